What follows belongs to an exercise in optimizing a design on an open flow for small area and a short achievable clock period; a production flow would make more cautious choices. In this exercise RTL edits were held to simulation tests only and were not proved equivalent to the original. Order is by start time. A run may have started before the one above it ended, and the first run may already hold edits. Some runs may be left out. An edit can pass the tests and still lose a function that they never use. No activity file was given, so power comes from the tool's default toggle rates.

==> flow/design.v <==
package rv32i_pkg;
    typedef logic [32-1:0] word_t;
    typedef logic [5-1:0] reg_addr_t;
    typedef enum logic [3:0] {
        ALU_ADD    = 4'd0,
        ALU_SUB    = 4'd1,
        ALU_SLL    = 4'd2,
        ALU_SLT    = 4'd3,
        ALU_SLTU   = 4'd4,
        ALU_XOR    = 4'd5,
        ALU_SRL    = 4'd6,
        ALU_SRA    = 4'd7,
        ALU_OR     = 4'd8,
        ALU_AND    = 4'd9,
        ALU_PASS_B = 4'd10
    } alu_op_t;
endpackage
`timescale 1ns/1ns
module register_file (
    input  logic             clk,
    input  logic             reset,
    input  logic [31:1]      sel_a,
    input  logic [31:1]      sel_b,
    output rv32i_pkg::word_t rd_a,
    output rv32i_pkg::word_t rd_b,
    input  logic [31:1]      wr_en,      
    input  rv32i_pkg::word_t wr_data
);
    logic [31*32-1:0] regs;
    rv32i_pkg::word_t wdata;
    assign wdata = reset ? '0 : wr_data;
    genvar gi;
    for (gi = 1; gi < 32; gi++) begin : g_reg
        logic we;
        assign we = reset || wr_en[gi];
        always_ff @(posedge clk) begin
            if (we)
                regs[(gi-1)*32 +: 32] <= wdata;
        end
    end
    always_comb begin
        rd_a = '0;
        rd_b = '0;
        for (int i = 1; i < 32; i++) begin
            rd_a = rd_a | ({32{sel_a[i]}} & regs[(i-1)*32 +: 32]);
            rd_b = rd_b | ({32{sel_b[i]}} & regs[(i-1)*32 +: 32]);
        end
    end
endmodule
`timescale 1ns/1ns
module forwarding_unit (
    input  logic                 en,
    input  rv32i_pkg::reg_addr_t src,
    input  logic [31:1]          ex_hit,
    output logic [31:1]          sel_reg,
    output logic                 sel_ex
);
    logic [31:1] dec;
    always_comb begin
        for (int i = 1; i < 32; i++)
            dec[i] = en && (src == i);
    end
    assign sel_reg = dec & ~ex_hit;
    assign sel_ex  = |(dec & ex_hit);
endmodule
`timescale 1ns/1ns
module decode_stage (
    input  rv32i_pkg::word_t inst,
    output logic             ok,        
    output logic             use_a,     
    output logic             use_b,     
    output rv32i_pkg::word_t imm,       
    output logic             inv_b,     
    output logic             s_add,     
    output logic             s_p,       
    output logic             s_g,       
    output logic             s_sl,      
    output logic             s_sr,      
    output logic             s_lt,      
    output logic             lt_signed,
    output logic             sra        
);
    logic [6:0] opcode;
    logic [2:0] f3;
    logic [6:0] funct7;
    logic is_op, is_imm, is_lui, f7_zero, f7_alt;
    assign opcode  = inst[6:0];
    assign f3      = inst[14:12];
    assign funct7  = inst[31:25];
    assign is_op   = (opcode == 7'b011_0011);
    assign is_imm  = (opcode == 7'b001_0011);
    assign is_lui  = (opcode == 7'b011_0111);
    assign f7_zero = (funct7 == 7'b0);
    assign f7_alt  = (funct7 == 7'b010_0000);
    always_comb begin
        ok = 1'b0;
        if (is_op)
            ok = f7_zero || (f7_alt && ((f3 == 3'b000) || (f3 == 3'b101)));
        else if (is_imm)
            ok = (f3 == 3'b001) ? f7_zero :
                 (f3 == 3'b101)  ? (f7_zero || f7_alt) : 1'b1;
        else if (is_lui)
            ok = 1'b1;
    end
    assign use_a = !is_lui;
    assign use_b = is_op;
    assign imm   = is_op  ? '0 :
                   is_lui ? {inst[31:12], 12'b0} :
                            {{20{inst[31]}}, inst[31:20]};
    assign inv_b = !is_lui && ((f3 == 3'b010) || (f3 == 3'b011) ||
                               (is_op && (f3 == 3'b000) && f7_alt));
    assign s_add     = is_lui || (f3 == 3'b000);
    assign s_p       = !is_lui && ((f3 == 3'b100) || (f3 == 3'b110));
    assign s_g       = !is_lui && ((f3 == 3'b111) || (f3 == 3'b110));
    assign s_sl      = !is_lui && (f3 == 3'b001);
    assign s_sr      = !is_lui && (f3 == 3'b101);
    assign s_lt      = !is_lui && ((f3 == 3'b010) || (f3 == 3'b011));
    assign lt_signed = (f3 == 3'b010);
    assign sra       = f7_alt;
endmodule
`timescale 1ns/1ns
module execute_stage (
    input  rv32i_pkg::word_t a,       
    input  rv32i_pkg::word_t b,       
    input  logic             cin,
    input  logic [4:0]       sh,      
    input  logic             fill,    
    input  logic             s_add,
    input  logic             s_p,
    input  logic             s_g,
    input  logic             s_sl,
    input  logic             s_sr,
    input  logic             s_lt,
    input  logic             lt_signed,
    output rv32i_pkg::word_t result
);
    rv32i_pkg::word_t sum, p, g, shr, shl, sh1, sh2, sh3, sh4;
    logic        cout, lt;
    assign p = a ^ b;
    assign g = a & b;
    assign {cout, sum} = {1'b0, a} + {1'b0, b} + {32'b0, cin};
    assign lt = (lt_signed ? (a[31] ^ b[31]) : 1'b1) ^ cout;
    assign sh1 = sh[4] ? {{16{fill}}, a[31:16]}   : a;
    assign sh2 = sh[3] ? {{8{fill}},  sh1[31:8]}  : sh1;
    assign sh3 = sh[2] ? {{4{fill}},  sh2[31:4]}  : sh2;
    assign sh4 = sh[1] ? {{2{fill}},  sh3[31:2]}  : sh3;
    assign shr = sh[0] ? {fill,       sh4[31:1]}  : sh4;
    always_comb begin
        for (int i = 0; i < 32; i++)
            shl[i] = shr[31-i];
    end
    assign result = ({32{s_add}} & sum) |
                    ({32{s_p}}   & p)   |
                    ({32{s_g}}   & g)   |
                    ({32{s_sr}}  & shr) |
                    ({32{s_sl}}  & shl) |
                    {31'b0, s_lt & lt};
endmodule
`timescale 1ns/1ns
module rv32i_core (
    input  logic                 clk,
    input  logic                 reset,
    input  rv32i_pkg::word_t     inst,
    input  logic                 inst_valid,
    output logic                 wb_valid,
    output rv32i_pkg::reg_addr_t wb_rd,
    output rv32i_pkg::word_t     wb_result,
    output rv32i_pkg::word_t     ex_result
);
    logic             dec_ok, use_a, use_b, inv_b, sra;
    logic             s_add, s_p, s_g, s_sl, s_sr, s_lt, lt_signed;
    rv32i_pkg::word_t imm;
    logic                 ex_valid;
    rv32i_pkg::reg_addr_t ex_rd;
    rv32i_pkg::word_t     ex_a, ex_b;
    logic                 ex_inv_b, ex_fill;
    logic                 ex_s_add, ex_s_p, ex_s_g, ex_s_sl, ex_s_sr, ex_s_lt, ex_lt_signed;
    logic [31:1]      sel_a, sel_b;
    logic             fwd_a, fwd_b;
    rv32i_pkg::word_t rd_a, rd_b, op_a, op_b, op_a_rev;
    logic [31:1]      ex_hit;
    logic [4:0]       ex_sh;
    always_comb begin
        for (int i = 1; i < 32; i++)
            ex_hit[i] = ex_valid && (ex_rd == i);
    end
    decode_stage decode_inst (
        .inst(inst),
        .ok(dec_ok),
        .use_a(use_a),
        .use_b(use_b),
        .imm(imm),
        .inv_b(inv_b),
        .s_add(s_add),
        .s_p(s_p),
        .s_g(s_g),
        .s_sl(s_sl),
        .s_sr(s_sr),
        .s_lt(s_lt),
        .lt_signed(lt_signed),
        .sra(sra)
    );
    forwarding_unit fwd_a_inst (
        .en(use_a),
        .src(inst[19:15]),
        .ex_hit(ex_hit),
        .sel_reg(sel_a),
        .sel_ex(fwd_a)
    );
    forwarding_unit fwd_b_inst (
        .en(use_b),
        .src(inst[24:20]),
        .ex_hit(ex_hit),
        .sel_reg(sel_b),
        .sel_ex(fwd_b)
    );
    register_file register_file_inst (
        .clk(clk),
        .reset(reset),
        .sel_a(sel_a),
        .sel_b(sel_b),
        .rd_a(rd_a),
        .rd_b(rd_b),
        .wr_en(ex_hit),
        .wr_data(ex_result)
    );
    assign op_a = rd_a | ({32{fwd_a}} & ex_result);
    assign op_b = rd_b | ({32{fwd_b}} & ex_result) | imm;
    always_comb begin
        for (int i = 0; i < 32; i++)
            op_a_rev[i] = op_a[31-i];
    end
    always_ff @(posedge clk) begin
        if (reset)
            ex_valid <= 1'b0;
        else
            ex_valid <= inst_valid && dec_ok;
    end
    always_ff @(posedge clk) begin
        ex_rd    <= inst[11:7];
        ex_a     <= s_sl ? op_a_rev : op_a;
        ex_b     <= inv_b ? ~op_b : op_b;
        ex_inv_b <= inv_b;
        ex_sh    <= (s_sl || s_sr) ? op_b[4:0] : 5'b0;
        ex_fill  <= s_sr && sra && op_a[31];
        ex_s_add <= s_add;
        ex_s_p   <= s_p;
        ex_s_g   <= s_g;
        ex_s_sl  <= s_sl;
        ex_s_sr  <= s_sr;
        ex_s_lt  <= s_lt;
        ex_lt_signed <= lt_signed;
    end
    execute_stage execute_inst (
        .a(ex_a),
        .b(ex_b),
        .cin(ex_inv_b),
        .sh(ex_sh),
        .fill(ex_fill),
        .s_add(ex_s_add),
        .s_p(ex_s_p),
        .s_g(ex_s_g),
        .s_sl(ex_s_sl),
        .s_sr(ex_s_sr),
        .s_lt(ex_s_lt),
        .lt_signed(ex_lt_signed),
        .result(ex_result)
    );
    always_ff @(posedge clk) begin
        if (reset)
            wb_valid <= 1'b0;
        else
            wb_valid <= ex_valid;
    end
    always_ff @(posedge clk) begin
        wb_rd     <= ex_rd;
        wb_result <= ex_result;
    end
endmodule
==> flow/flow/run.sh <==
#!/bin/bash
set -euo pipefail
here=$(pwd)
bash standard.sh \
  "BUFFER_PORTS_ARGS=-buffer_cell sky130_fd_sc_hd__buf_4" \
  "FASTROUTE_TCL=$here/flow/fastroute.tcl" \
  finish > standard.log 2>&1
==> flow/flow/fastroute.tcl <==
# Global routing layers and capacity derating. met1 and met2 carry most pin
# access, so they are derated more than the platform's flat 0.2, which pushes
# longer routes up to met3 and met4 and leaves room for the detailed router.
set_global_routing_layer_adjustment met1 0.45
set_global_routing_layer_adjustment met2 0.35
set_global_routing_layer_adjustment met3-$::env(MAX_ROUTING_LAYER) 0.2

set_routing_layers -clock $::env(MIN_CLK_ROUTING_LAYER)-$::env(MAX_ROUTING_LAYER)
set_routing_layers -signal $::env(MIN_ROUTING_LAYER)-$::env(MAX_ROUTING_LAYER)
==> flow/standard.sh <==
#!/bin/bash
# synth_recipe.tcl (not shown) runs the flow's synth.tcl, then flattens the netlist and writes it again
# the make line also repeats each setting of config.mk as NAME=value (left out here)
make -C /OpenROAD-flow-scripts/flow DESIGN_CONFIG=/design/flow/config.mk WORK_HOME=/design/flow/orfs CLKGATE_MAP_FILE= SYNTH_SCRIPT=/design/flow/synth_recipe.tcl "${@:-finish}"
==> flow/config.mk <==
export PLATFORM = sky130hd
export DESIGN_NAME = rv32i_core
export DESIGN_NICKNAME = rv32i_core
export VERILOG_FILES = /design/flow/design.v
export SDC_FILE = /design/flow/constraint.sdc
export NUM_CORES = 4
export LEC_CHECK = 0
export CAP_MARGIN = 20
export CELL_PAD_IN_SITES_DETAIL_PLACEMENT = 1
export CELL_PAD_IN_SITES_GLOBAL_PLACEMENT = 2
export CORE_MARGIN = 2
export CORE_UTILIZATION = 30
export PLACE_DENSITY = 0.5
export SETUP_SLACK_MARGIN = 3
export SLEW_MARGIN = 20
==> flow/constraint.sdc <==
create_clock -name core_clock -period 8.5 [get_ports {clk}]
set_input_delay 1.7000 -clock core_clock [delete_from_list [all_inputs] [get_ports {clk}]]
set_output_delay 1.7000 -clock core_clock [all_outputs]
set_load 0.01 [all_outputs]
==> summary.txt, run 1 <==
Clocking
  • Clock root cell: clkbuf_16
  • CTS tree: done
  • Clock tree buffer depth: 3
  • Clock slew at the register clock pins of the worst setup and hold paths: 0.06 ns
  • Number of H-tree levels: 4
  • Number of buffers created by CTS: 131
  • Latest clock arrival within the worst-skew pair: 0.81 ns
  • Clock tree sinks: 1114

Timing
  • Fin. Hold Viols: 0
  • Max transition margin: 0.170
  • Slew @ Worst Pin: 1.25 ns
  • Unrepaired setup endpoints after global routing: yes
  • Minimum clock period after layout: 5.46 ns
  • Final Slew Violations: 0
  • Final worst-path cycle share: 0.642
  • Post-Route Setup TNS: 0 ns
  • Slack of the critical path: 3.04 ns
  • F_max: 183 MHz
  • Final clock skew: 0.0464 ns
  • Setup violators final: 0

Final layout
  • Area Overhead vs Synth: 19.5%
  • Fraction of final layout cells with drive strength greater than 1: 0.213
  • Leading cell type in the layout, fill and taps excluded: edfxtp_1
  • Fin nets: 4022
  • Commonest cells after routing, fill and taps aside: edfxtp_1, a22oi_1, buf_4, a221oi_1, a22o_1

Power
  • Power density relative to cell area: 314 mW/mm^2
  • Max rail drop VDD: 0.206 mV
  • Leakage Power: 20.7 nW

Global routing
  • Congestion Overflow GR: 0
  • Total track usage: 0.443
  • Vias in the first global route: 46500
  • Initial antenna violation count: 47
  • First-pass GRT wire length: 431000 um
  • Pin count of the biggest net entering global routing: 53

Yosys
  • Seq cells post-synth: 1114
  • Synth top area cells: edfxtp_1, a22oi_1, dfxtp_1
  • Net count of the mapped netlist: 3859
  • Sequential area share after synthesis: 0.629
  • Number of synthesized flops with an enable pin: 992
  • Primary FF master, synth: edfxtp_1
  • Cell area after synthesis: 0.0512 mm^2
  • Post-synth top area cell: edfxtp_1
  • Yosys top cell area share: 0.581
  • Post-synthesis average cell area: 13.5 um^2
  • Async set-or-reset flop fraction in the synthesized netlist: 0
  • Count of synthesis-stage warnings from yosys: 5
  • Count of different cell masters after synthesis: 95
  • Number of cells produced by synthesis: 3790

Route
  • Total wire length after detailed routing: 327000 um
  • DRC viols: 0
  • DR pass1 iterations: 9
  • Number of DRC markers in iteration 0: 5062
  • Detailed-route vias per instance: 6.97
  • Number of nets still failing antenna checks after routing: 0
  • WL per Instance: 51.9 um
  • Overall via count from detail_route: 43900

Worst hold path
  • Worst hold start: ex_rd[1]
  • Class of the tightest hold or removal check: flip-flop to flip-flop

Setup path
  • Critical Path End Type: output port
  • Critical setup path kind: flip-flop to output port
  • Crit path launch: ex_a[0]
  • Critical path data arrival time: 3.76 ns
  • Kind of launch point of the worst setup path: flip-flop
  • Biggest fanout along the worst timing path: 5
  • Startpoint of the worst register-to-register path: ex_valid
  • Worst path required time: 6.80 ns

Floorplan
  • Die Height: 417 um
  • Die area: 0.174 mm^2
  • Top-Level Pins: 105
  • Starting utilization of the core area: 0.302
  • Die X-Extent: 417 um
  • Placement Rows: 151
  • Core box area: 0.169 mm^2

Outcome
  • Result of the run: no timing/DRC/antenna violations

Placement
  • Final HPWL DP: 193000 um
  • Setup slack at placement: 1.80 ns
  • Count of port buffers added during placement: 104
  • RD Place Congestion: 0.992

Flow run
  • Max Cap Violations: 0
power by group:
group	switching, mW	total, mW	internal, mW	leakage [nW]
combinational	3.28	4.95	1.67	7.43
sequential	1.03	8.65	7.62	11.2
clock	2.44	5.63	3.19	2.03
registers in the layout, summed over array words and instances, names as in the netlist:
register,cells
wb_result,32
ex_a,32
wb_valid,1
ex_b,32
ex_rd,5
ex_s_g,1
register_file_inst.regs,992
ex_sh,5
ex_inv_b,1
ex_s_p,1
ex_s_add,1
ex_s_sl,1
ex_s_lt,1
ex_fill,1
ex_valid,1
ex_lt_signed,1
wb_rd,5
ex_s_sr,1
final timing paths:
kind,to,slack (ns),depth (start not counted)
worst min-delay path,wb_rd[1],0.49,0
worst max register to register,ex_a[22],3.53,11
worst max-delay path,ex_result[22],3.04,15
worst min register to register,wb_rd[1],0.49,0
critical path, stage by stage (launching register included):
cell and delay [ns]:
dfxtp_4 0.36, fa_2 0.24, inv_2 0.05, fa_2 0.39, nor2b_4 0.15, o2111ai_4 0.13
buf_12 0.17, a211oi_4 0.24, nor3_1 0.08, buf_4 0.18, buf_12 0.13, a21boi_2 0.14
xnor2_1 0.08, o211ai_1 0.21, buf_6 0.24, buf_4 0.16
per-layer routing:
layer  track usage  vias to the layer above  part of all wire
met1         0.568                    22300              0.35
li1              -                    16500                 -
met4         0.319                       54             0.092
met5        0.0108                        -            0.0020
met2         0.621                     3596              0.40
met3         0.259                     1398              0.15
cell type report:
type | instances | area [um^2]
Inverter | 25 | 95.1
Tap cell | 2218 | 2780
Multi-Input combinational cell | 2329 | 18800
Clock inverter | 57 | 509
Fill cell | 17400 | 108000
Clock buffer | 179 | 3640
Sequential cell | 1114 | 32300
Antenna cell | 24 | 60.1
Timing Repair Buffer | 352 | 3090
cell usage after synthesis (7+ instances only):
library cell	number
or2_2	21
a22oi_1	368
a31oi_1	21
nor4_1	29
xor2_1	8
buf_4	8
nand4_1	130
and2_1	9
nand2b_1	29
or3_1	32
o211ai_1	26
buf_1	10
clkbuf_1	219
a21oi_1	105
xnor2_1	39
buf_2	81
a21o_1	28
a2111oi_0	8
nor2_1	94
inv_1	20
a221o_1	7
a211oi_1	50
ha_1	32
a221oi_1	251
a222oi_1	145
nand4b_1	9
nor2b_1	42
o21a_1	8
and4_1	11
o22ai_1	8
o21ai_0	50
nand3_1	93
edfxtp_1	992
mux2_2	19
mux4_2	28
mux2i_1	66
and3_1	29
a22o_1	199
dfxtp_1	122
nor3_1	51
nand2_1	156
timing repair:
item                                    4_1_cts  5_1_grt
gates cloned                                  0        1
hold buffers                                  0        0
setup buffers                                29       23
gates resized for setup                     130       42
endpoints found under the setup margin       45       28
pin swaps                                    22       23
cell families after synthesis:
family	count (synthesis)	synth area share
compound gates	1352	0.212
flops	1114	0.629
simple gates	782	0.0839
buf+inv	347	0.0286
mux	114	0.0297
xor+xnor	47	0.00803
fa+ha+maj	34	0.00860
stage by stage:
stage	cell area, um^2	instances	utilization	hold slack (ns)	total power, mW
after floorplan	51200	3790	-	0.326	10.3
after global placement	55600	5979	0.328	0.478	12.9
after detailed placement	55600	5979	0.328	0.470	13.0
after CTS	60600	6244	0.358	0.483	18.9
after global routing	61200	6276	0.361	0.495	19.8
final	61200	6298	0.361	0.485	19.2
==> run 2: changes to the inputs <==
--- a/flow/design.v
+++ b/flow/design.v
@@ -49,7 +49,6 @@
 endmodule
 `timescale 1ns/1ns
 module forwarding_unit (
-    input  logic                 en,
     input  rv32i_pkg::reg_addr_t src,
     input  logic [31:1]          ex_hit,
     output logic [31:1]          sel_reg,
@@ -58,7 +57,7 @@
     logic [31:1] dec;
     always_comb begin
         for (int i = 1; i < 32; i++)
-            dec[i] = en && (src == i);
+            dec[i] = (src == i);
     end
     assign sel_reg = dec & ~ex_hit;
     assign sel_ex  = |(dec & ex_hit);
@@ -135,10 +134,28 @@
     output rv32i_pkg::word_t result
 );
     rv32i_pkg::word_t sum, p, g, shr, shl, sh1, sh2, sh3, sh4;
+    logic [32:0] gx [0:6];
+    logic [32:0] px [0:6];
     logic        cout, lt;
     assign p = a ^ b;
     assign g = a & b;
-    assign {cout, sum} = {1'b0, a} + {1'b0, b} + {32'b0, cin};
+    always_comb begin
+        gx[0] = {g, cin};
+        px[0] = {p, 1'b0};
+        for (int l = 0; l < 6; l++) begin
+            for (int i = 0; i < 33; i++) begin
+                if (i >= (1 << l)) begin
+                    gx[l+1][i] = gx[l][i] | (px[l][i] & gx[l][i - (1 << l)]);
+                    px[l+1][i] = px[l][i] & px[l][i - (1 << l)];
+                end else begin
+                    gx[l+1][i] = gx[l][i];
+                    px[l+1][i] = px[l][i];
+                end
+            end
+        end
+    end
+    assign sum  = p ^ gx[6][31:0];
+    assign cout = gx[6][32];
     assign lt = (lt_signed ? (a[31] ^ b[31]) : 1'b1) ^ cout;
     assign sh1 = sh[4] ? {{16{fill}}, a[31:16]}   : a;
     assign sh2 = sh[3] ? {{8{fill}},  sh1[31:8]}  : sh1;
@@ -201,14 +218,12 @@
         .sra(sra)
     );
     forwarding_unit fwd_a_inst (
-        .en(use_a),
         .src(inst[19:15]),
         .ex_hit(ex_hit),
         .sel_reg(sel_a),
         .sel_ex(fwd_a)
     );
     forwarding_unit fwd_b_inst (
-        .en(use_b),
         .src(inst[24:20]),
         .ex_hit(ex_hit),
         .sel_reg(sel_b),
@@ -224,8 +239,8 @@
         .wr_en(ex_hit),
         .wr_data(ex_result)
     );
-    assign op_a = rd_a | ({32{fwd_a}} & ex_result);
-    assign op_b = rd_b | ({32{fwd_b}} & ex_result) | imm;
+    assign op_a = {32{use_a}} & (rd_a | ({32{fwd_a}} & ex_result));
+    assign op_b = use_b ? (rd_b | ({32{fwd_b}} & ex_result)) : imm;
     always_comb begin
         for (int i = 0; i < 32; i++)
             op_a_rev[i] = op_a[31-i];
==> flow/flow/run.sh (replaced) <==
#!/bin/bash
set -euo pipefail
here=$(pwd)
bash standard.sh \
  "BUFFER_PORTS_ARGS=-buffer_cell sky130_fd_sc_hd__buf_4" \
  "FASTROUTE_TCL=$here/flow/fastroute.tcl" \
  "CTS_ARGS=-sink_clustering_enable -repair_clock_nets -sink_clustering_size 25 -sink_clustering_max_diameter 100 -buf_list sky130_fd_sc_hd__clkbuf_16 -dont_use_dummy_load" \
  finish > standard.log 2>&1
--- a/flow/config.mk
+++ b/flow/config.mk
@@ -11,5 +11,5 @@
 export CORE_MARGIN = 2
 export CORE_UTILIZATION = 30
 export PLACE_DENSITY = 0.5
-export SETUP_SLACK_MARGIN = 3
+export SETUP_SLACK_MARGIN = 4
 export SLEW_MARGIN = 20
==> run 2 against run 1 <==
  * Worst setup slack improved by 0.023 ns
  * Highest routed layer unchanged
  * Clock power fell by 46%
  * Combinational power fell by 23%
  * Critical path type unchanged
  * Largest cell class unchanged
  * Area after synthesis rose by 0.84%
  * Hold slack improved by 0.020 ns
  * Sequential power fell by 12%
  * Clock skew rose by 0.026 ns
  * Via count fell by 0.59%
  * Wire length rose by 0.81%
  * Global-route usage fell by 0.058 points
==> summary.txt, run 2 <==
Outcome
  • Result of the run: no timing/DRC/antenna violations (unchanged)

Global routing
  • First-pass GRT wire length: 432000 um (was 431000 um)
  • Initial antenna violation count: 24 (was 47)
  • Pin count of the biggest net entering global routing: 40 (was 53)
  • Vias in the first global route: 46200 (was 46500)
  • Congestion Overflow GR: 0 (unchanged)
  • Total track usage: 0.443 (about the same)

Yosys
  • Post-synthesis average cell area: 12.8 um^2 (was 13.5 um^2)
  • Post-synth top area cell: edfxtp_1 (unchanged)
  • Async set-or-reset flop fraction in the synthesized netlist: 0 (unchanged)
  • Number of synthesized flops with an enable pin: 992 (unchanged)
  • Most used standard cells in the synthesized netlist: edfxtp_1, a22oi_1, nand2_1 (was edfxtp_1, a22oi_1, a221oi_1)
  • Primary FF master, synth: edfxtp_1 (unchanged)
  • Count of different cell masters after synthesis: 91 (was 95)
  • Count of synthesis-stage warnings from yosys: 7 (was 5)
  • Number of cells produced by synthesis: 4048 (was 3790)
  • Cell area after synthesis: 0.0517 mm^2 (was 0.0512 mm^2)
  • Yosys top cell area share: 0.577 (was 0.581)
  • Synth top area cells: edfxtp_1, a22oi_1, dfxtp_1 (unchanged)
  • Net count of the mapped netlist: 4116 (was 3859)
  • Most frequent cell after synthesis: edfxtp_1 (unchanged)
  • Sequential area share after synthesis: 0.624 (was 0.629)
  • Seq cells post-synth: 1114 (unchanged)

Clocking
  • Cts hold-fix bufs: 0 (unchanged)
  • Number of H-tree levels: 2 (was 4)
  • Clock slew at the register clock pins of the worst setup and hold paths: 0.09 ns (was 0.06 ns)
  • Clock tree sinks: 1114 (unchanged)
  • Number of buffers created by CTS: 57 (was 131)
  • Clock tree buffer depth: 3 (unchanged)
  • Latest clock arrival within the worst-skew pair: 0.76 ns (was 0.81 ns)
  • Clock root cell: clkbuf_16 (unchanged)
  • CTS tree: done (unchanged)

Placement
  • Final HPWL DP: 197000 um (was 193000 um)
  • RD Place Congestion: 0.952 (was 0.992)
  • Count of port buffers added during placement: 104 (unchanged)
  • Setup slack at placement: 2.62 ns (was 1.80 ns)

Timing
  • Slew @ Worst Pin: 1.24 ns (was 1.25 ns)
  • Post-Route Setup TNS: 0 ns (unchanged)
  • Max transition margin: 0.167 (was 0.170)
  • Slack of the critical path: 3.07 ns (was 3.04 ns)
  • Final worst-path cycle share: 0.639 (was 0.642)
  • Unrepaired setup endpoints after global routing: yes (unchanged)
  • F_max: 184 MHz (was 183 MHz)
  • Fin. Hold Viols: 0 (unchanged)
  • Setup violators final: 0 (unchanged)
  • Final Slew Violations: 0 (unchanged)
  • Minimum clock period after layout: 5.43 ns (was 5.46 ns)
  • Final clock skew: 0.0724 ns (was 0.0464 ns)

Setup path
  • Critical path, cell by cell: fa_2, a21o_1, a221o_2, a21oi_4, buf_6, o31ai_4, xor2_1, a221oi_2, buf_6, clkinvlp_4, buf_6 (was fa_2, inv_2, fa_2, nor2b_4, o2111ai_4, buf_12, a211oi_4, nor3_1, buf_4, buf_12, a21boi_2, xnor2_1, o211ai_1, buf_6, buf_4)
  • Critical Path Max Stage Delay: 0.46 ns (was 0.39 ns)
  • Slowest CP cell: a221o_2 (was fa_2)
  • Worst path required time: 6.80 ns (about the same)
  • Cell repeated most along the worst path: buf_6
  • Kind of launch point of the worst setup path: flip-flop (unchanged)
  • Startpoint of the worst register-to-register path: ex_rd[0] (was ex_valid)
  • Biggest fanout along the worst timing path: 3 (was 5)
  • Critical Path End Type: output port (unchanged)
  • Critical setup path kind: flip-flop to output port (unchanged)
  • Critical path data arrival time: 3.73 ns (was 3.76 ns)
  • Crit path launch: ex_a[0] (unchanged)

Route
  • Number of DRC markers in iteration 0: 4098 (was 5062)
  • Overall via count from detail_route: 43700 (was 43900)
  • DRC viols: 0 (unchanged)
  • Total wire length after detailed routing: 329000 um (was 327000 um)
  • Detailed-route vias per instance: 6.63 (was 6.97)
  • Number of nets still failing antenna checks after routing: 0 (unchanged)
  • DR pass1 iterations: 6 (was 9)
  • WL per Instance: 50.0 um (was 51.9 um)

Final layout
  • Count of filler cells inserted in the layout: 17800 (was 17400)
  • Most flop-heavy register: register_file_inst.regs (unchanged)
  • Final Core Density: 0.360 (was 0.361)
  • Max reg flops: 992 (unchanged)
  • Area Overhead vs Synth: 19.5% (about the same)
  • Fin nets: 4324 (was 4022)
  • Fraction of final layout cells with drive strength greater than 1: 0.231 (was 0.213)
  • Commonest cells after routing, fill and taps aside: edfxtp_1, a22oi_1, buf_4, nand2_1, nand4_1 (was edfxtp_1, a22oi_1, buf_4, a221oi_1, a22o_1)
  • Leading cell type in the layout, fill and taps excluded: edfxtp_1 (unchanged)

Worst hold path
  • Class of the tightest hold or removal check: flip-flop to flip-flop (unchanged)
  • Worst hold start: ex_rd[4] (was ex_rd[1])

Power
  • Total chip power: 14.5 mW (was 19.2 mW)
  • Power density relative to cell area: 235 mW/mm^2 (was 314 mW/mm^2)
  • Leakage Power: 20.7 nW (about the same)
  • Max rail drop VDD: 0.165 mV (was 0.206 mV)

Floorplan
  • Die X-Extent: 419 um (was 417 um)
  • Placement Rows: 152 (was 151)
  • Die area: 0.176 mm^2 (was 0.174 mm^2)
  • Die Height: 419 um (was 417 um)
  • Top-Level Pins: 105 (unchanged)
  • Starting utilization of the core area: 0.302 (about the same)
  • Core box area: 0.171 mm^2 (was 0.169 mm^2)

Flow run
  • Max Cap Violations: 0 (unchanged)
==> run 2: cell count changes in the layout (fill, tap and decap cells not counted), sizes merged, moves of 30 or more <==
cell / change
a22o: -138
clkinv: -37
buf: +134
nand2: +95
clkbuf: -124
a221oi: -215
a21oi: +35
a22oi: +467
a211oi: +30
a222oi: -100
==> run 2: cell families after synthesis <==
| family | Yosys count | share of synthesized area |
|---|---|---|
| XOR/XNOR | 42 | 0.00712 |
| buffers and inverters | 387 | 0.0303 |
| flip-flops | 1114 | 0.624 |
| multiplexers | 93 | 0.0253 |
| adder cells (fa/ha/maj) | 33 | 0.00814 |
| AO/OA/AOI/OAI | 1535 | 0.221 |
| AND/OR/NAND/NOR | 844 | 0.0846 |
==> run 2: worst paths after layout <==
check                        to  slack (ns)  depth (start not counted)
setup / recovery  ex_result[15]        3.07                         11
hold / removal         wb_rd[4]        0.50                          0
setup reg to reg       ex_b[17]        4.18                         11
hold reg to reg        wb_rd[4]        0.50                          0
==> run 2: per-layer routing <==
| layer | routed length, um | vias to the layer above | global-route usage |
|---|---|---|---|
| met2 | 134000 | 2950 | 0.632 |
| met4 | 30100 | 38 | 0.305 |
| met3 | 45800 | 1205 | 0.225 |
| met1 | 119000 | 22400 | 0.592 |
| li1 | - | 17000 | - |
| met5 | 843 | - | 0.0306 |
==> run 2: critical path: cells and delay by family (launching register included) <==
family	cells	cell delay [ns]
adder cells (fa/ha/maj)	1	0.41
buffers and inverters	4	0.77
flip-flops	1	0.37
AO/OA/AOI/OAI	5	1.26
XOR/XNOR	1	0.17
==> run 2: report_power, final <==
part	leakage, nW	switching, mW	internal, mW
Clock	0.702	1.87	1.19
Sequential	11.2	0.600	7.03
Combinational	8.76	2.48	1.35
==> run 2: layout make-up <==
class                      count  area [um^2]  share of cell area
sequential                  1114        32300               0.523
multi-input combinational   2547        20500               0.332
timing repair buffer         488         4340              0.0703
tap                         2310         2890              0.0468
clock buffer                  57         1430              0.0231
inverter                      48          213             0.00345
antenna                       16         40.0            0.000649
==> run 2: repair_timing <==
item / CTS / global route
setup endpoints to repair: 93 / 55
pin swaps: 62 / 60
setup buffers: 108 / 54
gates resized for setup: 276 / 129
cloned: 6 / 0
==> run 2: stage by stage <==
step	instance area [um^2]	cells	hold WS, ns
6_report	61700	6580	0.505
5_1_grt	61700	6570	0.523
4_1_cts	60600	6509	0.575
3_5_place_dp	57000	6338	0.565
3_3_place_gp	56900	6337	0.560
2_1_floorplan	51700	4048	0.326
==> run 3: changes to the inputs <==
--- a/flow/design.v
+++ b/flow/design.v
@@ -16,6 +16,30 @@
     } alu_op_t;
 endpackage
 `timescale 1ns/1ns
+module rf_aoi222 (
+    input  logic a1, a2, b1, b2, c1, c2,
+    output logic y
+);
+    assign y = ~((a1 & a2) | (b1 & b2) | (c1 & c2));
+endmodule
+module rf_read_bit (
+    input  logic [31:1] sel,
+    input  logic [31:1] d,
+    output logic        y
+);
+    logic [10:0] n;    
+    genvar k;
+    for (k = 0; k < 10; k++) begin : g_grp
+        rf_aoi222 u (
+            .a1(sel[3*k+1]), .a2(d[3*k+1]),
+            .b1(sel[3*k+2]), .b2(d[3*k+2]),
+            .c1(sel[3*k+3]), .c2(d[3*k+3]),
+            .y(n[k])
+        );
+    end
+    assign n[10] = ~(sel[31] & d[31]);
+    assign y = ~(&n);
+endmodule
 module register_file (
     input  logic             clk,
     input  logic             reset,
@@ -29,7 +53,7 @@
     logic [31*32-1:0] regs;
     rv32i_pkg::word_t wdata;
     assign wdata = reset ? '0 : wr_data;
-    genvar gi;
+    genvar gi, gb;
     for (gi = 1; gi < 32; gi++) begin : g_reg
         logic we;
         assign we = reset || wr_en[gi];
@@ -38,13 +62,13 @@
                 regs[(gi-1)*32 +: 32] <= wdata;
         end
     end
-    always_comb begin
-        rd_a = '0;
-        rd_b = '0;
-        for (int i = 1; i < 32; i++) begin
-            rd_a = rd_a | ({32{sel_a[i]}} & regs[(i-1)*32 +: 32]);
-            rd_b = rd_b | ({32{sel_b[i]}} & regs[(i-1)*32 +: 32]);
+    for (gb = 0; gb < 32; gb++) begin : g_bit
+        logic [31:1] col;
+        for (gi = 1; gi < 32; gi++) begin : g_col
+            assign col[gi] = regs[(gi-1)*32 + gb];
         end
+        rf_read_bit u_a (.sel(sel_a), .d(col), .y(rd_a[gb]));
+        rf_read_bit u_b (.sel(sel_b), .d(col), .y(rd_b[gb]));
     end
 endmodule
 `timescale 1ns/1ns
@@ -119,8 +143,8 @@
 endmodule
 `timescale 1ns/1ns
 module execute_stage (
-    input  rv32i_pkg::word_t a,       
-    input  rv32i_pkg::word_t b,       
+    input  rv32i_pkg::word_t p,       
+    input  rv32i_pkg::word_t g,       
     input  logic             cin,
     input  logic [4:0]       sh,      
     input  logic             fill,    
@@ -133,12 +157,10 @@
     input  logic             lt_signed,
     output rv32i_pkg::word_t result
 );
-    rv32i_pkg::word_t sum, p, g, shr, shl, sh1, sh2, sh3, sh4;
+    rv32i_pkg::word_t sum, shr, shl, sh1, sh2, sh3, sh4;
     logic [32:0] gx [0:6];
     logic [32:0] px [0:6];
     logic        cout, lt;
-    assign p = a ^ b;
-    assign g = a & b;
     always_comb begin
         gx[0] = {g, cin};
         px[0] = {p, 1'b0};
@@ -156,8 +178,8 @@
     end
     assign sum  = p ^ gx[6][31:0];
     assign cout = gx[6][32];
-    assign lt = (lt_signed ? (a[31] ^ b[31]) : 1'b1) ^ cout;
-    assign sh1 = sh[4] ? {{16{fill}}, a[31:16]}   : a;
+    assign lt = (lt_signed ? p[31] : 1'b1) ^ cout;
+    assign sh1 = sh[4] ? {{16{fill}}, p[31:16]}   : p;
     assign sh2 = sh[3] ? {{8{fill}},  sh1[31:8]}  : sh1;
     assign sh3 = sh[2] ? {{4{fill}},  sh2[31:4]}  : sh2;
     assign sh4 = sh[1] ? {{2{fill}},  sh3[31:2]}  : sh3;
@@ -189,12 +211,12 @@
     rv32i_pkg::word_t imm;
     logic                 ex_valid;
     rv32i_pkg::reg_addr_t ex_rd;
-    rv32i_pkg::word_t     ex_a, ex_b;
+    rv32i_pkg::word_t     ex_p, ex_g;
     logic                 ex_inv_b, ex_fill;
     logic                 ex_s_add, ex_s_p, ex_s_g, ex_s_sl, ex_s_sr, ex_s_lt, ex_lt_signed;
     logic [31:1]      sel_a, sel_b;
     logic             fwd_a, fwd_b;
-    rv32i_pkg::word_t rd_a, rd_b, op_a, op_b, op_a_rev;
+    rv32i_pkg::word_t rd_a, rd_b, op_a, op_b, op_bx, op_a_rev;
     logic [31:1]      ex_hit;
     logic [4:0]       ex_sh;
     always_comb begin
@@ -241,6 +263,7 @@
     );
     assign op_a = {32{use_a}} & (rd_a | ({32{fwd_a}} & ex_result));
     assign op_b = use_b ? (rd_b | ({32{fwd_b}} & ex_result)) : imm;
+    assign op_bx = inv_b ? ~op_b : op_b;
     always_comb begin
         for (int i = 0; i < 32; i++)
             op_a_rev[i] = op_a[31-i];
@@ -253,8 +276,8 @@
     end
     always_ff @(posedge clk) begin
         ex_rd    <= inst[11:7];
-        ex_a     <= s_sl ? op_a_rev : op_a;
-        ex_b     <= inv_b ? ~op_b : op_b;
+        ex_p     <= s_sl ? op_a_rev : s_sr ? op_a : (op_a ^ op_bx);
+        ex_g     <= op_a & op_bx;
         ex_inv_b <= inv_b;
         ex_sh    <= (s_sl || s_sr) ? op_b[4:0] : 5'b0;
         ex_fill  <= s_sr && sra && op_a[31];
@@ -267,8 +290,8 @@
         ex_lt_signed <= lt_signed;
     end
     execute_stage execute_inst (
-        .a(ex_a),
-        .b(ex_b),
+        .p(ex_p),
+        .g(ex_g),
         .cin(ex_inv_b),
         .sh(ex_sh),
         .fill(ex_fill),
--- a/flow/config.mk
+++ b/flow/config.mk
@@ -13,3 +13,5 @@
 export PLACE_DENSITY = 0.5
 export SETUP_SLACK_MARGIN = 4
 export SLEW_MARGIN = 20
+export SYNTH_HIERARCHICAL = 1
+export SYNTH_MINIMUM_KEEP_SIZE = 0
==> run 3 against run 2 <==
  * Register-to-register slack got worse by 0.08 ns
  * Sequential share of layout area grew 1.6 points
  * Synthesized cell count shrank 16%
  * Largest cell class unchanged
  * First-iteration DRC count grew 45%
  * Still clean
  * Cell area decreased by 2.9%
==> summary.txt, run 3 <==
Outcome
  • Result of the run: no timing/DRC/antenna violations (unchanged)

Yosys
  • Count of different cell masters after synthesis: 87 (was 91)
  • Synth top area cells: edfxtp_1, a222oi_1, dfxtp_1 (was edfxtp_1, a22oi_1, dfxtp_1)
  • Post-synth top area cell: edfxtp_1 (unchanged)
  • Yosys top cell area share: 0.602 (was 0.577)
  • Most frequent cell after synthesis: edfxtp_1 (unchanged)
  • Sequential area share after synthesis: 0.651 (was 0.624)
  • Number of synthesized flops with an enable pin: 992 (unchanged)
  • Cell area after synthesis: 0.0495 mm^2 (was 0.0517 mm^2)
  • Async set-or-reset flop fraction in the synthesized netlist: 0 (unchanged)
  • Post-synthesis average cell area: 14.6 um^2 (was 12.8 um^2)
  • Net count of the mapped netlist: 3464 (was 4116)
  • Seq cells post-synth: 1114 (unchanged)
  • Count of synthesis-stage warnings from yosys: 13 (was 7)
  • Number of cells produced by synthesis: 3396 (was 4048)
  • Most used standard cells in the synthesized netlist: edfxtp_1, a222oi_1, nand2_1 (was edfxtp_1, a22oi_1, nand2_1)
  • Primary FF master, synth: edfxtp_1 (unchanged)

Route
  • Total wire length after detailed routing: 278000 um (was 329000 um)
  • Highest signal layer in the routed design: met5 (unchanged)
  • DRC viols: 0 (unchanged)
  • Detailed-route vias per instance: 6.86 (was 6.63)
  • DR WL met3: 39500 um (was 45800 um)
  • WL per Instance: 46.6 um (was 50.0 um)
  • Routed length on met1: 101000 um (was 119000 um)
  • DR pass1 iterations: 10 (was 6)
  • Met2 wire len: 113000 um (was 134000 um)
  • Number of DRC markers in iteration 0: 5958 (was 4098)
  • Overall via count from detail_route: 40900 (was 43700)
  • Number of nets still failing antenna checks after routing: 0 (unchanged)

Power
  • Portion of total power attributed to combinational logic: 0.257 (was 0.264)
  • Sw frac: 0.332 (was 0.341)
  • Max rail drop VDD: 0.157 mV (was 0.165 mV)
  • Leakage Power: 20.6 nW (was 20.7 nW)
  • Part of the power in registers: 0.535 (was 0.525)
  • Cell Int Power: 9.50 mW (was 9.57 mW)
  • Fraction of power consumed by the clock network: 0.209 (was 0.211)
  • Power density relative to cell area: 237 mW/mm^2 (was 235 mW/mm^2)
  • Net switching power figure: 4.73 mW (was 4.95 mW)

Floorplan
  • Starting utilization of the core area: 0.301 (was 0.302)
  • Die Height: 410 um (was 419 um)
  • Placement Rows: 149 (was 152)
  • Top-Level Pins: 105 (unchanged)
  • Die X-Extent: 410 um (was 419 um)
  • Core box area: 0.164 mm^2 (was 0.171 mm^2)
  • Die area: 0.168 mm^2 (was 0.176 mm^2)

Worst hold path
  • Worst hold start: ex_rd[0] (was ex_rd[4])
  • Class of the tightest hold or removal check: flip-flop to flip-flop (unchanged)

Final layout
  • Post-route non-filler standard cell count: 5960 (was 6580)
  • Fin nets: 3839 (was 4324)
  • Fraction of final layout cells with drive strength greater than 1: 0.251 (was 0.231)
  • Most flop-heavy register: register_file_inst.regs (unchanged)
  • Leading cell type in the layout, fill and taps excluded: edfxtp_1 (unchanged)
  • Area Overhead vs Synth: 21.1% (was 19.5%)
  • Multi-input gate area in the final layout: 0.0188 mm^2 (was 0.0205 mm^2)
  • Count of filler cells inserted in the layout: 16800 (was 17800)
  • Max reg flops: 992 (unchanged)
  • Commonest cells after routing, fill and taps aside: edfxtp_1, a222oi_1, buf_4, nand2_1, nand4_1 (was edfxtp_1, a22oi_1, buf_4, nand2_1, nand4_1)
  • Final Core Density: 0.364 (was 0.360)
  • Area occupied by registers: 0.0323 mm^2 (about the same)

Placement
  • Count of port buffers added during placement: 104 (unchanged)
  • Placed cells: 5724 (was 6338)
  • RD Place Congestion: 0.948 (was 0.952)
  • Final HPWL DP: 166000 um (was 197000 um)

Clocking
  • Clock root cell: clkbuf_16 (unchanged)
  • Clock tree buffer depth: 3 (unchanged)
  • Latest clock arrival within the worst-skew pair: 0.73 ns (was 0.76 ns)
  • Clock slew at the register clock pins of the worst setup and hold paths: 0.11 ns (was 0.09 ns)
  • CTS tree: done (unchanged)
  • Number of buffers created by CTS: 56 (was 57)
  • Number of H-tree levels: 2 (unchanged)
  • Clock tree sinks: 1114 (unchanged)
  • Cts hold-fix bufs: 0 (unchanged)

Setup path
  • Critical Path Max Stage Delay: 0.52 ns (was 0.46 ns)
  • Kind of launch point of the worst setup path: flip-flop (unchanged)
  • Startpoint of the worst register-to-register path: ex_valid (was ex_rd[0])
  • Critical path, cell by cell: buf_12, buf_16, mux2_4, mux4_2, buf_6, nor2_4, or3_4, o21ai_4, a22oi_2, o211ai_1, buf_6, buf_6 (was fa_2, a21o_1, a221o_2, a21oi_4, buf_6, o31ai_4, xor2_1, a221oi_2, buf_6, clkinvlp_4, buf_6)
  • Crit path launch: ex_sh[1] (was ex_a[0])
  • Worst path required time: 6.80 ns (about the same)
  • FF-to-FF path depth: 13 (was 11)
  • Slowest CP cell: mux4_2 (was a221o_2)
  • Critical Path End Type: output port (unchanged)
  • CP endpoint: ex_result[8] (was ex_result[15])
  • Slack of the worst reg-to-reg path: 4.10 ns (was 4.18 ns)
  • Endpoint of the most critical register-to-register path: ex_p[9] (was ex_b[17])
  • Critical setup path kind: flip-flop to output port (unchanged)
  • Critical path data arrival time: 3.39 ns (was 3.73 ns)
  • Biggest fanout along the worst timing path: 7 (was 3)
  • Cell repeated most along the worst path: buf_6 (unchanged)

Global routing
  • Congestion Overflow GR: 0 (unchanged)
  • Vias in the first global route: 43400 (was 46200)
  • Pin count of the biggest net entering global routing: 38 (was 40)
  • Initial antenna violation count: 19 (was 24)
  • First-pass GRT wire length: 372000 um (was 432000 um)
  • Total track usage: 0.385 (was 0.443)

Timing
  • Slew @ Worst Pin: 1.11 ns (was 1.24 ns)
  • F_max: 197 MHz (was 184 MHz)
  • Unrepaired setup endpoints after global routing: yes (unchanged)
  • Setup violators final: 0 (unchanged)
  • Post-Route Setup TNS: 0 ns (unchanged)
  • Final clock skew: 0.0734 ns (was 0.0724 ns)
  • Fin. Hold Viols: 0 (unchanged)
  • Max transition margin: 0.258 (was 0.167)
  • Final Slew Violations: 0 (unchanged)
  • Final worst-path cycle share: 0.599 (was 0.639)
  • Minimum clock period after layout: 5.09 ns (was 5.43 ns)

Flow run
  • Max Cap Violations: 0 (unchanged)
==> run 3: cell count changes in the layout (fill, tap and decap cells not counted), moves of 61 or more <==
cell,delta
buf_4,-88
nor3_4,+61
nand2_1,-96
a2111o_1,+65
a211oi_4,-64
a22oi_1,-819
a222oi_1,+613
==> run 3: timing repair <==
item                                    4_1_cts  5_1_grt
endpoints found under the setup margin      314       72
resized for setup                           387      159
pin swaps                                    88       77
cloned                                        9        2
setup buffers                               106       61
==> run 3: power groups by stage <==
stage	combinational [mW]	clock, mW	sequential, mW
2_1_floorplan	1.49	0	7.41
4_1_cts	3.43	3.03	7.58
6_report	3.65	2.97	7.61
3_3_place_gp	2.88	0	7.66
5_1_grt	3.84	3.18	7.69
3_5_place_dp	2.91	0	7.71
==> run 3: how the worst min path moves through the flow <==
stage / endpoint / slack (ns) / cells past startpoint
after global placement: wb_rd[0] / 0.39 / 0
after CTS: wb_rd[0] / 0.41 / 0
after global routing: wb_rd[0] / 0.42 / 0
final: wb_rd[0] / 0.40 / 0
after detailed placement: wb_rd[0] / 0.39 / 0
after floorplan: wb_rd[0] / 0.37 / 0
==> run 3: cell type report <==
class,instances,share of cell area
flip-flops and latches,1114,0.539
multi-input cells,2121,0.314
repair buffers,458,0.0757
well taps,2189,0.0457
clock buffers,56,0.0234
inverters,20,0.00142
diodes,2,0.0000835
==> run 3: metrics by stage <==
step,cell area [um^2],power (mW),setup slack (ns),hold WS (ns)
detailed placement,54600,10.6,2.28,0.394
finish,59900,14.2,3.41,0.405
CTS,58600,14.0,3.41,0.406
global placement,54600,10.5,2.25,0.389
floorplan,50100,8.91,4.01,0.367
global route,59900,14.7,3.34,0.425
==> run 3: Yosys stat by module (local to each module, per instance) <==
module           cells  cell area [um^2]  flip-flops and latches  copies in the design
rv32i_core         501              4800                     122                     1
decode_stage        69               462                       0                     1
rf_aoi222            1              10.0                       0                   640
register_file     1061             30200                     992                     1
rf_read_bit          4              27.5                       0                    64
forwarding_unit    106               662                       0                     2
execute_stage      657              4530                       0                     1
==> run 3: kinds of logic (layout without fill, tap and decap cells) <==
logic type,Yosys count,after routing,share of synthesized area
other,0,2,0
multiplexers,97,97,0.0263
XOR/XNOR,49,49,0.00867
adder cells (fa/ha/maj),33,33,0.00834
buffers and inverters,161,534,0.0157
AO/OA/AOI/OAI,1194,1194,0.211
flip-flops,1114,1114,0.651
AND/OR/NAND/NOR,748,748,0.0789
==> run 3: critical path: cells and delay by family, from the launching register on <==
kind | cells | cell delay (ns)
buffers and inverters | 5 | 0.74
AND/OR/NAND/NOR | 2 | 0.28
AO/OA/AOI/OAI | 3 | 0.42
flip-flops | 1 | 0.40
multiplexers | 2 | 0.82
==> run 3: metal layers <==
layer / vias up / global-route usage
li1: 16000 / -
met4: 22 / 0.252
met1: 21000 / 0.538
met5: - / 0.00805
met3: 910 / 0.180
met2: 2924 / 0.553
==> run 4: changes to the inputs <==
--- a/flow/design.v
+++ b/flow/design.v
@@ -157,15 +157,15 @@
     input  logic             lt_signed,
     output rv32i_pkg::word_t result
 );
-    rv32i_pkg::word_t sum, shr, shl, sh1, sh2, sh3, sh4;
-    logic [32:0] gx [0:6];
-    logic [32:0] px [0:6];
+    rv32i_pkg::word_t shr, shl, sh1, sh2, sh3, sh4, carry, early_0, early_1;
+    logic [31:0] gx [0:5];
+    logic [31:0] px [0:5];
     logic        cout, lt;
     always_comb begin
-        gx[0] = {g, cin};
-        px[0] = {p, 1'b0};
-        for (int l = 0; l < 6; l++) begin
-            for (int i = 0; i < 33; i++) begin
+        gx[0] = g;
+        px[0] = p;
+        for (int l = 0; l < 5; l++) begin
+            for (int i = 0; i < 32; i++) begin
                 if (i >= (1 << l)) begin
                     gx[l+1][i] = gx[l][i] | (px[l][i] & gx[l][i - (1 << l)]);
                     px[l+1][i] = px[l][i] & px[l][i - (1 << l)];
@@ -176,8 +176,8 @@
             end
         end
     end
-    assign sum  = p ^ gx[6][31:0];
-    assign cout = gx[6][32];
+    assign carry = {gx[5][30:0], cin};
+    assign cout  = gx[5][31];
     assign lt = (lt_signed ? p[31] : 1'b1) ^ cout;
     assign sh1 = sh[4] ? {{16{fill}}, p[31:16]}   : p;
     assign sh2 = sh[3] ? {{8{fill}},  sh1[31:8]}  : sh1;
@@ -188,12 +188,21 @@
         for (int i = 0; i < 32; i++)
             shl[i] = shr[31-i];
     end
-    assign result = ({32{s_add}} & sum) |
-                    ({32{s_p}}   & p)   |
-                    ({32{s_g}}   & g)   |
-                    ({32{s_sr}}  & shr) |
-                    ({32{s_sl}}  & shl) |
-                    {31'b0, s_lt & lt};
+    assign early_0 = ({32{s_add}} & p)  |
+                     ({32{s_p}}   & p)  |
+                     ({32{s_g}}   & g)  |
+                     ({32{s_sr}}  & shr) |
+                     ({32{s_sl}}  & shl);
+    assign early_1 = ({32{s_add}} & ~p) |
+                     ({32{s_p}}   & p)  |
+                     ({32{s_g}}   & g)  |
+                     ({32{s_sr}}  & shr) |
+                     ({32{s_sl}}  & shl);
+    always_comb begin
+        for (int i = 0; i < 32; i++)
+            result[i] = carry[i] ? early_1[i] : early_0[i];
+        result[0] = result[0] | (s_lt & lt);
+    end
 endmodule
 `timescale 1ns/1ns
 module rv32i_core (
@@ -277,7 +286,7 @@
     always_ff @(posedge clk) begin
         ex_rd    <= inst[11:7];
         ex_p     <= s_sl ? op_a_rev : s_sr ? op_a : (op_a ^ op_bx);
-        ex_g     <= op_a & op_bx;
+        ex_g     <= (op_a & op_bx) | {31'b0, (op_a[0] ^ op_bx[0]) & inv_b};
         ex_inv_b <= inv_b;
         ex_sh    <= (s_sl || s_sr) ? op_b[4:0] : 5'b0;
         ex_fill  <= s_sr && sra && op_a[31];
==> flow/flow/run.sh (replaced) <==
#!/bin/bash
set -euo pipefail
here=$(pwd)
bash standard.sh \
  "BUFFER_PORTS_ARGS=-buffer_cell sky130_fd_sc_hd__buf_4" \
  "FASTROUTE_TCL=$here/flow/fastroute.tcl" \
  "CTS_ARGS=-sink_clustering_enable -repair_clock_nets -sink_clustering_size 20 -sink_clustering_max_diameter 80 -buf_list sky130_fd_sc_hd__clkbuf_16 -dont_use_dummy_load" \
  finish > standard.log 2>&1
==> run 4 against run 3 <==
  * Critical path depth decreased by 2
  * Clock power grew 24%
  * Clock skew decreased by 0.0056 ns
  * Die area is 0.41% lower
  * First-iteration DRC count fell by 7.2%
  * Via count decreased by 1.6%
  * Power increased by 4.0%
  * Hold slack got worse by 0.010 ns
  * Global-route usage down 2.9 points
==> summary.txt, run 4 <==
Setup path
  • Kind of launch point of the worst setup path: flip-flop (unchanged)
  • Biggest fanout along the worst timing path: 6 (was 7)
  • Startpoint of the worst register-to-register path: ex_rd[2] (was ex_valid)
  • FF-to-FF path depth: 14 (was 13)
  • Endpoint of the most critical register-to-register path: ex_p[8] (was ex_p[9])
  • Worst path required time: 6.80 ns (about the same)
  • Critical path data arrival time: 3.41 ns (was 3.39 ns)
  • Critical setup path kind: flip-flop to output port (unchanged)
  • Critical Path End Type: output port (unchanged)
  • Slack of the worst reg-to-reg path: 4.09 ns (was 4.10 ns)

Global routing
  • Congestion Overflow GR: 0 (unchanged)
  • M3 GR Usage: 0.170 (was 0.180)
  • Initial antenna violation count: 24 (was 19)
  • First-pass GRT wire length: 347000 um (was 372000 um)
  • Vias in the first global route: 41400 (was 43400)
  • Met1 track demand over resource: 0.495 (was 0.538)
  • Met2 track demand over resource in global routing: 0.540 (was 0.553)
  • Total track usage: 0.356 (was 0.385)
  • Pin count of the biggest net entering global routing: 68 (was 38)
  • GR peak layer: met2 (unchanged)

Yosys
  • Sequential area share after synthesis: 0.654 (was 0.651)
  • Primary FF master, synth: edfxtp_1 (unchanged)
  • Yosys top cell area share: 0.604 (was 0.602)
  • Number of cells produced by synthesis: 3404 (was 3396)
  • Cell area after synthesis: 0.0493 mm^2 (was 0.0495 mm^2)
  • Count of synthesis-stage warnings from yosys: 13 (unchanged)
  • Number of synthesized flops with an enable pin: 992 (unchanged)
  • Seq cells post-synth: 1114 (unchanged)
  • Post-synth top area cell: edfxtp_1 (unchanged)
  • Most frequent cell after synthesis: edfxtp_1 (unchanged)
  • Net count of the mapped netlist: 3470 (was 3464)
  • Post-synthesis average cell area: 14.5 um^2 (was 14.6 um^2)
  • Count of different cell masters after synthesis: 86 (was 87)
  • Most used standard cells in the synthesized netlist: edfxtp_1, a222oi_1, nand2_1 (unchanged)
  • Synth top area cells: edfxtp_1, a222oi_1, dfxtp_1 (unchanged)
  • Async set-or-reset flop fraction in the synthesized netlist: 0 (unchanged)

Floorplan
  • Die X-Extent: 409 um (was 410 um)
  • Placement Rows: 148 (was 149)
  • Die Height: 409 um (was 410 um)
  • Starting utilization of the core area: 0.303 (was 0.301)
  • Die area: 0.168 mm^2 (about the same)
  • Top-Level Pins: 105 (unchanged)
  • Core box area: 0.163 mm^2 (was 0.164 mm^2)

Clocking
  • Number of H-tree levels: 3 (was 2)
  • CTS tree: done (unchanged)
  • Clock tree sinks: 1114 (unchanged)
  • Clock slew at the register clock pins of the worst setup and hold paths: 0.07 ns (was 0.11 ns)
  • Number of buffers created by CTS: 86 (was 56)
  • Latest clock arrival within the worst-skew pair: 0.72 ns (was 0.73 ns)
  • Clock root cell: clkbuf_16 (unchanged)
  • Clock tree buffer depth: 3 (unchanged)
  • Cts hold-fix bufs: 0 (unchanged)

Final layout
  • Multi-input gate area in the final layout: 0.0184 mm^2 (was 0.0188 mm^2)
  • Area occupied by registers: 0.0323 mm^2 (about the same)
  • Leading cell type in the layout, fill and taps excluded: edfxtp_1 (unchanged)
  • Count of filler cells inserted in the layout: 16600 (was 16800)
  • Max reg flops: 992 (unchanged)
  • Final Core Density: 0.374 (was 0.364)
  • Area Overhead vs Synth: 23.6% (was 21.1%)
  • Commonest cells after routing, fill and taps aside: edfxtp_1, a222oi_1, buf_4, nand2_1, nand4_1 (unchanged)
  • Fraction of final layout cells with drive strength greater than 1: 0.259 (was 0.251)
  • Most flop-heavy register: register_file_inst.regs (unchanged)
  • Fin nets: 3932 (was 3839)

Timing
  • Final worst-path cycle share: 0.601 (was 0.599)
  • Setup violators final: 0 (unchanged)
  • Unrepaired setup endpoints after global routing: yes (unchanged)
  • Final Slew Violations: 0 (unchanged)
  • Minimum clock period after layout: 5.11 ns (was 5.09 ns)
  • Slew @ Worst Pin: 1.40 ns (was 1.11 ns)
  • Max transition margin: 0.0627 (was 0.258)
  • Fin. Hold Viols: 0 (unchanged)
  • F_max: 196 MHz (was 197 MHz)
  • Post-Route Setup TNS: 0 ns (unchanged)
  • Final clock skew: 0.0678 ns (was 0.0734 ns)

Placement
  • RD Place Congestion: 0.937 (was 0.948)
  • Count of port buffers added during placement: 104 (unchanged)
  • Final HPWL DP: 155000 um (was 166000 um)

Route
  • DR pass1 iterations: 14 (was 10)
  • Number of DRC markers in iteration 0: 5527 (was 5958)
  • DRC viols: 0 (unchanged)
  • Number of nets still failing antenna checks after routing: 0 (unchanged)
  • Total wire length after detailed routing: 263000 um (was 278000 um)
  • Overall via count from detail_route: 40200 (was 40900)
  • Detailed-route vias per instance: 6.65 (was 6.86)
  • WL per Instance: 43.5 um (was 46.6 um)

Power
  • Leakage Power: 21.0 nW (was 20.6 nW)
  • Power density relative to cell area: 243 mW/mm^2 (was 237 mW/mm^2)
  • Max rail drop VDD: 0.154 mV (was 0.157 mV)

Outcome
  • Result of the run: no timing/DRC/antenna violations (unchanged)

Flow run
  • Max Cap Violations: 0 (unchanged)

Worst hold path
  • Class of the tightest hold or removal check: flip-flop to flip-flop (unchanged)
  • Number of stages on the worst hold path: 0 (unchanged)
  • Worst hold start: ex_rd[0] (unchanged)
  • Hold worst-path end: wb_rd[0] (unchanged)
-- run 4: changes by cell type in the layout (fill, tap and decap cells not counted), sizes merged, moves of 8 or more --
cell    previous run  this run
o21ai             57       105
buf              450       494
clkbuf            58       101
nand2            173       211
o22ai             41         4
a21o              73        39
mux2i             49        80
diode              2        10
-- run 4: timing repair --
item,CTS,global route
gates cloned,11,17
pin swaps,85,227
gates resized for setup,265,259
setup endpoints to repair,194,64
setup buffers,95,108
-- run 4: how the worst max path moves through the flow --
stage	startpoint	to	slack, ns	cells after the start
after floorplan	inst[24]	ex_p[31]	4.00	14
after global placement	inst[20]	ex_p[27]	2.50	13
after detailed placement	inst[20]	ex_p[27]	2.44	13
after CTS	ex_sh[2]	ex_result[24]	3.39	10
after global routing	ex_sh[2]	ex_result[3]	3.34	11
final	ex_sh[2]	ex_result[24]	3.39	10
-- run 4: kinds of logic (layout without fill, tap and decap cells) --
family / count (synthesis) / count (layout) / synth area share
multiplexers: 116 / 116 / 0.0289
adder cells (fa/ha/maj): 31 / 31 / 0.00787
AND/OR/NAND/NOR: 775 / 776 / 0.0804
other: 0 / 10 / 0
AO/OA/AOI/OAI: 1157 / 1157 / 0.205
flip-flops: 1114 / 1114 / 0.654
XOR/XNOR: 52 / 52 / 0.00924
buffers and inverters: 159 / 618 / 0.0148
-- run 4: area by class of cell --
| cell class | count | area share |
|---|---|---|
| flip-flops and latches | 1114 | 0.530 |
| clock buffers | 86 | 0.0353 |
| well taps | 2175 | 0.0447 |
| diodes | 10 | 0.000411 |
| multi-input cells | 2132 | 0.301 |
| repair buffers | 512 | 0.0870 |
| inverters | 20 | 0.00142 |
-- run 4: per-module statistics from Yosys (local to each module, per instance) --
module	flops+latches	copies in the design	cell area, um^2
forwarding_unit	0	2	662
rv32i_core	122	1	4940
execute_stage	0	1	4180
rf_aoi222	0	640	10.0
rf_read_bit	0	64	27.5
decode_stage	0	1	462
register_file	992	1	30200
-- run 4: per-stage QoR --
stage | hold slack [ns] | instance area [um^2] | worst slack (ns) | power (mW) | instances
after floorplan | 0.367 | 50000 | 4.00 | 8.87 | 3404
after global placement | 0.392 | 54400 | 2.50 | 10.5 | 5722
after detailed placement | 0.391 | 54400 | 2.44 | 10.6 | 5722
after CTS | 0.401 | 58700 | 3.39 | 14.6 | 5914
after global routing | 0.421 | 60900 | 3.34 | 15.3 | 6041
final | 0.394 | 60900 | 3.39 | 14.8 | 6049
-- run 4: critical path: stages (launching register included) --
cell and delay (ns):
dfxtp_4 0.45, buf_12 0.17, mux2_4 0.34, nor2_2 0.09, nor3_1 0.05, a31oi_1 0.19, o21ai_2 0.11, a222oi_1 0.62
nand4_1 0.16, or3_4 0.40, buf_6 0.14
-- run 4: routing by layer --
layer / part of all wire / vias up
met4: 0.068 / 42
met2: 0.43 / 2569
met1: 0.36 / 20700
met3: 0.14 / 747
met5: 0.0034 / -
li1: - / 16200
-- run 4: power breakdown --
| part | switching, mW | total (mW) | internal [mW] | leakage (nW) |
|---|---|---|---|---|
| sequential | 0.572 | 7.58 | 7.01 | 11.2 |
| combinational | 2.28 | 3.53 | 1.25 | 8.73 |
| clock | 1.91 | 3.69 | 1.78 | 1.06 |
| total | 4.77 | 14.8 | 10.0 | 21.0 |
==> run 5: changes to the inputs <==
==> flow/design.v: back to that of run 3 <==
--- a/flow/config.mk
+++ b/flow/config.mk
@@ -11,7 +11,7 @@
 export CORE_MARGIN = 2
 export CORE_UTILIZATION = 30
 export PLACE_DENSITY = 0.5
-export SETUP_SLACK_MARGIN = 4
+export SETUP_SLACK_MARGIN = 3.5
 export SLEW_MARGIN = 20
 export SYNTH_HIERARCHICAL = 1
 export SYNTH_MINIMUM_KEEP_SIZE = 0
==> run 5 against run 4 <==
  * Global-route usage increased by 2.4 points
  * Clock power is essentially flat
  * First-iteration DRC count up 9.7%
  * Highest routed layer unchanged
==> summary.txt, run 5 <==
Timing
  • Minimum clock period after layout: 5.24 ns (was 5.11 ns)
  • Fin. Hold Viols: 0 (unchanged)
  • Unrepaired setup endpoints after global routing: yes (unchanged)
  • Slew @ Worst Pin: 1.17 ns (was 1.40 ns)
  • Final clock skew: 0.0856 ns (was 0.0678 ns)
  • Max transition margin: 0.220 (was 0.0627)
  • Final worst-path cycle share: 0.617 (was 0.601)
  • Setup violators final: 0 (unchanged)
  • F_max: 191 MHz (was 196 MHz)
  • Final Slew Violations: 0 (unchanged)
  • Post-Route Setup TNS: 0 ns (unchanged)

Worst hold path
  • Worst hold start: ex_rd[1] (was ex_rd[0])
  • Number of stages on the worst hold path: 0 (unchanged)
  • Hold worst-path end: wb_rd[1] (was wb_rd[0])
  • Class of the tightest hold or removal check: flip-flop to flip-flop (unchanged)

Global routing
  • First-pass GRT wire length: 365000 um (was 347000 um)
  • Total track usage: 0.379 (was 0.356)
  • Vias in the first global route: 43000 (was 41400)
  • Initial antenna violation count: 15 (was 24)
  • Congestion Overflow GR: 0 (unchanged)
  • Pin count of the biggest net entering global routing: 44 (was 68)

Floorplan
  • Placement Rows: 149 (was 148)
  • Die X-Extent: 410 um (was 409 um)
  • Starting utilization of the core area: 0.301 (was 0.303)
  • Die Height: 410 um (was 409 um)
  • Core box area: 0.164 mm^2 (was 0.163 mm^2)
  • Die area: 0.168 mm^2 (about the same)
  • Top-Level Pins: 105 (unchanged)

Setup path
  • Worst path required time: 6.80 ns (about the same)
  • Critical Path End Type: output port (unchanged)
  • Kind of launch point of the worst setup path: flip-flop (unchanged)
  • Critical path, cell by cell: buf_12, mux4_2, mux2_4, mux2i_4, o21ai_4, a222oi_1, o311ai_4, buf_6 (was buf_12, mux2_4, nor2_2, nor3_1, a31oi_1, o21ai_2, a222oi_1, nand4_1, or3_4, buf_6)
  • FF-to-FF path depth: 13 (was 14)
  • Buffers plus inverters on the worst setup path: 2 (unchanged)
  • Slowest CP cell: a222oi_1 (unchanged)
  • Critical setup path kind: flip-flop to output port (unchanged)
  • Endpoint of the most critical register-to-register path: ex_p[6] (was ex_p[8])
  • Crit path launch: ex_sh[1] (was ex_sh[2])
  • Slack of the worst reg-to-reg path: 3.71 ns (was 4.09 ns)
  • Startpoint of the worst register-to-register path: ex_valid (was ex_rd[2])
  • Biggest fanout along the worst timing path: 9 (was 6)
  • CP top delay family: compound AO/OA/AOI/OAI gates (unchanged)
  • Critical path data arrival time: 3.54 ns (was 3.41 ns)
  • Critical Path Max Stage Delay: 0.67 ns (was 0.62 ns)

Clocking
  • Latest clock arrival within the worst-skew pair: 0.73 ns (was 0.72 ns)
  • Number of H-tree levels: 3 (unchanged)
  • Cts hold-fix bufs: 0 (unchanged)
  • Clock slew at the register clock pins of the worst setup and hold paths: 0.06 ns (was 0.07 ns)
  • CTS tree: done (unchanged)
  • Clock tree sinks: 1114 (unchanged)
  • Number of buffers created by CTS: 85 (was 86)
  • Clock root cell: clkbuf_16 (unchanged)
  • Clock tree buffer depth: 3 (unchanged)

Final layout
  • Post-route cell area: 0.0584 mm^2 (was 0.0609 mm^2)
  • Most flop-heavy register: register_file_inst.regs (unchanged)
  • Leading cell type in the layout, fill and taps excluded: edfxtp_1 (unchanged)
  • Fin nets: 3767 (was 3932)
  • Max reg flops: 992 (unchanged)
  • Area occupied by registers: 0.0323 mm^2 (about the same)
  • Count of filler cells inserted in the layout: 16900 (was 16600)
  • Fraction of final layout cells with drive strength greater than 1: 0.210 (was 0.259)
  • Post-route non-filler standard cell count: 5899 (was 6049)
  • Area Overhead vs Synth: 17.9% (was 23.6%)
  • Final Core Density: 0.355 (was 0.374)
  • Multi-input gate area in the final layout: 0.0181 mm^2 (was 0.0184 mm^2)
  • Commonest cells after routing, fill and taps aside: edfxtp_1, a222oi_1, buf_4, nand2_1, nand4_1 (unchanged)

Yosys
  • Number of synthesized flops with an enable pin: 992 (unchanged)
  • Number of cells produced by synthesis: 3396 (was 3404)
  • Cell area after synthesis: 0.0495 mm^2 (was 0.0493 mm^2)
  • Yosys top cell area share: 0.602 (was 0.604)
  • Post-synthesis average cell area: 14.6 um^2 (was 14.5 um^2)
  • Net count of the mapped netlist: 3464 (was 3470)
  • Count of synthesis-stage warnings from yosys: 13 (unchanged)
  • Synth top area cells: edfxtp_1, a222oi_1, dfxtp_1 (unchanged)
  • Post-synth top area cell: edfxtp_1 (unchanged)
  • Most used standard cells in the synthesized netlist: edfxtp_1, a222oi_1, nand2_1 (unchanged)
  • Seq cells post-synth: 1114 (unchanged)
  • Sequential area share after synthesis: 0.651 (was 0.654)
  • Most frequent cell after synthesis: edfxtp_1 (unchanged)
  • Count of different cell masters after synthesis: 87 (was 86)
  • Primary FF master, synth: edfxtp_1 (unchanged)
  • Async set-or-reset flop fraction in the synthesized netlist: 0 (unchanged)

Placement
  • Count of port buffers added during placement: 104 (unchanged)
  • Final HPWL DP: 167000 um (was 155000 um)
  • Placed cells: 5715 (was 5722)
  • RD Place Congestion: 0.904 (was 0.937)
  • Post-placement cell area: 0.0545 mm^2 (was 0.0544 mm^2)

Route
  • DRC viols: 0 (unchanged)
  • Overall via count from detail_route: 40400 (was 40200)
  • Number of nets still failing antenna checks after routing: 0 (unchanged)
  • Number of DRC markers in iteration 0: 6063 (was 5527)
  • DR pass1 iterations: 12 (was 14)
  • Total wire length after detailed routing: 273000 um (was 263000 um)
  • WL per Instance: 46.2 um (was 43.5 um)
  • Detailed-route vias per instance: 6.84 (was 6.65)

Power
  • Fraction of power consumed by the clock network: 0.252 (was 0.250)
  • Net switching power figure: 4.75 mW (was 4.77 mW)
  • Total chip power: 14.6 mW (was 14.8 mW)
  • Cell Int Power: 9.90 mW (was 10.0 mW)
  • Power density relative to cell area: 251 mW/mm^2 (was 243 mW/mm^2)
  • Max rail drop VDD: 0.139 mV (was 0.154 mV)
  • Portion of total power attributed to combinational logic: 0.226 (was 0.238)
  • Part of the power in registers: 0.521 (was 0.512)
  • Sw frac: 0.324 (was 0.322)
  • Leakage Power: 20.0 nW (was 21.0 nW)

Outcome
  • Result of the run: no timing/DRC/antenna violations (unchanged)

Flow run
  • Max Cap Violations: 0 (unchanged)
run 5: changes by cell type after synthesis, sizes merged, moves of 6 or more:
| cell | delta |
|---|---|
| a21o | +34 |
| a21oi | -6 |
| a222oi | -7 |
| and2 | +6 |
| mux2 | +7 |
| mux2i | -31 |
| nand2 | -38 |
| o21ai | -48 |
| o22ai | +37 |
run 5: logic make-up (layout without fill, tap and decap cells):
kind of cell | after synthesis | after routing | synth area share
buf+inv | 161 | 462 | 0.0157
fa+ha+maj | 33 | 33 | 0.00834
other cells | 0 | 13 | 0
simple gates | 748 | 748 | 0.0789
mux | 97 | 97 | 0.0263
xor+xnor | 49 | 49 | 0.00867
compound gates | 1194 | 1194 | 0.211
flops | 1114 | 1114 | 0.651
run 5: worst max-delay path by stage:
stage	endpoint	slack, ns	depth (start not counted)
after floorplan	ex_p[31]	3.52	11
after global placement	ex_p[6]	2.38	12
after detailed placement	ex_p[19]	2.34	13
after CTS	ex_result[6]	3.18	9
after global routing	ex_result[6]	3.18	9
final	ex_result[6]	3.26	8
run 5: area by class of cell:
class	count	area share
antenna	13	0.000557
clock buffer	85	0.0364
inverter	20	0.00148
multi-input combinational	2121	0.311
sequential	1114	0.553
tap	2189	0.0469
timing repair buffer	356	0.0504
timing repair inverter	1	0.000129
run 5: worst reg2reg max path, delay by kind of cell, from the launching register on:
family                     cells  cell delay, ns
AOI/OAI and AO/OA              5            1.67
xor gates and xnor gates       1            0.18
adders and majority gates      1            0.33
buffers and inverters          1            0.40
DFF                            1            0.44
and+or+nand+nor                5            1.71
run 5: modules after synthesis, one instance, submodules excluded:
module           flip-flops and latches  cells inside  copies in the design
decode_stage                          0            69                     1
execute_stage                         0           657                     1
forwarding_unit                       0           106                     2
register_file                       992          1061                     1
rf_aoi222                             0             1                   640
rf_read_bit                           0             4                    64
rv32i_core                          122           501                     1
run 5: timing repair:
item | 4_1_cts | 5_1_grt
gates resized for setup | 131 | 92
cloned | 4 | 1
setup endpoints to repair | 74 | 41
setup buffers | 47 | 34
pin swaps | 26 | 34
run 5: routing by layer:
metal,wire (um),share of wire,GRT usage,up-vias
li1,-,-,-,15900
met1,94800,0.35,0.496,20600
met2,117000,0.43,0.576,2850
met3,36100,0.13,0.170,1026
met4,24400,0.090,0.261,14
met5,434,0.0016,0.0124,-
run 5: power by group through the flow:
stage                     clock [mW]  combinational [mW]  sequential (mW)
after global routing            3.93                3.51             7.71
after detailed placement           0                2.93             7.72
after global placement             0                2.89             7.68
after floorplan                    0                1.48             7.41
final                           3.69                3.32             7.64
after CTS                       3.76                3.12             7.61
run 5: metrics by stage:
stage,hold WS [ns],setup WS [ns]
after floorplan,0.367,3.52
after global placement,0.378,2.38
after detailed placement,0.382,2.34
after CTS,0.391,3.18
after global routing,0.413,3.18
final,0.388,3.26
==> run 6: changes to the inputs <==
--- a/flow/config.mk
+++ b/flow/config.mk
@@ -9,9 +9,9 @@
 export CELL_PAD_IN_SITES_DETAIL_PLACEMENT = 1
 export CELL_PAD_IN_SITES_GLOBAL_PLACEMENT = 2
 export CORE_MARGIN = 2
-export CORE_UTILIZATION = 30
-export PLACE_DENSITY = 0.5
-export SETUP_SLACK_MARGIN = 3.5
+export CORE_UTILIZATION = 36
+export PLACE_DENSITY = 0.56
+export SETUP_SLACK_MARGIN = 4
 export SLEW_MARGIN = 20
 export SYNTH_HIERARCHICAL = 1
 export SYNTH_MINIMUM_KEEP_SIZE = 0
==> run 6 against run 5 <==
  * Combinational power is 8.7% higher
  * Die area is 17% lower
  * Clock power shrank 8.9%
  * Final cell count fell by 5.1%
  * Highest routed layer unchanged
  * Global-route usage rose by 4.2 points
  * Utilization is 8.2 points higher
  * Sequential power rose by 0.5%
  * Area after synthesis did not move
==> summary.txt, run 6 <==
Timing
  • Unrepaired setup endpoints after global routing: yes (unchanged)
  • Minimum clock period after layout: 5.13 ns (was 5.24 ns)
  • Fin. Hold Viols: 0 (unchanged)
  • Max transition margin: 0.243 (was 0.220)
  • F_max: 195 MHz (was 191 MHz)
  • Final worst-path cycle share: 0.603 (was 0.617)
  • Post-Route Setup TNS: 0 ns (unchanged)
  • Final clock skew: 0.0957 ns (was 0.0856 ns)
  • Final Slew Violations: 0 (unchanged)
  • Slew @ Worst Pin: 1.13 ns (was 1.17 ns)
  • Setup violators final: 0 (unchanged)
  • Slack of the critical path: 3.37 ns (was 3.26 ns)

Setup path
  • Slowest CP cell: mux4_2 (was a222oi_1)
  • Biggest fanout along the worst timing path: 5 (was 9)
  • Kind of launch point of the worst setup path: flip-flop (unchanged)
  • Critical path data arrival time: 3.43 ns (was 3.54 ns)
  • FF-to-FF path depth: 13 (unchanged)
  • Worst path required time: 6.80 ns (about the same)
  • Critical setup path kind: flip-flop to output port (unchanged)
  • Critical Path End Type: output port (unchanged)
  • Critical path, cell by cell: buf_12, mux4_2, mux2_4, mux2_4, nand2_2, nand2_2, a222oi_1, o311ai_2, buf_4, buf_6 (was buf_12, mux4_2, mux2_4, mux2i_4, o21ai_4, a222oi_1, o311ai_4, buf_6)
  • Critical Path Max Stage Delay: 0.49 ns (was 0.67 ns)

Yosys
  • Count of synthesis-stage warnings from yosys: 13 (unchanged)
  • Number of synthesized flops with an enable pin: 992 (unchanged)
  • Number of cells produced by synthesis: 3396 (unchanged)
  • Primary FF master, synth: edfxtp_1 (unchanged)
  • Post-synth top area cell: edfxtp_1 (unchanged)
  • Post-synthesis average cell area: 14.6 um^2 (unchanged)
  • Yosys top cell area share: 0.602 (unchanged)
  • Sequential area share after synthesis: 0.651 (unchanged)
  • Seq cells post-synth: 1114 (unchanged)
  • Async set-or-reset flop fraction in the synthesized netlist: 0 (unchanged)
  • Most frequent cell after synthesis: edfxtp_1 (unchanged)
  • Synth top area cells: edfxtp_1, a222oi_1, dfxtp_1 (unchanged)
  • Net count of the mapped netlist: 3464 (unchanged)
  • Count of different cell masters after synthesis: 87 (unchanged)
  • Cell area after synthesis: 0.0495 mm^2 (unchanged)
  • Most used standard cells in the synthesized netlist: edfxtp_1, a222oi_1, nand2_1 (unchanged)

Outcome
  • Result of the run: no timing/DRC/antenna violations (unchanged)

Global routing
  • M3 GR Usage: 0.183 (was 0.170)
  • GR peak layer: met2 (unchanged)
  • Met2 track demand over resource in global routing: 0.618 (was 0.576)
  • Initial antenna violation count: 19 (was 15)
  • Vias in the first global route: 42600 (was 43000)
  • Pin count of the biggest net entering global routing: 66 (was 44)
  • Total track usage: 0.422 (was 0.379)
  • Congestion Overflow GR: 0 (unchanged)
  • First-pass GRT wire length: 345000 um (was 365000 um)
  • Met1 track demand over resource: 0.603 (was 0.496)

Floorplan
  • Core box area: 0.137 mm^2 (was 0.164 mm^2)
  • Die Height: 375 um (was 410 um)
  • Die area: 0.140 mm^2 (was 0.168 mm^2)
  • Placement Rows: 136 (was 149)
  • Top-Level Pins: 105 (unchanged)
  • Die X-Extent: 375 um (was 410 um)
  • Starting utilization of the core area: 0.361 (was 0.301)

Clocking
  • Number of buffers created by CTS: 74 (was 85)
  • Clock root cell: clkbuf_16 (unchanged)
  • CTS tree: done (unchanged)
  • Number of H-tree levels: 3 (unchanged)
  • Clock tree sinks: 1114 (unchanged)
  • Latest clock arrival within the worst-skew pair: 0.72 ns (was 0.73 ns)
  • Clock tree buffer depth: 3 (unchanged)
  • Clock slew at the register clock pins of the worst setup and hold paths: 0.07 ns (was 0.06 ns)

Route
  • Number of DRC markers in iteration 0: 5696 (was 6063)
  • DR pass1 iterations: 10 (was 12)
  • Total wire length after detailed routing: 256000 um (was 273000 um)
  • Overall via count from detail_route: 40700 (was 40400)
  • WL per Instance: 45.7 um (was 46.2 um)
  • Number of nets still failing antenna checks after routing: 0 (unchanged)
  • Detailed-route vias per instance: 7.27 (was 6.84)
  • DRC viols: 0 (unchanged)

Placement
  • Setup slack at placement: 2.51 ns (was 2.34 ns)
  • Final HPWL DP: 148000 um (was 167000 um)
  • Post-placement cell area: 0.0538 mm^2 (was 0.0545 mm^2)
  • RD Place Congestion: 0.949 (was 0.904)
  • Count of port buffers added during placement: 104 (unchanged)

Final layout
  • Area occupied by registers: 0.0323 mm^2 (about the same)
  • Leading cell type in the layout, fill and taps excluded: edfxtp_1 (unchanged)
  • Count of filler cells inserted in the layout: 13500 (was 16900)
  • Post-route cell area: 0.0598 mm^2 (was 0.0584 mm^2)
  • Multi-input gate area in the final layout: 0.0187 mm^2 (was 0.0181 mm^2)
  • Area Overhead vs Synth: 20.9% (was 17.9%)
  • Max reg flops: 992 (unchanged)
  • Fraction of final layout cells with drive strength greater than 1: 0.255 (was 0.210)
  • Commonest cells after routing, fill and taps aside: edfxtp_1, a222oi_1, buf_4, nand2_1, nand4_1 (unchanged)
  • Fin nets: 3866 (was 3767)
  • Most flop-heavy register: register_file_inst.regs (unchanged)

Worst hold path
  • Class of the tightest hold or removal check: flip-flop to flip-flop (unchanged)
  • Number of stages on the worst hold path: 0 (unchanged)

Flow run
  • Max Cap Violations: 0 (unchanged)

Power
  • Power density relative to cell area: 245 mW/mm^2 (was 251 mW/mm^2)
  • Max rail drop VDD: 0.184 mV (was 0.139 mV)
  • Leakage Power: 20.8 nW (was 20.0 nW)
-- run 6: cell types whose count changed in the layout (fill, tap and decap cells not counted), moves of 13 or more --
| cell | delta |
|---|---|
| buf_12 | +28 |
| buf_4 | +21 |
| nor2_1 | -22 |
| buf_6 | +37 |
| dfxtp_1 | -13 |
| a21oi_1 | -15 |
| nor2b_2 | +13 |
-- run 6: logic make-up (layout without fill, tap and decap cells) --
| logic type | Yosys count | after routing | synth area share |
|---|---|---|---|
| XOR/XNOR | 49 | 49 | 0.00867 |
| adder cells (fa/ha/maj) | 33 | 33 | 0.00834 |
| AND/OR/NAND/NOR | 748 | 748 | 0.0789 |
| AO/OA/AOI/OAI | 1194 | 1194 | 0.211 |
| multiplexers | 97 | 97 | 0.0263 |
| flip-flops | 1114 | 1114 | 0.651 |
| buffers and inverters | 161 | 561 | 0.0157 |
| other | 0 | 9 | 0 |
-- run 6: what timing repair did --
item,4_1_cts,5_1_grt
pin swaps,72,98
setup buffers,104,90
setup endpoints to repair,230,69
hold buffers,0,0
gates cloned,10,8
resized for setup,319,194
-- run 6: metal layers --
| metal | up-vias | wire length [um] | part of all wire |
|---|---|---|---|
| li1 | 16100 | - | - |
| met1 | 20900 | 92800 | 0.36 |
| met2 | 2853 | 106000 | 0.41 |
| met3 | 862 | 36700 | 0.14 |
| met4 | 32 | 20400 | 0.080 |
| met5 | - | 333 | 0.0013 |
-- run 6: layout make-up --
type,instances,area share
flip-flops and latches,1114,0.540
repair inverters,1,0.0000836
multi-input cells,2121,0.312
well taps,1794,0.0375
clock buffers,74,0.0309
diodes,9,0.000376
inverters,20,0.00148
repair buffers,466,0.0773
-- run 6: critical path, delay by kind of cell (launching register included) --
kind | cells | cell delay, ns
compound gates | 2 | 0.72
flops | 1 | 0.42
buf+inv | 3 | 0.45
mux | 3 | 1.08
simple gates | 2 | 0.11
-- run 6: power by group --
group | switching (mW) | internal, mW
combinational | 2.24 | 1.37
clock | 1.82 | 1.54
sequential | 0.668 | 7.01
total | 4.73 | 9.92
-- run 6: Yosys stat by module, one instance, submodules excluded --
module	flip-flops and latches	times used	area (um^2)	cells
register_file	992	1	30200	1061
rv32i_core	122	1	4800	501
execute_stage	0	1	4530	657
forwarding_unit	0	2	662	106
decode_stage	0	1	462	69
rf_read_bit	0	64	27.5	4
rf_aoi222	0	640	10.0	1
-- run 6: path summary, 6_finish.rpt --
path,slack [ns],end,from
worst max-delay path,3.37,ex_result[5],ex_sh[1]
worst max register to register,4.19,ex_p[1],ex_valid
worst min-delay path,0.41,wb_rd[0],ex_rd[0]
worst min register to register,0.41,wb_rd[0],ex_rd[0]
-- run 6: metrics by stage --
stage	total power, mW	utilization	hold slack (ns)	cells
2_1_floorplan	8.91	-	0.367	3396
3_3_place_gp	10.5	0.393	0.401	5303
3_5_place_dp	10.6	0.393	0.403	5303
4_1_cts	14.4	0.424	0.418	5491
5_1_grt	15.1	0.437	0.431	5590
6_report	14.6	0.437	0.409	5599
==> run 7: changes to the inputs <==
--- a/flow/config.mk
+++ b/flow/config.mk
@@ -9,9 +9,9 @@
 export CELL_PAD_IN_SITES_DETAIL_PLACEMENT = 1
 export CELL_PAD_IN_SITES_GLOBAL_PLACEMENT = 2
 export CORE_MARGIN = 2
-export CORE_UTILIZATION = 36
-export PLACE_DENSITY = 0.56
-export SETUP_SLACK_MARGIN = 4
+export CORE_UTILIZATION = 30
+export PLACE_DENSITY = 0.5
+export SETUP_SLACK_MARGIN = 3.75
 export SLEW_MARGIN = 20
 export SYNTH_HIERARCHICAL = 1
 export SYNTH_MINIMUM_KEEP_SIZE = 0
==> run 7 against run 6 <==
  * Still clean on timing, DRC and antenna
  * Hold slack got worse by 0.011 ns
  * Final cell count rose by 6.4%
  * Worst setup slack got worse by 0.023 ns
  * Power rose by 1.9%
  * Wire length rose by 5.4%
  * Register-to-register slack got worse by 0.27 ns
  * Area after synthesis did not move
  * First-iteration DRC count rose by 4.1%
  * Synthesized cell count did not move
  * Largest power group unchanged
==> summary.txt, run 7 <==
Power
  • Power density relative to cell area: 250 mW/mm^2 (was 245 mW/mm^2)
  • Cell Int Power: 10.1 mW (was 9.92 mW)
  • Sw frac: 0.322 (was 0.323)
  • Fraction of power consumed by the clock network: 0.256 (was 0.230)
  • Net switching power figure: 4.81 mW (was 4.73 mW)
  • Leakage Power: 20.6 nW (was 20.8 nW)
  • Total chip power: 14.9 mW (was 14.6 mW)
  • Part of the power in registers: 0.511 (was 0.524)
  • Max rail drop VDD: 0.137 mV (was 0.184 mV)
  • Portion of total power attributed to combinational logic: 0.234 (was 0.246)

Yosys
  • Count of synthesis-stage warnings from yosys: 13 (unchanged)
  • Post-synth top area cell: edfxtp_1 (unchanged)
  • Async set-or-reset flop fraction in the synthesized netlist: 0 (unchanged)
  • Post-synthesis average cell area: 14.6 um^2 (unchanged)
  • Primary FF master, synth: edfxtp_1 (unchanged)
  • Seq cells post-synth: 1114 (unchanged)
  • Cell area after synthesis: 0.0495 mm^2 (unchanged)
  • Number of synthesized flops with an enable pin: 992 (unchanged)
  • Net count of the mapped netlist: 3464 (unchanged)
  • Yosys top cell area share: 0.602 (unchanged)
  • Count of different cell masters after synthesis: 87 (unchanged)
  • Most frequent cell after synthesis: edfxtp_1 (unchanged)
  • Number of cells produced by synthesis: 3396 (unchanged)
  • Most used standard cells in the synthesized netlist: edfxtp_1, a222oi_1, nand2_1 (unchanged)
  • Sequential area share after synthesis: 0.651 (unchanged)
  • Synth top area cells: edfxtp_1, a222oi_1, dfxtp_1 (unchanged)

Clocking
  • Number of buffers created by CTS: 90 (was 74)
  • CTS tree: done (unchanged)
  • Latest clock arrival within the worst-skew pair: 0.75 ns (was 0.72 ns)
  • Clock root cell: clkbuf_16 (unchanged)
  • Clock tree sinks: 1114 (unchanged)
  • Number of H-tree levels: 3 (unchanged)
  • Clock slew at the register clock pins of the worst setup and hold paths: 0.06 ns (was 0.07 ns)
  • Clock tree buffer depth: 3 (unchanged)

Setup path
  • Slowest CP cell: mux4_2 (unchanged)
  • Biggest fanout along the worst timing path: 8 (was 5)
  • Slack of the worst reg-to-reg path: 3.92 ns (was 4.19 ns)
  • Worst path required time: 6.80 ns (about the same)
  • Endpoint of the most critical register-to-register path: ex_p[10] (was ex_p[1])
  • CP endpoint: ex_result[6] (was ex_result[5])
  • Crit path launch: ex_sh[1] (unchanged)
  • Critical setup path kind: flip-flop to output port (unchanged)
  • CP top delay family: multiplexers (unchanged)
  • Critical path, cell by cell: buf_12, buf_16, mux4_2, mux2_4, mux2i_4, o21ai_4, a222oi_1, o311ai_2, buf_6, buf_6 (was buf_12, mux4_2, mux2_4, mux2_4, nand2_2, nand2_2, a222oi_1, o311ai_2, buf_4, buf_6)
  • Critical path data arrival time: 3.45 ns (was 3.43 ns)
  • Critical Path End Type: output port (unchanged)
  • Logic depth of the worst path, buffers included: 10 (unchanged)
  • Buffers plus inverters on the worst setup path: 4 (was 3)
  • Cell repeated most along the worst path: buf_6
  • FF-to-FF path depth: 13 (unchanged)
  • Kind of launch point of the worst setup path: flip-flop (unchanged)
  • Startpoint of the worst register-to-register path: ex_valid (unchanged)
  • Critical Path Max Stage Delay: 0.50 ns (was 0.49 ns)

Timing
  • Final Slew Violations: 0 (unchanged)
  • Slew @ Worst Pin: 1.14 ns (was 1.13 ns)
  • Worst hold margin: 0.398 ns (was 0.409 ns)
  • Final clock skew: 0.104 ns (was 0.0957 ns)
  • F_max: 194 MHz (was 195 MHz)
  • Post-Route Setup TNS: 0 ns (unchanged)
  • Max transition margin: 0.242 (was 0.243)
  • Slack of the critical path: 3.35 ns (was 3.37 ns)
  • Unrepaired setup endpoints after global routing: yes (unchanged)
  • Final worst-path cycle share: 0.606 (was 0.603)
  • Fin. Hold Viols: 0 (unchanged)
  • Minimum clock period after layout: 5.15 ns (was 5.13 ns)
  • Setup violators final: 0 (unchanged)

Route
  • WL per Instance: 45.3 um (was 45.7 um)
  • Total wire length after detailed routing: 270000 um (was 256000 um)
  • Detailed-route vias per instance: 6.83 (was 7.27)
  • Number of DRC markers in iteration 0: 5930 (was 5696)
  • DRC viols: 0 (unchanged)
  • DR pass1 iterations: 12 (was 10)
  • Overall via count from detail_route: 40700 (about the same)
  • Number of nets still failing antenna checks after routing: 0 (unchanged)

Final layout
  • Most flop-heavy register: register_file_inst.regs (unchanged)
  • Multi-input gate area in the final layout: 0.0185 mm^2 (was 0.0187 mm^2)
  • Area occupied by registers: 0.0323 mm^2 (about the same)
  • Count of filler cells inserted in the layout: 16800 (was 13500)
  • Final Core Density: 0.363 (was 0.437)
  • Fin nets: 3825 (was 3866)
  • Area Overhead vs Synth: 20.6% (was 20.9%)
  • Fraction of final layout cells with drive strength greater than 1: 0.237 (was 0.255)
  • Max reg flops: 992 (unchanged)
  • Leading cell type in the layout, fill and taps excluded: edfxtp_1 (unchanged)
  • Commonest cells after routing, fill and taps aside: edfxtp_1, a222oi_1, buf_4, nand2_1, nand4_1 (unchanged)

Global routing
  • First-pass GRT wire length: 362000 um (was 345000 um)
  • Total track usage: 0.374 (was 0.422)
  • Congestion Overflow GR: 0 (unchanged)
  • Vias in the first global route: 43100 (was 42600)
  • Initial antenna violation count: 13 (was 19)
  • Pin count of the biggest net entering global routing: 42 (was 66)

Placement
  • Final HPWL DP: 161000 um (was 148000 um)
  • Setup slack at placement: 2.50 ns (was 2.51 ns)
  • Count of port buffers added during placement: 104 (unchanged)
  • RD Place Congestion: 0.929 (was 0.949)

Floorplan
  • Die Height: 410 um (was 375 um)
  • Core box area: 0.164 mm^2 (was 0.137 mm^2)
  • Starting utilization of the core area: 0.301 (was 0.361)
  • Top-Level Pins: 105 (unchanged)
  • Placement Rows: 149 (was 136)
  • Die area: 0.168 mm^2 (was 0.140 mm^2)
  • Die X-Extent: 410 um (was 375 um)

Worst hold path
  • Worst hold start: ex_rd[1] (was ex_rd[0])
  • Class of the tightest hold or removal check: flip-flop to flip-flop (unchanged)

Flow run
  • Max Cap Violations: 0 (unchanged)

Outcome
  • Result of the run: no timing/DRC/antenna violations (unchanged)
run 7: cell counts after synthesis:
Identical to the previous run, type by type.
run 7: cell families (layout without fill, tap and decap cells):
group           count (synthesis)  after routing  synth area share
xor+xnor                       49             49           0.00867
buf+inv                       161            520            0.0157
fa+ha+maj                      33             33           0.00834
simple gates                  748            748            0.0789
other cells                     0             11                 0
flops                        1114           1114             0.651
compound gates               1194           1194             0.211
mux                            97             97            0.0263
run 7: power groups by stage:
stage               registers, mW  clock network [mW]  logic, mW
floorplan                    7.41                   0       1.49
global placement             7.65                   0       2.86
detailed placement           7.71                   0       2.89
CTS                          7.60                3.90       3.23
global route                 7.71                4.04       3.67
finish                       7.62                3.81       3.49
run 7: worst min path at each step:
| stage | endpoint | slack [ns] | depth (start not counted) |
|---|---|---|---|
| after floorplan | wb_rd[0] | 0.37 | 0 |
| after global placement | wb_rd[0] | 0.39 | 0 |
| after detailed placement | wb_rd[1] | 0.40 | 0 |
| after CTS | wb_rd[1] | 0.41 | 0 |
| after global routing | wb_rd[1] | 0.42 | 0 |
| final | wb_rd[1] | 0.40 | 0 |
run 7: metal layers:
| layer | track usage | wire length (um) | share of wire | vias up |
|---|---|---|---|---|
| li1 | - | - | - | 16000 |
| met1 | 0.507 | 95900 | 0.36 | 20700 |
| met2 | 0.545 | 111000 | 0.41 | 2962 |
| met3 | 0.189 | 39800 | 0.15 | 966 |
| met4 | 0.233 | 22400 | 0.083 | 22 |
| met5 | 0.0118 | 374 | 0.0014 | - |
run 7: what timing repair did:
| item | in CTS | in global routing |
|---|---|---|
| gates cloned | 8 | 3 |
| setup buffers | 78 | 50 |
| hold buffers | 0 | 0 |
| hold endpoints to repair | 0 | 0 |
| pin swaps | 67 | 90 |
| endpoints found under the setup margin | 107 | 68 |
| resized for setup | 222 | 167 |
run 7: worst reg2reg max path: stages (launching register included):
cell and delay [ns]:
dfxtp_1 0.43, nor2b_2 0.28, nand2_1 0.19, nor2_1 0.72, nor3_4 0.19, buf_4 0.35
a222oi_1 0.47, nand2_1 0.19, a2111o_1 0.48, a21oi_1 0.38, a21oi_1 0.16, xor2_1 0.18
ha_1 0.33, a21o_1 0.17
run 7: cell type report:
type,instances,area share
Clock buffer,90,0.0377
Sequential cell,1114,0.541
Timing Repair Buffer,410,0.0633
Tap cell,2189,0.0459
Inverter,20,0.00145
Antenna cell,11,0.000461
Multi-Input combinational cell,2121,0.310
run 7: stage by stage:
step	area, um^2	instances
after floorplan	49900	3396
after global placement	54500	5713
after detailed placement	54500	5713
after CTS	58400	5889
after global routing	59700	5948
final	59700	5955
run 7: per-module statistics from Yosys (local to each module, per instance):
module,copies in the design,cells inside
register_file,1,1061
rv32i_core,1,501
execute_stage,1,657
forwarding_unit,2,106
decode_stage,1,69
rf_read_bit,64,4
rf_aoi222,640,1
==> run 8: changes to the inputs <==
--- a/flow/design.v
+++ b/flow/design.v
@@ -146,7 +146,7 @@
     input  rv32i_pkg::word_t p,       
     input  rv32i_pkg::word_t g,       
     input  logic             cin,
-    input  logic [4:0]       sh,      
+    input  logic [3:0]       sh,      
     input  logic             fill,    
     input  logic             s_add,
     input  logic             s_p,
@@ -179,7 +179,7 @@
     assign sum  = p ^ gx[6][31:0];
     assign cout = gx[6][32];
     assign lt = (lt_signed ? p[31] : 1'b1) ^ cout;
-    assign sh1 = sh[4] ? {{16{fill}}, p[31:16]}   : p;
+    assign sh1 = p;
     assign sh2 = sh[3] ? {{8{fill}},  sh1[31:8]}  : sh1;
     assign sh3 = sh[2] ? {{4{fill}},  sh2[31:4]}  : sh2;
     assign sh4 = sh[1] ? {{2{fill}},  sh3[31:2]}  : sh3;
@@ -216,9 +216,10 @@
     logic                 ex_s_add, ex_s_p, ex_s_g, ex_s_sl, ex_s_sr, ex_s_lt, ex_lt_signed;
     logic [31:1]      sel_a, sel_b;
     logic             fwd_a, fwd_b;
-    rv32i_pkg::word_t rd_a, rd_b, op_a, op_b, op_bx, op_a_rev;
+    rv32i_pkg::word_t rd_a, rd_b, op_a, op_b, op_bx, op_a_rev, sh_in, sh_pre;
+    logic             sh_fill;
     logic [31:1]      ex_hit;
-    logic [4:0]       ex_sh;
+    logic [3:0]       ex_sh;
     always_comb begin
         for (int i = 1; i < 32; i++)
             ex_hit[i] = ex_valid && (ex_rd == i);
@@ -268,6 +269,9 @@
         for (int i = 0; i < 32; i++)
             op_a_rev[i] = op_a[31-i];
     end
+    assign sh_fill = s_sr && sra && op_a[31];
+    assign sh_in   = s_sl ? op_a_rev : op_a;
+    assign sh_pre  = op_b[4] ? {{16{sh_fill}}, sh_in[31:16]} : sh_in;
     always_ff @(posedge clk) begin
         if (reset)
             ex_valid <= 1'b0;
@@ -276,11 +280,11 @@
     end
     always_ff @(posedge clk) begin
         ex_rd    <= inst[11:7];
-        ex_p     <= s_sl ? op_a_rev : s_sr ? op_a : (op_a ^ op_bx);
+        ex_p     <= (s_sl || s_sr) ? sh_pre : (op_a ^ op_bx);
         ex_g     <= op_a & op_bx;
         ex_inv_b <= inv_b;
-        ex_sh    <= (s_sl || s_sr) ? op_b[4:0] : 5'b0;
-        ex_fill  <= s_sr && sra && op_a[31];
+        ex_sh    <= (s_sl || s_sr) ? op_b[3:0] : 4'b0;
+        ex_fill  <= sh_fill;
         ex_s_add <= s_add;
         ex_s_p   <= s_p;
         ex_s_g   <= s_g;
--- a/flow/config.mk
+++ b/flow/config.mk
@@ -11,7 +11,7 @@
 export CORE_MARGIN = 2
 export CORE_UTILIZATION = 30
 export PLACE_DENSITY = 0.5
-export SETUP_SLACK_MARGIN = 3.75
+export SETUP_SLACK_MARGIN = 4
 export SLEW_MARGIN = 20
 export SYNTH_HIERARCHICAL = 1
 export SYNTH_MINIMUM_KEEP_SIZE = 0
==> run 8 against run 7 <==
  * Highest routed layer unchanged
  * Wire length is 1.7% higher
  * Fmax grew 2.1%
  * Register-to-register slack worse by 0.07 ns
==> summary.txt, run 8 <==
Worst hold path
  • Class of the tightest hold or removal check: flip-flop to flip-flop (unchanged)

Clocking
  • Clock tree sinks: 1113 (was 1114)
  • Number of H-tree levels: 3 (unchanged)
  • Clock root cell: clkbuf_16 (unchanged)
  • Clock tree buffer depth: 3 (unchanged)
  • Clock slew at the register clock pins of the worst setup and hold paths: 0.08 ns (was 0.06 ns)
  • Number of buffers created by CTS: 85 (was 90)
  • CTS tree: done (unchanged)
  • Latest clock arrival within the worst-skew pair: 0.76 ns (was 0.75 ns)

Yosys
  • Post-synthesis average cell area: 14.2 um^2 (was 14.6 um^2)
  • Async set-or-reset flop fraction in the synthesized netlist: 0 (unchanged)
  • Most used standard cells in the synthesized netlist: edfxtp_1, a222oi_1, nand2_1 (unchanged)
  • Number of synthesized flops with an enable pin: 992 (unchanged)
  • Count of different cell masters after synthesis: 94 (was 87)
  • Cell area after synthesis: 0.0498 mm^2 (was 0.0495 mm^2)
  • Count of synthesis-stage warnings from yosys: 13 (unchanged)
  • Seq cells post-synth: 1113 (was 1114)
  • Net count of the mapped netlist: 3569 (was 3464)
  • Number of cells produced by synthesis: 3501 (was 3396)
  • Yosys top cell area share: 0.598 (was 0.602)
  • Post-synth top area cell: edfxtp_1 (unchanged)
  • Synth top area cells: edfxtp_1, a222oi_1, dfxtp_1 (unchanged)
  • Most frequent cell after synthesis: edfxtp_1 (unchanged)
  • Primary FF master, synth: edfxtp_1 (unchanged)
  • Sequential area share after synthesis: 0.647 (was 0.651)

Setup path
  • Slowest CP cell: a222oi_1 (was mux4_2)
  • Critical path, cell by cell: buf_4, buf_6, buf_6, mux2_4, mux2i_2, o21ai_2, nor2_2, a21oi_4, a222oi_1, o21ai_2, buf_6, buf_6 (was buf_12, buf_16, mux4_2, mux2_4, mux2i_4, o21ai_4, a222oi_1, o311ai_2, buf_6, buf_6)
  • CP top delay family: compound AO/OA/AOI/OAI gates (was multiplexers)
  • Critical Path Max Stage Delay: 0.56 ns (was 0.50 ns)
  • Cell repeated most along the worst path: buf_6 (unchanged)
  • Critical setup path kind: flip-flop to output port (unchanged)
  • Kind of launch point of the worst setup path: flip-flop (unchanged)
  • Buffers plus inverters on the worst setup path: 5 (was 4)
  • Worst path required time: 6.80 ns (about the same)
  • Critical path data arrival time: 3.34 ns (was 3.45 ns)
  • Biggest fanout along the worst timing path: 6 (was 8)
  • Critical Path End Type: output port (unchanged)

Placement
  • Count of port buffers added during placement: 104 (unchanged)
  • Final HPWL DP: 165000 um (was 161000 um)
  • Setup slack at placement: 2.06 ns (was 2.50 ns)
  • RD Place Congestion: 0.956 (was 0.929)
  • Post-placement cell area: 0.0550 mm^2 (was 0.0545 mm^2)

Power
  • Total chip power: 15.3 mW (was 14.9 mW)
  • Power density relative to cell area: 241 mW/mm^2 (was 250 mW/mm^2)
  • Leakage Power: 22.1 nW (was 20.6 nW)
  • Max rail drop VDD: 0.161 mV (was 0.137 mV)

Final layout
  • Final Core Density: 0.385 (was 0.363)
  • Area Overhead vs Synth: 27.6% (was 20.6%)
  • Fin nets: 4124 (was 3825)
  • Commonest cells after routing, fill and taps aside: edfxtp_1, a222oi_1, buf_4, nand2_1, nor2_1 (was edfxtp_1, a222oi_1, buf_4, nand2_1, nand4_1)
  • Fraction of final layout cells with drive strength greater than 1: 0.294 (was 0.237)
  • Most flop-heavy register: register_file_inst.regs (unchanged)
  • Max reg flops: 992 (unchanged)
  • Leading cell type in the layout, fill and taps excluded: edfxtp_1 (unchanged)
  • Post-route cell area: 0.0635 mm^2 (was 0.0597 mm^2)

Flow run
  • Max Cap Violations: 0 (unchanged)

Route
  • Number of DRC markers in iteration 0: 6019 (was 5930)
  • WL per Instance: 43.8 um (was 45.3 um)
  • Detailed-route vias per instance: 6.61 (was 6.83)
  • Overall via count from detail_route: 41400 (was 40700)
  • DR pass1 iterations: 10 (was 12)
  • Number of nets still failing antenna checks after routing: 0 (unchanged)
  • Total wire length after detailed routing: 275000 um (was 270000 um)
  • DRC viols: 0 (unchanged)

Global routing
  • First-pass GRT wire length: 360000 um (was 362000 um)
  • Initial antenna violation count: 18 (was 13)
  • Pin count of the biggest net entering global routing: 51 (was 42)
  • Total track usage: 0.368 (was 0.374)
  • Vias in the first global route: 42100 (was 43100)
  • Congestion Overflow GR: 0 (unchanged)

Floorplan
  • Die Height: 411 um (was 410 um)
  • Starting utilization of the core area: 0.302 (was 0.301)
  • Die X-Extent: 411 um (was 410 um)
  • Top-Level Pins: 105 (unchanged)
  • Core box area: 0.165 mm^2 (was 0.164 mm^2)
  • Die area: 0.169 mm^2 (was 0.168 mm^2)
  • Placement Rows: 149 (unchanged)

Timing
  • Slack of the critical path: 3.46 ns (was 3.35 ns)
  • Fin. Hold Viols: 0 (unchanged)
  • Final worst-path cycle share: 0.593 (was 0.606)
  • Max transition margin: 0.209 (was 0.242)
  • Minimum clock period after layout: 5.04 ns (was 5.15 ns)
  • Unrepaired setup endpoints after global routing: yes (unchanged)
  • Final Slew Violations: 0 (unchanged)
  • Post-Route Setup TNS: 0 ns (unchanged)
  • Setup violators final: 0 (unchanged)
  • F_max: 198 MHz (was 194 MHz)
  • Final clock skew: 0.0974 ns (was 0.104 ns)
  • Slew @ Worst Pin: 1.18 ns (was 1.14 ns)

Outcome
  • Result of the run: no timing/DRC/antenna violations (unchanged)
-- run 8: metal layers --
layer,GRT usage,wire length [um],up-vias
met5,0,322,-
met4,0.178,18900,26
met3,0.165,38200,661
met2,0.554,115000,2432
met1,0.533,102000,21500
li1,-,-,16800
-- run 8: per-module statistics from Yosys (local to each module, per instance) --
module	copies in the design	cells inside	flops+latches	cell area [um^2]
rf_aoi222	640	1	0	10.0
decode_stage	1	69	0	462
register_file	1	1061	992	30200
execute_stage	1	663	0	4320
rf_read_bit	64	4	0	27.5
forwarding_unit	2	106	0	662
rv32i_core	1	600	121	5290
-- run 8: timing repair --
item,in CTS,in global routing
cloned,20,20
pin swaps,158,249
setup buffers,153,130
hold buffers,0,0
gates resized for setup,481,241
setup endpoints to repair,233,65
-- run 8: final cells by class --
| cell class | instances | area, um^2 |
|---|---|---|
| timing repair buffer | 616 | 6860 |
| multi-input combinational | 2219 | 19300 |
| antenna | 21 | 52.6 |
| timing repair inverter | 2 | 15.0 |
| clock buffer | 85 | 2130 |
| sequential | 1113 | 32300 |
| fill | 16700 | 101000 |
| inverter | 19 | 93.8 |
| tap | 2189 | 2740 |
-- run 8: stage by stage --
stage,hold slack (ns),std cells
after detailed placement,0.409,5835
after global placement,0.410,5831
after floorplan,0.367,3501
after CTS,0.421,6093
after global routing,0.438,6247
final,0.412,6264
-- run 8: worst paths after layout --
path / start / end / slack [ns] / cells past startpoint
hold reg to reg: ex_rd[0] / wb_rd[0] / 0.41 / 0
setup reg to reg: ex_rd[1] / ex_p[0] / 3.85 / 15
hold / removal: ex_rd[0] / wb_rd[0] / 0.41 / 0
setup / recovery: ex_sh[0] / ex_result[8] / 3.46 / 12
-- run 8: report_power, final --
group	leakage (nW)	switching [mW]	internal, mW
registers	11.2	0.612	7.04
clock network	1.05	1.91	1.76
logic	9.83	2.59	1.42
total	22.1	5.11	10.2
-- run 8: logic make-up after synthesis --
| logic type | Yosys count | synth area share |
|---|---|---|
| multiplexers | 106 | 0.0258 |
| AND/OR/NAND/NOR | 832 | 0.0839 |
| buffers and inverters | 169 | 0.0164 |
| flip-flops | 1113 | 0.647 |
| XOR/XNOR | 46 | 0.00809 |
| AO/OA/AOI/OAI | 1202 | 0.210 |
| adder cells (fa/ha/maj) | 33 | 0.00829 |

separate check: timing with driven ports:
No port has a modelled driver above. Below, the same layouts with a new extraction and two added sets of constraints.
Step 1, drivers: a clkbuf_16 drives clk and a buf_2 each remaining input, both assumed.
Step 2, shift: input delay + t, output delay - t, t = (earliest + latest rising clock arrival at the registers) / 2. This alone moves slack from input paths to output paths.
Slacks: ideal / step 1 / step 2; pairs: ideal / step 1.
run | t (ns) | slack for setup (ns) | worst register clock-pin slew, ns | worst data-port slew with drivers (ns)
run 1 | 0.871 | 3.044 / 2.963 / 2.267 | 0.08 / 0.08 | 0.04
run 2 | 0.816 | 3.066 / 2.976 / 3.208 | 0.11 / 0.11 | 0.06
run 3 | 0.760 | 3.413 / 3.337 / 3.279 | 0.11 / 0.11 | 0.08
run 4 | 0.762 | 3.389 / 3.313 / 3.088 | 0.09 / 0.09 | 0.18
run 5 | 0.762 | 3.259 / 3.182 / 2.871 | 0.09 / 0.09 | 0.06
run 6 | 0.750 | 3.375 / 3.296 / 3.286 | 0.09 / 0.09 | 0.10
run 7 | 0.791 | 3.352 / 3.261 / 3.028 | 0.09 / 0.09 | 0.06
run 8 | 0.792 | 3.456 / 3.373 / 2.907 | 0.09 / 0.09 | 0.16
After both steps every run listed still meets setup and hold. For run 1, which loses most, drivers alone change the setup slack by -0.081 ns; drivers and shift together by -0.777 ns.
